From an optimization exercise on the open Yosys and OpenROAD flow, aimed at small area and a short achievable clock period; shortcuts taken in it are not production practice. The RTL was checked by simulation tests, not by an equivalence proof against the original design. Runs are listed by start time; runs that overlapped did not see each other's results, and the first one shown may already differ from the original design. Not every run is shown, and edits may drop behaviour that the tests do not exercise. Power is estimated from default activity; no workload was simulated. No driver is modelled on the clock port, so clocking that relies on it looks cheaper here than on a real chip.

===== flow/design.v =====
package caster_pkg;
    localparam int MEM_WORD_BYTES = 8;
    localparam int MEM_BL_W       = 6;
    typedef enum logic [1:0] {
        IDLE = 2'd0,
        DATA = 2'd1,
        CMD  = 2'd2
    } wb_state_t;
endpackage
module wb_fifo #(
    parameter int STAGES = 16,
    parameter int WIDTH  = 64
) (
    input  logic             clk,
    input  logic             rst_n,
    input  logic             i_push,
    input  logic [WIDTH-1:0] i_wdata,
    input  logic             i_pop,
    output logic [WIDTH-1:0] o_head
);
    logic [STAGES-1:0] r_vld;
    logic [WIDTH-1:0]  r_dat [STAGES];
    logic [STAGES:0]   w_hole;       
    assign w_hole[STAGES] = 1'b0;
    for (genvar i = 0; i < STAGES; i++) begin : g_hole
        assign w_hole[i] = ~r_vld[i] | w_hole[i+1];
    end
    for (genvar i = 0; i < STAGES; i++) begin : g_stage
        always_ff @(posedge clk) begin
            if (w_hole[i]) begin
                if (i == 0) r_dat[i] <= i_wdata;
                else        r_dat[i] <= r_dat[(i == 0) ? 0 : i-1];
            end
        end
        always_ff @(posedge clk or negedge rst_n) begin
            if (!rst_n) begin
                r_vld[i] <= 1'b0;
            end else if (i == 0) begin
                r_vld[i] <= i_push | (r_vld[i] & ~w_hole[i+1]);
            end else if (i == STAGES-1) begin
                r_vld[i] <= (r_vld[(i == 0) ? 0 : i-1] & w_hole[i]) | (r_vld[i] & ~i_pop);
            end else begin
                r_vld[i] <= (r_vld[(i == 0) ? 0 : i-1] & w_hole[i]) | (r_vld[i] & ~w_hole[i+1]);
            end
        end
    end
    assign o_head = r_dat[STAGES-1];
endmodule
module vram_writeback #(
    parameter int                ADDR_W     = 30,
    parameter logic [ADDR_W-1:0] BASE_ADDR  = '0,
    parameter int                FIFO_DEPTH = 64,
    parameter int                BURST_LEN  = 16,
    parameter int                FLUSH_IDLE = 16
) (
    input  logic                          clk,
    input  logic                          rst_n,
    input  logic                          b_trigger,
    input  logic [63:0]                   bo_pixel,
    input  logic                          bo_valid,
    output logic                          mem_wr_valid,
    input  logic                          mem_wr_ready,
    output logic [63:0]                   mem_wr_data,
    output logic                          mem_cmd_valid,
    input  logic                          mem_cmd_ready,
    output logic [ADDR_W-1:0]             mem_cmd_addr,
    output logic [5:0]                    mem_cmd_bl,
    output logic                          status_ovf,
    output logic [$clog2(FIFO_DEPTH):0]   status_level
);
    localparam int LVL_W  = $clog2(FIFO_DEPTH) + 1;
    localparam int LANES  = 4;
    localparam int IDLE_W = $clog2(FLUSH_IDLE + 1);
    if (FIFO_DEPTH != 64 || BURST_LEN != 16 || FLUSH_IDLE != 16) begin : g_bad_param
        $error("vram_writeback: lane FIFO is built for 64 words, 16-word bursts and a 16-cycle flush");
    end
    logic [1:0]          r_state;
    logic [LVL_W-1:0]    r_level;
    logic [1:0]          r_wr_lane;
    logic [1:0]          r_rd_lane;
    logic [LANES-1:0]    r_sel;         
    logic [3:0]          r_rem;         
    logic [ADDR_W-1:0]   r_wr_addr;
    logic [5:0]          r_cmd_bl;
    logic                r_trig_d;
    logic                r_trig_pend;
    logic                r_ovf;
    logic [IDLE_W-1:0]   r_idle_cnt;
    logic                w_idle;
    logic                w_full;
    logic                w_nonempty;
    logic                w_push;
    logic                w_pop;
    logic                w_start16;
    logic                w_flush;
    logic                w_start;
    logic                w_trig_svc;
    logic                w_last;
    logic [1:0]          w_state_nx;
    logic [1:0]          w_rd_lane_nx;
    logic [5:0]          w_start_bl;
    logic [63:0]         w_head [LANES];
    logic [63:0]         w_rdata;
    assign w_idle     = (r_state == 2'd0);
    assign w_full     = r_level[LVL_W-1];
    assign w_nonempty = |r_level;
    assign w_push     = bo_valid & ~w_full;
    assign w_pop      = r_state[0] & mem_wr_ready;
    assign w_start16  = |r_level[LVL_W-1:4];
    assign w_flush    = w_nonempty & (r_idle_cnt == IDLE_W'(FLUSH_IDLE));
    assign w_start    = w_idle & (w_start16 | w_flush);
    assign w_trig_svc = w_idle & r_trig_pend & ~w_nonempty;
    assign w_last     = w_pop & (r_rem == 4'd0);
    assign w_start_bl = w_start16 ? 6'd15 : 6'(r_level - LVL_W'(1));
    for (genvar l = 0; l < LANES; l++) begin : g_lane
        wb_fifo #(
            .STAGES (FIFO_DEPTH / LANES),
            .WIDTH  (64)
        ) u_lane (
            .clk     (clk),
            .rst_n   (rst_n),
            .i_push  (w_push & (r_wr_lane == 2'(l))),
            .i_wdata (bo_pixel),
            .i_pop   (mem_wr_ready & r_sel[l]),
            .o_head  (w_head[l])
        );
    end
    always_comb begin
        w_rdata = '0;
        for (int l = 0; l < LANES; l++) begin
            w_rdata = w_rdata | (w_head[l] & {64{r_sel[l]}});
        end
    end
    always_comb begin
        w_state_nx = r_state;
        if (w_start) w_state_nx = 2'd1;
        else if (r_state[0] && w_last) w_state_nx = 2'd2;
        else if (r_state[1] && mem_cmd_ready) w_state_nx = 2'd0;
    end
    assign w_rd_lane_nx = r_rd_lane + 2'(w_pop);
    always_ff @(posedge clk or negedge rst_n) begin
        if (!rst_n) begin
            r_idle_cnt <= '0;
        end else if (bo_valid) begin
            r_idle_cnt <= '0;
        end else if (r_idle_cnt != IDLE_W'(FLUSH_IDLE)) begin
            r_idle_cnt <= r_idle_cnt + IDLE_W'(1);
        end
    end
    always_ff @(posedge clk or negedge rst_n) begin
        if (!rst_n) begin
            r_state     <= 2'd0;
            r_level     <= '0;
            r_wr_lane   <= '0;
            r_rd_lane   <= '0;
            r_sel       <= '0;
            r_rem       <= '0;
            r_wr_addr   <= BASE_ADDR;
            r_cmd_bl    <= '0;
            r_trig_d    <= 1'b0;
            r_trig_pend <= 1'b0;
            r_ovf       <= 1'b0;
        end else begin
            r_state   <= w_state_nx;
            r_level   <= r_level + LVL_W'(w_push) - LVL_W'(w_pop);
            r_wr_lane <= r_wr_lane + 2'(w_push);
            r_rd_lane <= w_rd_lane_nx;
            for (int l = 0; l < LANES; l++) begin
                r_sel[l] <= (w_state_nx == 2'd1) && (w_rd_lane_nx == 2'(l));
            end
            r_trig_d <= b_trigger;
            if (b_trigger && !r_trig_d) begin
                r_trig_pend <= 1'b1;
            end else if (w_trig_svc) begin
                r_trig_pend <= 1'b0;
            end
            if (bo_valid && w_full) begin
                r_ovf <= 1'b1;
            end
            if (w_trig_svc) begin
                r_wr_addr <= BASE_ADDR;
            end else if (r_state[1] && mem_cmd_ready) begin
                r_wr_addr <= r_wr_addr + (ADDR_W'(r_cmd_bl) + ADDR_W'(1)) * ADDR_W'(caster_pkg::MEM_WORD_BYTES);
            end
            if (w_start) begin
                r_cmd_bl <= w_start_bl;
                r_rem    <= w_start_bl[3:0];
            end else if (w_pop) begin
                r_rem    <= r_rem - 4'd1;
            end
        end
    end
    assign mem_wr_valid  = r_state[0];
    assign mem_wr_data   = w_rdata;
    assign mem_cmd_valid = r_state[1];
    assign mem_cmd_addr  = r_wr_addr;
    assign mem_cmd_bl    = r_cmd_bl;
    assign status_ovf    = r_ovf;
    assign status_level  = r_level;
endmodule

===== flow/config.mk =====
export PLATFORM = sky130hd
export DESIGN_NAME = vram_writeback
export DESIGN_NICKNAME = vram_writeback
export VERILOG_FILES = /design/flow/design.v
export SDC_FILE = /design/flow/constraint.sdc
export NUM_CORES = 4
export LEC_CHECK = 0
export CAP_MARGIN = 20
export CORE_MARGIN = 2
export CORE_UTILIZATION = 45
export SETUP_SLACK_MARGIN = 2.0
export SLEW_MARGIN = 20
export SYNTH_MEMORY_MAX_BITS = 8192
export TNS_END_PERCENT = 5

===== flow/run.sh =====
#!/bin/bash
# synth_recipe.tcl (not shown) runs the flow's synth.tcl, then flattens the netlist and writes it again
# the make line also repeats each setting of config.mk as NAME=value (left out here)
make -C /OpenROAD-flow-scripts/flow DESIGN_CONFIG=/design/flow/config.mk WORK_HOME=/design/flow/orfs CLKGATE_MAP_FILE= SYNTH_SCRIPT=/design/flow/synth_recipe.tcl finish

===== flow/constraint.sdc =====
create_clock -name core_clock -period 6.0 [get_ports {clk}]
set_input_delay 1.2000 -clock core_clock [delete_from_list [all_inputs] [get_ports {clk}]]
set_output_delay 1.2000 -clock core_clock [all_outputs]
set_load 0.01 [all_outputs]

==> results of run 1 <==
## power breakdown
group	internal (W)	leakage, nW	switching (W)
clock	0.0137	6.10	0.0100
sequential	0.0354	44.7	0.00117
combinational	0.00146	3.30	0.00239
## worst reg2reg max path, cell delays in order, from the launching register on
cell	delay (ps)
dfrtp_1	490
and4_1	400
and4_1	420
and3_1	470
nand2_2	700
buf_4	620
## cell families (layout without fill, tap and decap cells)
kind of cell    Yosys count  after routing
fa+ha+maj                29             29
simple gates            307            307
compound gates          194            194
xor+xnor                 42             42
buf+inv                  85           1024
mux                       1              1
flops                  4222           4222
other cells               1              9
## layout make-up
class                           count  area, um^2  area share, %
Inverter                           46       172.7         0.1149
Timing Repair Buffer              273        2715          1.806
Clock inverter                    239        2312          1.538
Sequential cell                  4222      126200          83.93
Multi-Input combinational cell    576        4056          2.698
Clock buffer                      466       10160          6.758
Antenna cell                        6       15.01       0.009988
Tap cell                         3781        4731          3.147
## state kept, by name (all words and copies together) (netlist names), 2 cells and up
signal and cells:
r_sel 4, r_wr_lane 2, r_rem 4, r_state 2
r_rd_lane 2, g_lane.u_lane.r_dat 4096, r_level 7, r_idle_cnt 5
r_wr_addr 27, r_cmd_bl 6, g_lane.u_lane.r_vld 64
## cells in the mapped netlist (4+ instances only)
| cell type | number | area [um^2] |
|---|---|---|
| xnor2_1 | 18 | 157.7 |
| dfrtp_1 | 126 | 3153 |
| edfxtp_1 | 4096 | 123000 |
| ha_1 | 27 | 337.8 |
| or2_2 | 13 | 81.33 |
| nor2_1 | 36 | 135.1 |
| inv_1 | 46 | 172.7 |
| a21oi_1 | 13 | 65.06 |
| nand3_1 | 29 | 145.1 |
| a21o_1 | 6 | 45.04 |
| buf_4 | 4 | 30.03 |
| and4_1 | 8 | 70.07 |
| and3_1 | 21 | 131.4 |
| a31oi_1 | 10 | 62.56 |
| nand2b_1 | 47 | 294.0 |
| xor2_1 | 24 | 210.2 |
| nor4_1 | 4 | 25.02 |
| o21ai_0 | 12 | 60.06 |
| a22oi_1 | 128 | 960.9 |
| nor3_1 | 9 | 45.04 |
| nand2_1 | 111 | 416.7 |
| o21bai_1 | 6 | 45.04 |
| clkbuf_1 | 26 | 97.59 |
| nand4_1 | 14 | 87.58 |
| buf_1 | 9 | 33.78 |
## per-layer routing
layer,track usage (%),vias up
li1,-,20941
met1,22.18,23572
met2,25.92,1438
met3,3.038,374
met4,4.606,18
met5,0,-
## cell usage in the layout, fill, tap and decap left out, drive strengths merged, types with 6 or more instances in the layout
cell and n:
nor3 9, a21oi 13, and3 21, clkinvlp 13, nand3 30, nand4 15
dfrtp 126, clkinv 174, nand2 112, and4 8, a31oi 10, o21bai 6
nor2 36, clkbuf 467, ha 27, clkdlybuf4s50 175, o21ai 14, xor2 24
a21o 6, nand2b 47, bufinv 37, a22oi 128, or2 13, buf 97
inv 61, edfxtp 4096, diode 6, xnor2 18
## repair_timing
| action | CTS | global route |
|---|---|---|
| cloned | 0 | 1 |
| resized for setup | 9 | 1 |
| setup buffers | 9 | 2 |
| hold endpoints to repair | 0 | 0 |
| endpoints found under the setup margin | 64 | 5 |
## path summary, 6_finish.rpt
kind                                               start                       endpoint  slack [ps]  cells past startpoint
hold reg to reg            g_lane[2].u_lane.r_dat[10][0]  g_lane[2].u_lane.r_dat[11][0]         370                      0
max in group asynchronous                          rst_n     g_lane[2].u_lane.r_vld[11]        4230                      2
setup reg to reg              g_lane[3].u_lane.r_vld[15]  g_lane[3].u_lane.r_dat[4][44]        2540                      5
hold / removal             g_lane[2].u_lane.r_dat[10][0]  g_lane[2].u_lane.r_dat[11][0]         370                      0
setup / recovery                                r_sel[0]                mem_wr_data[11]        2070                      5
min in group asynchronous                          rst_n                   r_wr_addr[7]         440                      1
## per-stage QoR
| step | cell area, um^2 | util [%] | total power [W] | hold slack, ps |
|---|---|---|---|---|
| floorplan | 130200 | - | 0.03835 | 399.6 |
| global placement | 137500 | 47.75 | 0.04081 | 400.5 |
| detailed placement | 137500 | 47.77 | 0.04095 | 404.5 |
| CTS | 150200 | 52.16 | 0.06475 | 371.6 |
| global route | 150300 | 52.21 | 0.06641 | 380.1 |
| finish | 150300 | 52.22 | 0.06417 | 367.9 |
==> out/qor.csv, run 1 <==
stage,metric,value,unit
detailed_routing,drc,0,
status,outcome,no timing/DRC/antenna violations,
placed_design,gp_congestion,0.8275,
sta,period_minus_slack,3929,ps
placed_design,place_inst,8883,
critical_path,path_cells,"buf_4, buf_16, a22oi_1, nand2_1, clkdlybuf4s50_1",
sta,clock.fmax,0.2545,GHz
detailed_routing,drtIter0Drc,4294,
final_layout,fill_cells,21437,
final_layout,area_growth,15.46,%
critical_path,crit_type,reg -> out,
sta,finalClockSkew,57.50,ps
placed_design,dp_hpwl,146000,um
cts,cts_hold_buf,0,
sta,period_share,65.48,%
logic_synthesis,synthCells,4881,
hold_path,min_path_type,reg -> reg,
detailed_routing,topRoutingLayerUsed,met5,
sta,finalSetupViolations,0,
cts,numCtsBuffers,389,
detailed_routing,wirelength,233200,um
placed_design,port_buffers,176,
detailed_routing,wl_per_cell,24.27,um
sta,rsz0062_at_grt,yes,
critical_path,end_kind,output port,
cts,cts.sinks,4222,
floorplan,die_area,293700,um^2
cts,h-tree-depth,5,
sta,finalSetupTns,0,ps
cts,cts_root_buf,clkbuf_16,
critical_path,crit_family,buffers and inverters,
grt,antenna_found_initial,35,
grt,grt_usage,15.97,%
sta,relSlewSlack,26.05,%
final_layout,final_cells,9609,
detailed_routing,viasPerCell,4.823,
critical_path,cp.required,4800,ps
logic_synthesis,avgSynthCellArea,26.68,um^2
cts,insertion_delay,890,ps
logic_synthesis,async_reset_ff_share,2.984,%
logic_synthesis,synth.cell_area,130200,um^2
floorplan,num_rows,197,
floorplan,start_util,45.23,%
floorplan,top_level_ports,180,
detailed_routing,antenna_left,0,
floorplan,core_area,287900,um^2
placed_design,place_ws,1739,ps
logic_synthesis,yosys_register_bits,4222,
detailed_routing,route.met2.wl,113500,um
grt,grt_pass1_vias,46759,
logic_synthesis,yosys_warnings,4,
final_layout,drive_above_1_share,12.71,%
critical_path,cp_max_fo,16,
detailed_routing,met3WireLength,15760,um
cts,clockBufferDepth,4,
cts,tritoncts,built,
logic_synthesis,synthSimpleGateAreaFrac,1.206,%
floorplan,die_h,541.9,um
sta,worstMarginPinSlew,1109,ps
pwr,ir_worst_vdd,0.3293,mV
job,max-cap-violations,0,
pwr,p_leak,54.08,nW
logic_synthesis,synth_mux_area_share,0.007688,%
floorplan,die_w,541.9,um
logic_synthesis,synth_edf_count,4096,
grt,grt_first_pass_wirelength,335300,um
logic_synthesis,synthAdderAreaFrac,0.2902,%
detailed_routing,drtPass1Iterations,7,
sta,slew_violations,0,
critical_path,crit_slowest_cell,clkdlybuf4s50_1,
critical_path,worstPathBufferInverterCount,3,
detailed_routing,vias,46343,
logic_synthesis,synth_compound_area_share,1.066,%
detailed_routing,wl_met1,98160,um
logic_synthesis,yosysUniqueCellTypes,49,
final_layout,fin_nets,5607,
logic_synthesis,synth_xor_area_share,0.2825,%
sta,hold_viol_final,0,
critical_path,max_stage_delay,570,ps
critical_path,start_kind,register,
grt,grt_overflow,0,
logic_synthesis,yosys_most_used_dff,edfxtp_1,
grt,grt_max_degree,66,
logic_synthesis,synth.yosys.seq_area_share,96.89,%
critical_path,arrival,2730,ps
logic_synthesis,synth_comb_area_leader,simple AND/OR/NAND/NOR gates,
pwr,power_density,426.8,nW/um^2
cts,clk_transition_reported_paths,60,ps
sta,final.setup.worst_slack,2071,ps
==> run 2, diff against run 1 <==
--- a/flow/design.v
+++ b/flow/design.v
@@ -79,4 +79,4 @@
     logic [1:0]          r_wr_lane;
-    logic [1:0]          r_rd_lane;
-    logic [LANES-1:0]    r_sel;         
+    logic [LANES-1:0]    r_rd_oh;       
+    logic [63:0]         r_wr_data;     
     logic [3:0]          r_rem;         
@@ -99,3 +99,3 @@
     logic [1:0]          w_state_nx;
-    logic [1:0]          w_rd_lane_nx;
+    logic [LANES-1:0]    w_sel;         
     logic [5:0]          w_start_bl;
@@ -121,5 +121,5 @@
             .rst_n   (rst_n),
-            .i_push  (w_push & (r_wr_lane == 2'(l))),
+            .i_push  (w_push && (r_wr_lane == 2'(l))),
             .i_wdata (bo_pixel),
-            .i_pop   (mem_wr_ready & r_sel[l]),
+            .i_pop   (w_pop & r_rd_oh[l]),
             .o_head  (w_head[l])
@@ -128,5 +128,9 @@
     always_comb begin
+        for (int l = 0; l < LANES; l++) begin
+            w_sel[l] = (w_state_nx == 2'd1) &&
+                       (w_pop ? r_rd_oh[(l + LANES - 1) % LANES] : r_rd_oh[l]);
+        end
         w_rdata = '0;
         for (int l = 0; l < LANES; l++) begin
-            w_rdata = w_rdata | (w_head[l] & {64{r_sel[l]}});
+            w_rdata = w_rdata | (w_head[l] & {64{w_sel[l]}});
         end
@@ -139,3 +143,2 @@
     end
-    assign w_rd_lane_nx = r_rd_lane + 2'(w_pop);
     always_ff @(posedge clk or negedge rst_n) begin
@@ -154,4 +157,4 @@
             r_wr_lane   <= '0;
-            r_rd_lane   <= '0;
-            r_sel       <= '0;
+            r_rd_oh     <= LANES'(1);
+            r_wr_data   <= '0;
             r_rem       <= '0;
@@ -166,6 +169,6 @@
             r_wr_lane <= r_wr_lane + 2'(w_push);
-            r_rd_lane <= w_rd_lane_nx;
-            for (int l = 0; l < LANES; l++) begin
-                r_sel[l] <= (w_state_nx == 2'd1) && (w_rd_lane_nx == 2'(l));
-            end
+            if (w_pop) begin
+                r_rd_oh <= {r_rd_oh[LANES-2:0], r_rd_oh[LANES-1]};
+            end
+            r_wr_data <= w_rdata;
             r_trig_d <= b_trigger;
@@ -193,3 +196,3 @@
     assign mem_wr_valid  = r_state[0];
-    assign mem_wr_data   = w_rdata;
+    assign mem_wr_data   = r_wr_data;
     assign mem_cmd_valid = r_state[1];
--- a/flow/config.mk
+++ b/flow/config.mk
@@ -7,8 +7,11 @@
 export LEC_CHECK = 0
+export ABC_CLOCK_PERIOD_IN_PS = 2500
 export CAP_MARGIN = 20
 export CORE_MARGIN = 2
-export CORE_UTILIZATION = 45
-export SETUP_SLACK_MARGIN = 2.0
+export CORE_UTILIZATION = 70
+export CTS_CLUSTER_DIAMETER = 80
+export CTS_CLUSTER_SIZE = 30
+export SETUP_SLACK_MARGIN = 3.5
 export SLEW_MARGIN = 20
 export SYNTH_MEMORY_MAX_BITS = 8192
-export TNS_END_PERCENT = 5
+export TNS_END_PERCENT = 100
==> out/qor.csv, run 2 <==
stage,metric,value,unit,change
status,outcome,no timing/DRC/antenna violations,,
logic_synthesis,yosysTopAreaCellShare,92.65,%,-1.8 points
logic_synthesis,async_reset_ff_share,4.388,%,+1.4 points
sta,clock.fmax,0.3773,GHz,+48%
floorplan,core_area,188200,um^2,-35%
pwr,p_sw,0.01062,W,-22%
logic_synthesis,synth.yosys.seq_area_share,96.20,%,-0.69 points
pwr,seqPwrFrac,69.4,%,+12 points
placed_design,dp_hpwl,156500,um,+7.2%
final_layout,utilization,76.95,%,+25 points
pwr,swShare,20.26,%,-0.92 points
logic_synthesis,ys_top_cells_by_count,"4096 x edfxtp_1, 187 x dfrtp_1, 126 x o21ai_0",,
placed_design,gp_congestion,0.9741,,+18%
critical_path,crit_type,reg -> out,,
final_layout,regMostFlops,g_lane.u_lane.r_dat,,
pwr,p_leak,50.32,nW,-7.0%
floorplan,num_rows,159,,-19%
sta,relSlewSlack,32.07,%,+6.0 points
sta,slew_violations,0,,unchanged
final_layout,stdcell_area,144800,um^2,-3.7%
pwr,ir_worst_vdd,0.4708,mV,+43%
grt,grt_overflow,0,,unchanged
placed_design,port_buffers,176,,unchanged
critical_path,cp.required,4800,ps,about the same
critical_path,path_cells,buf_2,,
floorplan,die_area,193100,um^2,-34%
final_layout,drive_above_1_share,11.54,%,-1.2 points
logic_synthesis,avgSynthCellArea,26.17,um^2,-1.9%
detailed_routing,antenna_left,0,,unchanged
hold_path,min_path_type,in -> async,,
pwr,p_int,0.04181,W,-17%
critical_path,worstPathBufferInverterCount,1,,-2
logic_synthesis,yosysUniqueCellTypes,59,,+20%
detailed_routing,drtPass1Iterations,5,,-2
cts,insertion_delay,870,ps,-20 ps
sta,final.setup.worst_slack,3350,ps,+1279 ps
pwr,clkPwrFrac,26.2,%,-11 points
detailed_routing,viasPerCell,5.866,,+22%
floorplan,die_h,439.5,um,-19%
grt,grt_usage,25.91,%,+9.9 points
sta,worstMarginPinSlew,1019,ps,-90.21 ps
final_layout,final_common_cell,edfxtp_1,,
final_layout,mostFrequentLayoutCells,"4096 x edfxtp_1, 173 x clkbuf_16, 173 x dfrtp_1, 150 x buf_4, 124 x o21ai_0",,
cts,numCtsBuffers,166,,-57%
critical_path,max_stage_delay,430,ps,-140 ps
logic_synthesis,ys_top_cells_by_area,"edfxtp_1 93%, dfrtp_1 3.5%, o21ai_0 0.48%, a221o_1 0.42%, a211oi_1 0.34%",,
critical_path,arrival,1450,ps,-1280 ps
sta,period_minus_slack,2650,ps,-1279 ps
final_layout,reg_top3,"g_lane.u_lane.r_dat: 4096 flops, g_lane.u_lane.r_vld: 64 flops, r_wr_data: 64 flops",,
detailed_routing,vias,48077,,+3.7%
final_layout,final_cells,8196,,-15%
critical_path,start_kind,register,,
sta,period_share,44.17,%,-21 points
job,max-cap-violations,0,,unchanged
cts,cts_root_buf,clkbuf_16,,
grt,antenna_found_initial,27,,-23%
final_layout,fill_cells,9602,,-55%
logic_synthesis,yosysTopAreaCell,edfxtp_1,,
cts,clk_transition_reported_paths,110,ps,+50 ps
grt,grt_pass1_vias,45380,,-2.9%
critical_path,end_kind,output port,,
cts,cts_hold_buf,0,,unchanged
final_layout,fin_nets,5640,,+0.59%
placed_design,place_ws,1776,ps,+37.03 ps
logic_synthesis,synthCells,5073,,+3.9%
grt,grt_first_pass_wirelength,342300,um,+2.1%
critical_path,crit_slowest_cell,dfrtp_1,,
pwr,power_frac_comb,4.4,%,-1.6 points
placed_design,placed_area,138100,um^2,+0.45%
detailed_routing,wl_per_cell,29.75,um,+23%
sta,rsz0062_at_grt,yes,,
logic_synthesis,yosys_register_bits,4284,,+1.5%
pwr,power_density,362.1,nW/um^2,-15%
detailed_routing,wirelength,243800,um,+4.5%
cts,h-tree-depth,4,,-1
critical_path,crit_family,flip-flops,,
floorplan,die_w,439.5,um,-19%
logic_synthesis,yosys_warnings,4,,unchanged
floorplan,top_level_ports,180,,unchanged
sta,hold_viol_final,0,,unchanged
sta,finalSetupViolations,0,,unchanged
critical_path,cp_max_fo,1,,-15
logic_synthesis,yosys_most_used_dff,edfxtp_1,,
cts,tritoncts,built,,
final_layout,area_growth,9.086,%,
floorplan,start_util,70.54,%,+25 points
final_layout,largest_register_ffs,4096,,unchanged
detailed_routing,drtIter0Drc,6279,,+46%
logic_synthesis,yosysMostFrequentCell,edfxtp_1,,
sta,finalClockSkew,36.02,ps,-21.49 ps
detailed_routing,drc,0,,unchanged
cts,clockBufferDepth,3,,-1
placed_design,place_inst,7743,,-13%
grt,grt_max_degree,116,,+76%
logic_synthesis,synth.cell_area,132800,um^2,+2.0%
cts,cts.sinks,4284,,+1.5%
logic_synthesis,synth_edf_count,4096,,unchanged
[run 2: changes by cell type in the layout (fill, tap and decap cells not counted), sizes merged, moves of 13 or more]
cell and delta:
a211oi +58, a221o +56, a22oi -123, and3 -13
buf +183, bufinv -35, clkbuf -185, clkdlybuf4s50 -109
clkinv -168, dfrtp +61, diode +18, nand2 -43
o21ai +115, xor2 -16
[run 2: cell families after synthesis]
group | after synthesis | synth area share, %
simple gates | 265 | 1.093
xor+xnor | 21 | 0.1385
flops | 4284 | 96.20
buf+inv | 126 | 0.4185
other cells | 1 | 0.002825
compound gates | 333 | 1.755
fa+ha+maj | 30 | 0.2941
mux | 13 | 0.1018
[run 2: area by class of cell]
type	instances	area [um^2]	area share (%)
repair buffers	349	3049	2.106
well taps	2495	3122	2.156
flip-flops and latches	4284	127700	88.20
clock inverters	25	379.1	0.2618
diodes	24	60.06	0.04147
multi-input cells	685	5528	3.817
clock buffers	280	4710	3.252
inverters	54	247.7	0.1711
[run 2: routing by layer]
layer,vias to the layer above,routed length (um),track usage (%),share of wire (%)
met5,-,31,0,0.013
met4,2,13630,11.50,5.6
met1,24459,102100,41.06,42
li1,21261,-,-,-
met2,1963,111700,37.88,46
met3,392,16380,3.005,6.7
[run 2: power groups by stage]
stage               Clock, W  Combinational [W]  Sequential, W
floorplan                  0            0.00104         0.0366
global placement           0            0.00179         0.0370
detailed placement         0            0.00183         0.0371
CTS                   0.0140            0.00210         0.0364
global route          0.0150            0.00248         0.0366
finish                0.0137            0.00231         0.0364
[run 2: final timing paths]
| path | from | endpoint | slack (ps) | cells after the start |
|---|---|---|---|---|
| worst min-delay path | rst_n | r_wr_addr[28] | 320 | 1 |
| max in group asynchronous | rst_n | g_lane[2].u_lane.r_vld[0] | 4370 | 2 |
| worst min register to register | g_lane[3].u_lane.r_dat[4][17] | g_lane[3].u_lane.r_dat[5][17] | 410 | 0 |
| min in group core_clock | g_lane[3].u_lane.r_dat[4][17] | g_lane[3].u_lane.r_dat[5][17] | 410 | 0 |
| worst max-delay path | r_wr_data[32] | mem_wr_data[32] | 3350 | 1 |
| worst max register to register | r_cmd_bl[0] | r_wr_addr[26] | 3400 | 9 |
[run 2: per-stage QoR]
step                      power (W)  hold slack [ps]  TNS, ps
final                       0.05244            317.0        0
after CTS                   0.05250            317.5        0
after global placement      0.03876            400.3        0
after detailed placement    0.03890            404.5        0
after global routing        0.05407            338.3        0
after floorplan             0.03762            399.6   -44940
[run 2: what timing repair did]
action | CTS | global route
resized for setup | 556 | 99
setup endpoints to repair | 1628 | 1061
cloned | 17 | 5
pin swaps | 24 | 16
setup buffers | 65 | 37
endpoints found under the hold margin | 0 | 0
==> run 3, diff against run 2 <==
--- a/flow/config.mk
+++ b/flow/config.mk
@@ -11,5 +11,6 @@
 export CORE_UTILIZATION = 70
+export CTS_BUF_LIST = sky130_fd_sc_hd__clkbuf_4 sky130_fd_sc_hd__clkbuf_8 sky130_fd_sc_hd__clkbuf_16
 export CTS_CLUSTER_DIAMETER = 80
 export CTS_CLUSTER_SIZE = 30
-export SETUP_SLACK_MARGIN = 3.5
+export SETUP_SLACK_MARGIN = 3.3
 export SLEW_MARGIN = 20
==> out/qor.csv, run 3 <==
stage,metric,value,unit,change
status,outcome,no timing/DRC/antenna violations,,
grt,grt_usage,25.52,%,-0.39 points
logic_synthesis,yosysTopAreaCellShare,92.65,%,unchanged
cts,clockBufferDepth,3,,unchanged
placed_design,gp_congestion,0.9741,,unchanged
detailed_routing,viasPerCell,5.833,,-0.56%
logic_synthesis,ys_top_cells_by_count,"4096 x edfxtp_1, 187 x dfrtp_1, 126 x o21ai_0",,
sta,slew_violations,0,,unchanged
critical_path,arrival,3480,ps,+2030 ps
critical_path,crit_family,compound AO/OA/AOI/OAI gates,,
sta,hold_viol_final,0,,unchanged
cts,cts.sinks,4284,,unchanged
logic_synthesis,synth_edf_count,4096,,unchanged
pwr,clkPwrFrac,27.0,%,+0.8 points
critical_path,r2r_setup_slack,3300,ps,-100 ps
critical_path,end_kind,register,,
critical_path,reg2reg_depth,7,,-2
logic_synthesis,yosys_most_used_dff,edfxtp_1,,
floorplan,start_util,70.54,%,unchanged
detailed_routing,vias,47511,,-1.2%
sta,clock.fmax,0.3700,GHz,-1.9%
logic_synthesis,synth.cell_area,132800,um^2,unchanged
logic_synthesis,async_reset_ff_share,4.388,%,unchanged
logic_synthesis,yosys_register_bits,4284,,unchanged
critical_path,path_cells,"buf_4, ha_1, ha_1, a211oi_1, o21bai_1, a2111oi_0, nand3b_1",,
grt,grt_pass1_vias,45058,,-0.71%
final_layout,drive_above_1_share,12.08,%,+0.54 points
floorplan,die_area,193100,um^2,unchanged
floorplan,die_h,439.5,um,unchanged
sta,finalSetupViolations,0,,unchanged
grt,grt_overflow,0,,unchanged
critical_path,start_kind,register,,
pwr,p_leak,50.32,nW,about the same
floorplan,die_w,439.5,um,unchanged
logic_synthesis,ys_top_cells_by_area,"edfxtp_1 93%, dfrtp_1 3.5%, o21ai_0 0.48%, a221o_1 0.42%, a211oi_1 0.34%",,
cts,cts_root_buf,clkbuf_16,,
floorplan,top_level_ports,180,,unchanged
cts,cts_hold_buf,0,,unchanged
cts,numCtsBuffers,166,,unchanged
logic_synthesis,yosysUniqueCellTypes,59,,unchanged
cts,insertion_delay,860,ps,about the same
pwr,p_int,0.04214,W,+0.78%
grt,grt_max_degree,116,,unchanged
placed_design,dp_hpwl,156500,um,unchanged
detailed_routing,drtPass1Iterations,6,,+1
cts,h-tree-depth,4,,unchanged
placed_design,place_inst,7743,,unchanged
critical_path,cp_max_fo,4,,+3
logic_synthesis,yosys_warnings,4,,unchanged
cts,tritoncts,built,,
detailed_routing,drc,0,,unchanged
pwr,ir_worst_vdd,0.4567,mV,-3.0%
pwr,swShare,19.90,%,-0.36 points
sta,worstMarginPinSlew,1037,ps,+17.97 ps
logic_synthesis,yosysTopAreaCell,edfxtp_1,,
pwr,seqPwrFrac,69.1,%,-0.3 points
critical_path,cp_common_cell,ha_1,,
logic_synthesis,synth.yosys.seq_area_share,96.20,%,unchanged
final_layout,largest_register_ffs,4096,,unchanged
floorplan,num_rows,159,,unchanged
critical_path,rr_endpoint,r_wr_addr[8],,
pwr,p_sw,0.01047,W,-1.5%
critical_path,worstPathBufferInverterCount,1,,unchanged
hold_path,min_path_type,in -> async,,
sta,relSlewSlack,30.87,%,-1.2 points
detailed_routing,drtIter0Drc,6050,,-3.6%
critical_path,max_stage_delay,570,ps,+140 ps
grt,grt_first_pass_wirelength,337900,um,-1.3%
logic_synthesis,synthCells,5073,,unchanged
pwr,power_density,365.0,nW/um^2,+0.81%
final_layout,mostFrequentLayoutCells,"4096 x edfxtp_1, 175 x dfrtp_1, 173 x clkbuf_16, 124 x o21ai_0, 118 x buf_4",,
job,max-cap-violations,0,,unchanged
critical_path,cp.required,6780,ps,+1980 ps
sta,finalSetupTns,0,ps,unchanged
sta,final.setup.worst_slack,3297,ps,-52.59 ps
placed_design,port_buffers,176,,unchanged
placed_design,place_ws,1776,ps,unchanged
critical_path,crit_type,reg -> reg,,
sta,finalClockSkew,28.66,ps,-7.355 ps
final_layout,fin_nets,5586,,-0.96%
final_layout,final_cells,8145,,-0.62%
cts,clk_transition_reported_paths,100,ps,about the same
sta,period_share,45.05,%,+0.88 points
logic_synthesis,yosysMostFrequentCell,edfxtp_1,,
final_layout,reg_top3,"g_lane.u_lane.r_dat: 4096 flops, g_lane.u_lane.r_vld: 64 flops, r_wr_data: 64 flops",,
final_layout,area_growth,8.555,%,
final_layout,final_common_cell,edfxtp_1,,
critical_path,crit_slowest_cell,a211oi_1,,
grt,antenna_found_initial,20,,-26%
logic_synthesis,avgSynthCellArea,26.17,um^2,unchanged
detailed_routing,wl_per_cell,29.27,um,-1.6%
detailed_routing,antenna_left,0,,unchanged
sta,period_minus_slack,2703,ps,+52.59 ps
pwr,power_frac_comb,3.9,%,-0.5 points
critical_path,timing.rr.start,r_cmd_bl[0],,
sta,rsz0062_at_grt,yes,,
final_layout,regMostFlops,g_lane.u_lane.r_dat,,
floorplan,core_area,188200,um^2,unchanged
detailed_routing,wirelength,238400,um,-2.2%
==> run 3: cell counts after synthesis <==
No cell type changed its count.
==> run 3: worst max-delay path by stage <==
| stage | start | end | slack (ps) | cells after the start |
|---|---|---|---|---|
| after floorplan | g_lane[2].u_lane.r_vld[15] | g_lane[2].u_lane.r_dat[0][0] | -360 | 3 |
| after global placement | bo_valid | r_level[6] | 1720 | 11 |
| after detailed placement | mem_wr_ready | r_wr_data[44] | 1780 | 6 |
| after CTS | r_state[0] | mem_wr_valid | 3160 | 1 |
| after global routing | r_cmd_bl[0] | r_wr_addr[8] | 3140 | 7 |
| final | r_cmd_bl[0] | r_wr_addr[8] | 3300 | 7 |
==> run 3: logic make-up after synthesis <==
family	after synthesis	share of synthesized area [%]
flip-flops	4284	96.20
AO/OA/AOI/OAI	333	1.755
AND/OR/NAND/NOR	265	1.093
buffers and inverters	126	0.4185
adder cells (fa/ha/maj)	30	0.2941
XOR/XNOR	21	0.1385
multiplexers	13	0.1018
other	1	0.002825
==> run 3: what timing repair did <==
action / in CTS / in global routing
setup buffers: 49 / 9
endpoints found under the hold margin: 0 / 0
gates cloned: 6 / 6
endpoints found under the setup margin: 1282 / 554
gates resized for setup: 493 / 40
pin swaps: 9 / 8
==> run 3: metal layers <==
layer  GRT usage, %  wire, um  up-vias  share of wire, %
met4          11.44     13650        2               5.7
met2          37.32    108100     1819                45
met3          2.948     15040      365               6.3
li1               -         -    21152                 -
met1          40.39    101600    24173                43
met5              0         9        -            0.0038
==> run 3: final cells by class <==
type / instances / area, um^2
repair buffers: 304 / 2307
well taps: 2495 / 3122
fillers: 9665 / 44090
inverters: 54 / 224.0
multi-input cells: 676 / 5177
flip-flops and latches: 4284 / 127700
clock buffers: 280 / 5115
diodes: 27 / 67.56
clock inverters: 25 / 379.1
==> run 3: power by group through the flow <==
stage               Clock [W]  Sequential (W)  Combinational [W]
floorplan                   0          0.0366            0.00104
global placement            0          0.0370            0.00179
detailed placement          0          0.0371            0.00183
CTS                    0.0145          0.0364            0.00197
global route           0.0154          0.0366            0.00222
finish                 0.0142          0.0364            0.00203
==> run 3: stage by stage <==
stage	util (%)	power, W	cell area, um^2	hold WS, ps
final	76.57	0.05260	144100	314.9
after global routing	76.54	0.05426	144000	336.0
after CTS	76.40	0.05285	143800	299.6
after detailed placement	73.40	0.03890	138100	404.5
after global placement	73.40	0.03876	138100	400.3
after floorplan	-	0.03762	132900	399.6
==> run 4, diff against run 3 <==
--- a/flow/config.mk
+++ b/flow/config.mk
@@ -10,7 +10,6 @@
 export CORE_MARGIN = 2
-export CORE_UTILIZATION = 70
-export CTS_BUF_LIST = sky130_fd_sc_hd__clkbuf_4 sky130_fd_sc_hd__clkbuf_8 sky130_fd_sc_hd__clkbuf_16
+export CORE_UTILIZATION = 85
 export CTS_CLUSTER_DIAMETER = 80
 export CTS_CLUSTER_SIZE = 30
-export SETUP_SLACK_MARGIN = 3.3
+export SETUP_SLACK_MARGIN = 3.5
 export SLEW_MARGIN = 20
==> out/qor.csv, run 4 <==
stage,metric,value,unit,change
status,outcome,aborted with a tool error,,
status,haltStage,detailed placement,,
status,error,[ERROR DPL-0033] detailed placement checks failed during check placement.,,
floorplan,die_h,399.2,um,-9.2%
floorplan,top_level_ports,180,,unchanged
placed_design,gp_congestion,0.9030,,-7.3%
logic_synthesis,avgSynthCellArea,26.17,um^2,unchanged
logic_synthesis,synth_edf_count,4096,,unchanged
logic_synthesis,synth.cell_area,132800,um^2,unchanged
logic_synthesis,yosysTopAreaCell,edfxtp_1,,
placed_design,dp_hpwl,230900,um,+48%
logic_synthesis,yosys_most_used_dff,edfxtp_1,,
logic_synthesis,yosys_register_bits,4284,,unchanged
logic_synthesis,ys_top_cells_by_area,"edfxtp_1 93%, dfrtp_1 3.5%, o21ai_0 0.48%, a221o_1 0.42%, a211oi_1 0.34%",,
logic_synthesis,yosys_warnings,4,,unchanged
logic_synthesis,yosysUniqueCellTypes,59,,unchanged
floorplan,start_util,85.28,%,+15 points
logic_synthesis,yosysTopAreaCellShare,92.65,%,unchanged
logic_synthesis,ys_top_cells_by_count,"4096 x edfxtp_1, 187 x dfrtp_1, 126 x o21ai_0",,
logic_synthesis,synthCells,5073,,unchanged
floorplan,die_w,399.2,um,-9.2%
floorplan,num_rows,145,,-8.8%
placed_design,port_buffers,176,,unchanged
logic_synthesis,synth.yosys.seq_area_share,96.20,%,unchanged
logic_synthesis,async_reset_ff_share,4.388,%,unchanged
logic_synthesis,yosysMostFrequentCell,edfxtp_1,,
==> run 4: cell counts after synthesis <==
No cell type changed its count.
==> run 4: worst max-delay path by stage <==
stage	from	end	slack (ps)	cells after the start
global placement	bo_valid	r_level[6]	1840	11
floorplan	g_lane[2].u_lane.r_vld[15]	g_lane[2].u_lane.r_dat[0][0]	-360	3
==> run 4: power by group through the flow <==
stage                   Clock (W)  Sequential [W]  Combinational, W
after floorplan                 0          0.0366           0.00104
after global placement          0          0.0369           0.00177
==> run 4: through the flow <==
stage / hold WS [ps] / setup TNS [ps] / instance area, um^2
after floorplan: 399.6 / -44940 / 132900
after global placement: 400.3 / 0 / 137600
==> run 4: logic make-up after synthesis <==
logic type | share of synthesized area (%)
AOI/OAI and AO/OA | 1.755
xor gates and xnor gates | 0.1385
adders and majority gates | 0.2941
buffers and inverters | 0.4185
DFF | 96.20
muxes | 0.1018
other | 0.002825
and+or+nand+nor | 1.093
==> run 5, diff against run 4 <==
--- a/flow/design.v
+++ b/flow/design.v
@@ -129,4 +129,5 @@
         for (int l = 0; l < LANES; l++) begin
-            w_sel[l] = (w_state_nx == 2'd1) &&
-                       (w_pop ? r_rd_oh[(l + LANES - 1) % LANES] : r_rd_oh[l]);
+            w_sel[l] = (w_start & r_rd_oh[l]) |
+                       (r_state[0] & ~mem_wr_ready & r_rd_oh[l]) |
+                       (r_state[0] & mem_wr_ready & (r_rem != 4'd0) & r_rd_oh[(l + LANES - 1) % LANES]);
         end
@@ -167,3 +168,7 @@
             r_state   <= w_state_nx;
-            r_level   <= r_level + LVL_W'(w_push) - LVL_W'(w_pop);
+            if (w_push && !w_pop) begin
+                r_level <= r_level + LVL_W'(1);
+            end else if (!w_push && w_pop) begin
+                r_level <= r_level - LVL_W'(1);
+            end
             r_wr_lane <= r_wr_lane + 2'(w_push);
--- a/flow/config.mk
+++ b/flow/config.mk
@@ -10,3 +10,3 @@
 export CORE_MARGIN = 2
-export CORE_UTILIZATION = 85
+export CORE_UTILIZATION = 70
 export CTS_CLUSTER_DIAMETER = 80
==> out/qor.csv, run 5 <==
stage,metric,value,unit,change
grt,grt_usage,26.54,%,
final_layout,mostFrequentLayoutCells,"4096 x edfxtp_1, 171 x clkbuf_16, 168 x dfrtp_1, 142 x buf_4, 118 x nand2_1",,
sta,slew_violations,0,,
sta,finalSetupTns,0,ps,
final_layout,drive_above_1_share,12.95,%,
placed_design,dp_hpwl,153100,um,-34%
cts,insertion_delay,840,ps,
sta,worstMarginPinSlew,1130,ps,
critical_path,cp_max_fo,1,,
critical_path,crit_type,reg -> out,,
logic_synthesis,synth.yosys.seq_area_share,96.77,%,+0.57 points
critical_path,crit_family,flip-flops,,
critical_path,path_cells,buf_2,,
grt,met1_usage,42.99,%,
logic_synthesis,ys_top_cells_by_area,"edfxtp_1 93%, dfrtp_1 3.5%, a22oi_1 0.73%, nand2_1 0.38%, nand2b_1 0.22%",,
pwr,ir_worst_vdd,0.3959,mV,
pwr,power_density,385.4,nW/um^2,
hold_path,min_path_type,in -> async,,
cts,cts.sinks,4284,,
sta,period_minus_slack,2651,ps,
cts,tritoncts,built,,
detailed_routing,antenna_left,0,,
final_layout,final_common_cell,edfxtp_1,,
job,max-cap-violations,0,,
logic_synthesis,yosysMostFrequentCell,edfxtp_1,,
final_layout,regMostFlops,g_lane.u_lane.r_dat,,
floorplan,core_area,187600,um^2,
detailed_routing,drtIter0Drc,6678,,
detailed_routing,wl_per_cell,30.20,um,
floorplan,die_area,192000,um^2,
critical_path,crit_slowest_cell,dfrtp_1,,
critical_path,r2r_setup_slack,3390,ps,
cts,h-tree-depth,4,,
placed_design,place_ws,2181,ps,
grt,grt_overflow,0,,
logic_synthesis,yosysUniqueCellTypes,63,,+6.8%
detailed_routing,drc,0,,
critical_path,worstPathBufferInverterCount,1,,
status,outcome,no timing/DRC/antenna violations,,
grt,grt_max_degree,82,,
critical_path,end_kind,output port,,
final_layout,fin_nets,5641,,
critical_path,max_stage_delay,450,ps,
cts,clockBufferDepth,3,,
floorplan,start_util,70.34,%,-15 points
sta,hold_viol_final,0,,
sta,relSlewSlack,24.70,%,
logic_synthesis,avgSynthCellArea,26.50,um^2,+1.3%
grt,met2_usage,37.37,%,
logic_synthesis,synth_edf_count,4096,,unchanged
cts,clk_transition_reported_paths,120,ps,
sta,clock.fmax,0.3772,GHz,
floorplan,die_w,438.2,um,+9.8%
logic_synthesis,synth.cell_area,132000,um^2,-0.59%
detailed_routing,vias,47849,,
placed_design,gp_congestion,0.9226,,+2.2%
sta,rsz0062_at_grt,yes,,
cts,cts_root_buf,clkbuf_16,,
floorplan,die_h,438.2,um,+9.8%
grt,grt_use_met3,3.189,%,
critical_path,cp.depth,1,,
logic_synthesis,async_reset_ff_share,4.388,%,unchanged
final_layout,reg_top3,"g_lane.u_lane.r_dat: 4096 flops, g_lane.u_lane.r_vld: 64 flops, r_wr_data: 64 flops",,
grt,grt_pass1_vias,44975,,
logic_synthesis,yosys_most_used_dff,edfxtp_1,,
grt,antenna_found_initial,9,,
pwr,p_total,0.05586,W,
sta,period_share,44.18,%,
logic_synthesis,yosys_register_bits,4284,,unchanged
critical_path,start_kind,register,,
sta,final.setup.worst_slack,3349,ps,
logic_synthesis,yosysTopAreaCell,edfxtp_1,,
cts,cts_hold_buf,0,,
pwr,p_leak,50.85,nW,
detailed_routing,wirelength,247100,um,
detailed_routing,viasPerCell,5.849,,
grt,top_usage_layer,met1,,
critical_path,rr_endpoint,r_wr_addr[19],,
critical_path,timing.rr.start,r_cmd_bl[0],,
critical_path,arrival,1450,ps,
logic_synthesis,yosys_warnings,4,,unchanged
detailed_routing,drtPass1Iterations,7,,
critical_path,reg2reg_depth,10,,
placed_design,port_buffers,176,,unchanged
sta,finalSetupViolations,0,,
floorplan,num_rows,159,,+9.7%
logic_synthesis,yosysTopAreaCellShare,93.20,%,+0.55 points
grt,grt_first_pass_wirelength,347300,um,
final_layout,area_growth,9.835,%,
logic_synthesis,synthCells,4979,,-1.9%
floorplan,top_level_ports,180,,unchanged
cts,numCtsBuffers,162,,
logic_synthesis,ys_top_cells_by_count,"4096 x edfxtp_1, 187 x dfrtp_1, 135 x nand2_1",,
final_layout,largest_register_ffs,4096,,
sta,finalClockSkew,29.98,ps,
critical_path,cp.required,4800,ps,
==> run 5: metal layers <==
| metal | share of wire, % | vias up | wire length [um] |
|---|---|---|---|
| li1 | - | 21040 | - |
| met1 | 43 | 24234 | 105200 |
| met2 | 45 | 2170 | 110800 |
| met3 | 6.9 | 405 | 17080 |
| met4 | 5.7 | 0 | 14000 |
| met5 | 0 | - | 0 |
==> run 5: how the worst max path moves through the flow <==
| stage | startpoint | end | slack (ps) |
|---|---|---|---|
| floorplan | g_lane[3].u_lane.r_vld[15] | g_lane[3].u_lane.r_dat[7][0] | 1400 |
| global placement | mem_wr_ready | r_wr_data[34] | 2280 |
| detailed placement | mem_wr_ready | r_wr_data[36] | 2180 |
| CTS | r_wr_data[49] | mem_wr_data[49] | 3250 |
| global route | r_wr_data[26] | mem_wr_data[26] | 3280 |
| finish | r_wr_data[26] | mem_wr_data[26] | 3350 |
==> run 5: timing repair <==
item | in CTS | in global routing
cloned | 67 | 11
setup buffers | 112 | 31
resized for setup | 619 | 98
endpoints found under the setup margin | 2470 | 1581
pin swaps | 53 | 29
==> run 5: cell families after synthesis <==
logic type,after synthesis,synth area share [%]
AOI/OAI and AO/OA,215,1.176
and+or+nand+nor,343,1.354
adders and majority gates,17,0.1669
DFF,4284,96.77
other,1,0.002842
muxes,5,0.03793
buffers and inverters,85,0.3015
xor gates and xnor gates,29,0.1925
==> run 5: where the power goes <==
group	leakage, nW	internal, W	switching [W]	total (W)
Combinational	4.15	0.00132	0.00270	0.00402
Clock	2.25	0.00534	0.00788	0.0132
Sequential	44.5	0.0370	0.00160	0.0386
==> run 5: metrics by stage <==
step	cell area [um^2]	hold slack (ps)	util [%]	std cells
3_3_place_gp	137400	400.2	73.25	7662
5_1_grt	144900	368.2	77.24	8162
3_5_place_dp	137400	404.5	73.26	7664
4_1_cts	144000	323.3	76.78	8120
6_report	144900	338.6	77.26	8181
2_1_floorplan	132300	399.6	-	4981
==> run 5: final cells by class <==
class                           count  area, um^2
Timing Repair Buffer              377        3659
Sequential cell                  4284      127700
Timing Repair inverter              3       22.52
Tap cell                         2495        3122
Clock inverter                     12       136.4
Antenna cell                       19       47.55
Multi-Input combinational cell    679        5450
Clock buffer                      265        4557
Fill cell                        9449       42650
Inverter                           47       225.2
==> run 6, diff against run 5 <==
==> flow/flow/run.sh (new file) <==
#!/bin/bash
# The standard layout, except that clock tree synthesis adds no dummy balancing loads.
# Each tool's output goes to standard.log (ORFS keeps per-step logs under orfs/logs).
export CTS_ARGS="-sink_clustering_enable -repair_clock_nets -sink_clustering_size 30 -sink_clustering_max_diameter 80 -dont_use_dummy_load"
bash standard.sh > standard.log 2>&1
==> flow/standard.sh (new file) <==
#!/bin/bash
# synth_recipe.tcl (not shown) runs the flow's synth.tcl, then flattens the netlist and writes it again
# the make line also repeats each setting of config.mk as NAME=value (left out here)
make -C /OpenROAD-flow-scripts/flow DESIGN_CONFIG=/design/flow/config.mk WORK_HOME=/design/flow/orfs CLKGATE_MAP_FILE= SYNTH_SCRIPT=/design/flow/synth_recipe.tcl "${@:-finish}"
removed: flow/run.sh
==> out/qor.csv, run 6 <==
stage,metric,value,unit,change
final_layout,drive_above_1_share,12.77,%,-0.18 points
floorplan,die_h,438.2,um,unchanged
critical_path,cp_max_fo,1,,unchanged
final_layout,stdcell_area,144300,um^2,-0.45%
sta,clock.fmax,0.3776,GHz,+0.11%
final_layout,final_cells,8075,,-1.3%
logic_synthesis,synthCells,4979,,unchanged
detailed_routing,antenna_left,0,,unchanged
detailed_routing,wl_per_cell,30.43,um,+0.77%
sta,finalClockSkew,41.69,ps,+11.70 ps
critical_path,crit_slowest_cell,dfrtp_1,,
sta,period_minus_slack,2648,ps,-2.980 ps
status,outcome,no timing/DRC/antenna violations,,
placed_design,gp_congestion,0.9226,,unchanged
detailed_routing,viasPerCell,5.883,,+0.58%
sta,rsz0062_at_grt,yes,,
critical_path,crit_type,reg -> out,,
grt,grt_first_pass_wirelength,343000,um,-1.2%
final_layout,largest_register_ffs,4096,,unchanged
cts,tritoncts,built,,
critical_path,worstPathBufferInverterCount,1,,unchanged
critical_path,crit_family,flip-flops,,
grt,grt_usage,26.18,%,-0.36 points
grt,grt_pass1_vias,44706,,-0.60%
cts,cts_root_buf,clkbuf_16,,
pwr,p_leak,50.61,nW,-0.47%
floorplan,num_rows,159,,unchanged
sta,worstMarginPinSlew,1113,ps,-16.97 ps
critical_path,path_cells,buf_2,,
final_layout,fin_nets,5639,,-0.035%
logic_synthesis,yosys_register_bits,4284,,unchanged
final_layout,reg_top3,"g_lane.u_lane.r_dat: 4096 flops, g_lane.u_lane.r_vld: 64 flops, r_wr_data: 64 flops",,
cts,clk_transition_reported_paths,120,ps,about the same
cts,insertion_delay,850,ps,about the same
final_layout,mostFrequentLayoutCells,"4096 x edfxtp_1, 168 x clkbuf_16, 168 x dfrtp_1, 130 x buf_4, 118 x nand2_1",,
cts,h-tree-depth,4,,unchanged
final_layout,regMostFlops,g_lane.u_lane.r_dat,,
logic_synthesis,yosysTopAreaCell,edfxtp_1,,
final_layout,fill_cells,9541,,+0.97%
logic_synthesis,ys_top_cells_by_count,"4096 x edfxtp_1, 187 x dfrtp_1, 135 x nand2_1",,
sta,period_share,44.14,%,-0.050 points
sta,finalSetupTns,0,ps,unchanged
cts,numCtsBuffers,162,,unchanged
detailed_routing,drc,0,,unchanged
critical_path,max_stage_delay,450,ps,about the same
placed_design,place_inst,7664,,unchanged
placed_design,placed_area,137400,um^2,unchanged
final_layout,area_growth,9.346,%,
detailed_routing,vias,47505,,-0.72%
job,max-cap-violations,0,,unchanged
detailed_routing,wirelength,245700,um,-0.54%
cts,clockBufferDepth,3,,unchanged
logic_synthesis,yosysMostFrequentCell,edfxtp_1,,
logic_synthesis,ys_top_cells_by_area,"edfxtp_1 93%, dfrtp_1 3.5%, a22oi_1 0.73%, nand2_1 0.38%, nand2b_1 0.22%",,
floorplan,core_area,187600,um^2,unchanged
detailed_routing,drtPass1Iterations,5,,-2
critical_path,end_kind,output port,,
logic_synthesis,avgSynthCellArea,26.50,um^2,unchanged
sta,slew_violations,0,,unchanged
sta,relSlewSlack,25.83,%,+1.1 points
floorplan,die_w,438.2,um,unchanged
critical_path,start_kind,register,,
floorplan,start_util,70.34,%,unchanged
grt,grt_max_degree,82,,unchanged
logic_synthesis,yosys_warnings,4,,unchanged
grt,grt_overflow,0,,unchanged
placed_design,dp_hpwl,153100,um,unchanged
pwr,ir_worst_vdd,0.3916,mV,-1.1%
logic_synthesis,yosysUniqueCellTypes,63,,unchanged
logic_synthesis,async_reset_ff_share,4.388,%,unchanged
logic_synthesis,yosys_most_used_dff,edfxtp_1,,
placed_design,port_buffers,176,,unchanged
grt,antenna_found_initial,8,,-1
critical_path,arrival,1450,ps,about the same
logic_synthesis,synth_edf_count,4096,,unchanged
detailed_routing,drtIter0Drc,6388,,-4.3%
cts,cts.sinks,4284,,unchanged
sta,hold_viol_final,0,,unchanged
pwr,power_density,382.0,nW/um^2,-0.88%
final_layout,utilization,76.92,%,-0.34 points
floorplan,top_level_ports,180,,unchanged
critical_path,cp.required,4800,ps,about the same
final_layout,final_common_cell,edfxtp_1,,
logic_synthesis,synth.cell_area,132000,um^2,unchanged
logic_synthesis,yosysTopAreaCellShare,93.20,%,unchanged
sta,hold_ws,344.8,ps,+6.201 ps
floorplan,die_area,192000,um^2,unchanged
sta,finalSetupViolations,0,,unchanged
logic_synthesis,synth.yosys.seq_area_share,96.77,%,unchanged
hold_path,min_path_type,in -> async,,
==> run 6: changes by cell type in the layout (fill, tap and decap cells not counted), sizes merged, moves of 2 or more <==
cell / previous run / this run
clkbuf: 270 / 169
dlymetal6s2s: 0 / 2
inv: 46 / 38
clkinv: 4 / 1
buf: 303 / 301
diode: 19 / 30
==> run 6: area by class of cell <==
class	instances	area, um^2	share of cell area, %
inverter	47	220.2	0.1526
timing repair buffer	377	3735	2.588
sequential	4284	127700	88.51
tap	2495	3122	2.163
antenna	30	75.07	0.05202
multi-input combinational	677	5345	3.704
timing repair inverter	3	22.52	0.01561
clock buffer	162	4054	2.809
==> run 6: cells by family (layout without fill, tap and decap cells) <==
| family | count (synthesis) | after routing | synth area share, % |
|---|---|---|---|
| XOR/XNOR | 29 | 29 | 0.1925 |
| other | 1 | 33 | 0.002842 |
| flip-flops | 4284 | 4284 | 96.77 |
| AND/OR/NAND/NOR | 343 | 405 | 1.354 |
| AO/OA/AOI/OAI | 215 | 218 | 1.176 |
| buffers and inverters | 85 | 589 | 0.3015 |
| multiplexers | 5 | 5 | 0.03793 |
| adder cells (fa/ha/maj) | 17 | 17 | 0.1669 |
==> run 6: power breakdown <==
group	switching, W	internal, W	total (W)
combinational	0.00267	0.00131	0.00398
clock	0.00765	0.00487	0.0125
sequential	0.00158	0.0370	0.0386
total	0.0119	0.0432	0.0551
==> run 6: final timing paths <==
check / slack (ps) / to / startpoint / cells after the start
min: 340 / r_wr_addr[11] / rst_n / 1
min reg2reg: 390 / g_lane[1].u_lane.r_dat[1][58] / g_lane[1].u_lane.r_dat[0][58] / 0
max in group asynchronous: 4450 / g_lane[3].u_lane.r_vld[12] / rst_n / 2
min in group core_clock: 390 / g_lane[1].u_lane.r_dat[1][58] / g_lane[1].u_lane.r_dat[0][58] / 0
max reg2reg: 3440 / r_wr_addr[19] / r_cmd_bl[0] / 10
max: 3350 / mem_wr_data[53] / r_wr_data[53] / 1
==> run 6: per-layer routing <==
metal / wire [um] / track usage (%) / vias to the layer above
li1: - / - / 20916
met1: 106600 / 42.96 / 24192
met2: 108800 / 36.94 / 1990
met3: 15610 / 2.803 / 407
met4: 14730 / 11.90 / 0
met5: 0 / 0 / -
==> run 6: repair_timing <==
item / 4_1_cts / 5_1_grt
endpoints found under the hold margin: 0 / 0
hold buffers: 0 / 0
setup endpoints to repair: 2470 / 1313
setup buffers: 95 / 46
resized for setup: 604 / 97
gates cloned: 62 / 16
pin swaps: 45 / 39
==> run 6: per-stage QoR <==
step	power (W)	worst slack, ps
after floorplan	0.04030	1399
after global placement	0.04235	2283
after detailed placement	0.04255	2181
after CTS	0.05500	3267
after global routing	0.05691	3299
final	0.05512	3352
==> run 7, diff against run 6 <==
--- a/flow/config.mk
+++ b/flow/config.mk
@@ -10,3 +10,3 @@
 export CORE_MARGIN = 2
-export CORE_UTILIZATION = 70
+export CORE_UTILIZATION = 76
 export CTS_CLUSTER_DIAMETER = 80
==> out/qor.csv, run 7 <==
stage,metric,value,unit,change
floorplan,start_util,76.67,%,+6.3 points
status,outcome,aborted with a tool error,,
logic_synthesis,yosysMostFrequentCell,edfxtp_1,,
logic_synthesis,synth_edf_count,4096,,unchanged
status,error,[ERROR DPL-0033] detailed placement checks failed during check placement.,,
cts,postCtsSetupBuffers,110,,+16%
logic_synthesis,async_reset_ff_share,4.388,%,unchanged
placed_design,place_inst,7479,,-2.4%
placed_design,place_ws,1655,ps,-525.5 ps
logic_synthesis,ys_top_cells_by_count,"4096 x edfxtp_1, 187 x dfrtp_1, 135 x nand2_1",,
cts,clockBufferDepth,3,,unchanged
logic_synthesis,synthCells,4979,,unchanged
cts,cts_hold_buf,0,,unchanged
floorplan,top_level_ports,180,,unchanged
logic_synthesis,yosys_register_bits,4284,,unchanged
logic_synthesis,synth_xor_area_share,0.1925,%,unchanged
placed_design,port_buffers,176,,unchanged
logic_synthesis,synth_comb_area_leader,simple AND/OR/NAND/NOR gates,,
logic_synthesis,ys_top_cells_by_area,"edfxtp_1 93%, dfrtp_1 3.5%, a22oi_1 0.73%, nand2_1 0.38%, nand2b_1 0.22%",,
logic_synthesis,yosys_warnings,4,,unchanged
cts,cts.sinks,4284,,unchanged
logic_synthesis,synth_mux_area_share,0.03792,%,unchanged
logic_synthesis,synthAdderAreaFrac,0.1669,%,unchanged
logic_synthesis,synth.cell_area,132000,um^2,unchanged
placed_design,dp_hpwl,142700,um,-6.8%
logic_synthesis,synth.yosys.seq_area_share,96.77,%,unchanged
cts,h-tree-depth,4,,unchanged
logic_synthesis,yosysTopAreaCellShare,93.20,%,unchanged
logic_synthesis,synth_compound_area_share,1.176,%,unchanged
status,haltStage,clock tree synthesis,,
floorplan,die_w,420.7,um,-4.0%
logic_synthesis,avgSynthCellArea,26.50,um^2,unchanged
cts,numCtsBuffers,163,,+0.62%
floorplan,num_rows,152,,-4.4%
cts,cts_root_buf,clkbuf_16,,
cts,ctsResizeCount,653,,+8.1%
logic_synthesis,synthSimpleGateAreaFrac,1.354,%,unchanged
logic_synthesis,yosysUniqueCellTypes,63,,unchanged
logic_synthesis,yosys_most_used_dff,edfxtp_1,,
logic_synthesis,yosysTopAreaCell,edfxtp_1,,
floorplan,die_h,420.7,um,-4.0%
placed_design,gp_congestion,0.8288,,-10%
-- run 7: worst max-delay path by stage --
stage	from	end	slack, ps	cells after the start
global placement	g_lane[2].u_lane.r_vld[15]	g_lane[2].u_lane.r_dat[0][36]	1790	7
floorplan	g_lane[3].u_lane.r_vld[15]	g_lane[3].u_lane.r_dat[7][0]	1400	4
detailed placement	g_lane[2].u_lane.r_vld[15]	g_lane[2].u_lane.r_dat[0][26]	1660	7
-- run 7: cell families after synthesis --
logic type | Yosys count
flip-flops | 4284
AND/OR/NAND/NOR | 343
AO/OA/AOI/OAI | 215
buffers and inverters | 85
XOR/XNOR | 29
adder cells (fa/ha/maj) | 17
multiplexers | 5
other | 1
-- run 7: stage by stage --
stage               util (%)  area (um^2)
global placement       79.71       137200
floorplan                  -       132300
detailed placement     79.71       137200
-- run 7: power by group through the flow --
| stage | logic [W] | clock network (W) | registers (W) |
|---|---|---|---|
| floorplan | 0.00188 | 0 | 0.0384 |
| global placement | 0.00318 | 0 | 0.0390 |
| detailed placement | 0.00326 | 0 | 0.0393 |
==> run 8, diff against run 7 <==
--- a/flow/config.mk
+++ b/flow/config.mk
@@ -10,6 +10,6 @@
 export CORE_MARGIN = 2
-export CORE_UTILIZATION = 76
+export CORE_UTILIZATION = 70
 export CTS_CLUSTER_DIAMETER = 80
 export CTS_CLUSTER_SIZE = 30
-export SETUP_SLACK_MARGIN = 3.5
+export SETUP_SLACK_MARGIN = 3.4
 export SLEW_MARGIN = 20
==> out/qor.csv, run 8 <==
stage,metric,value,unit,change
sta,finalSetupTns,0,ps,
cts,tritoncts,built,,
detailed_routing,antenna_left,0,,
critical_path,crit_slowest_cell,dfrtp_1,,
logic_synthesis,yosys_most_used_dff,edfxtp_1,,
logic_synthesis,async_reset_ff_share,4.388,%,unchanged
logic_synthesis,synthCells,4979,,unchanged
logic_synthesis,avgSynthCellArea,26.50,um^2,unchanged
critical_path,arrival,1470,ps,
critical_path,end_kind,output port,,
grt,grt_max_degree,98,,
hold_path,min_path_type,reg -> reg,,
sta,worstMarginPinSlew,1097,ps,
placed_design,place_ws,1661,ps,+5.490 ps
pwr,power_density,379.8,nW/um^2,
logic_synthesis,synth.yosys.seq_area_share,96.77,%,unchanged
logic_synthesis,synth.cell_area,132000,um^2,unchanged
sta,period_minus_slack,2670,ps,
sta,hold_viol_final,0,,
logic_synthesis,yosysTopAreaCell,edfxtp_1,,
cts,cts_hold_buf,0,,unchanged
sta,period_share,44.50,%,
hold_path,hold_start,g_lane[0].u_lane.r_dat[14][13],,
sta,finalClockSkew,68.14,ps,
placed_design,placed_area,137400,um^2,+0.18%
placed_design,gp_congestion,0.8008,,-3.4%
critical_path,reg2reg_depth,7,,
floorplan,core_area,187600,um^2,
final_layout,regMostFlops,g_lane.u_lane.r_dat,,
floorplan,die_w,438.2,um,+4.2%
detailed_routing,drtIter0Drc,5669,,
critical_path,crit_family,flip-flops,,
critical_path,timing.rr.start,g_lane[3].u_lane.r_vld[15],,
logic_synthesis,ys_top_cells_by_area,"edfxtp_1 93%, dfrtp_1 3.5%, a22oi_1 0.73%, nand2_1 0.38%, nand2b_1 0.22%",,
sta,slew_violations,0,,
grt,grt_pass1_vias,43685,,
logic_synthesis,yosysMostFrequentCell,edfxtp_1,,
cts,clk_transition_reported_paths,110,ps,
detailed_routing,drtPass1Iterations,5,,
detailed_routing,wirelength,229300,um,
critical_path,worstPathBufferInverterCount,1,,
critical_path,start_kind,register,,
critical_path,startpoint,r_wr_data[44],,
detailed_routing,drc,0,,
grt,grt_first_pass_wirelength,323200,um,
detailed_routing,wl_per_cell,28.64,um,
floorplan,start_util,70.34,%,-6.3 points
sta,relSlewSlack,26.85,%,
final_layout,stdcell_area,143600,um^2,
grt,grt_overflow,0,,
hold_path,hold_path_depth,0,,
grt,grt_usage,24.28,%,
floorplan,die_area,192000,um^2,
floorplan,die_h,438.2,um,+4.2%
final_layout,mostFrequentLayoutCells,"4096 x edfxtp_1, 170 x clkbuf_16, 166 x dfrtp_1, 128 x a22oi_1, 121 x buf_4",,
final_layout,final_common_cell,edfxtp_1,,
critical_path,max_stage_delay,470,ps,
final_layout,fin_nets,5589,,
sta,finalSetupViolations,0,,
final_layout,drive_above_1_share,11.49,%,
detailed_routing,viasPerCell,5.811,,
hold_path,holdPathEnd,g_lane[0].u_lane.r_dat[15][13],,
critical_path,crit_type,reg -> out,,
final_layout,area_growth,8.824,%,
logic_synthesis,yosysTopAreaCellShare,93.20,%,unchanged
pwr,ir_worst_vdd,0.3251,mV,
placed_design,port_buffers,176,,unchanged
logic_synthesis,yosysUniqueCellTypes,63,,unchanged
cts,cts.sinks,4284,,unchanged
job,max-cap-violations,0,,
cts,numCtsBuffers,162,,-0.61%
grt,antenna_found_initial,19,,
final_layout,reg_top3,"g_lane.u_lane.r_dat: 4096 flops, g_lane.u_lane.r_vld: 64 flops, r_wr_data: 64 flops",,
floorplan,num_rows,159,,+4.6%
logic_synthesis,ys_top_cells_by_count,"4096 x edfxtp_1, 187 x dfrtp_1, 135 x nand2_1",,
critical_path,path_cells,buf_2,,
critical_path,cp.required,4800,ps,
floorplan,top_level_ports,180,,unchanged
final_layout,largest_register_ffs,4096,,
cts,h-tree-depth,4,,unchanged
logic_synthesis,yosys_register_bits,4284,,unchanged
sta,final.setup.worst_slack,3330,ps,
critical_path,rr_endpoint,g_lane[3].u_lane.r_dat[2][15],,
detailed_routing,vias,46517,,
cts,cts_root_buf,clkbuf_16,,
critical_path,r2r_setup_slack,3350,ps,
status,outcome,no timing/DRC/antenna violations,,
critical_path,cp_max_fo,1,,
logic_synthesis,synth_edf_count,4096,,unchanged
cts,clockBufferDepth,3,,unchanged
sta,rsz0062_at_grt,yes,,
cts,insertion_delay,830,ps,
placed_design,dp_hpwl,138800,um,-2.8%
sta,clock.fmax,0.3745,GHz,
pwr,p_leak,50.54,nW,
logic_synthesis,yosys_warnings,4,,unchanged
## run 8: where the power goes
| group | total (W) | switching, W | internal (W) |
|---|---|---|---|
| clock | 0.0124 | 0.00758 | 0.00487 |
| sequential | 0.0386 | 0.00153 | 0.0370 |
| combinational | 0.00354 | 0.00254 | 0.000997 |
## run 8: worst max path at each step
stage,cells after the start,endpoint
after detailed placement,8,g_lane[2].u_lane.r_dat[0][51]
after global routing,1,mem_wr_data[3]
after floorplan,4,g_lane[3].u_lane.r_dat[7][0]
final,1,mem_wr_data[44]
after global placement,8,g_lane[2].u_lane.r_dat[0][48]
after CTS,1,mem_wr_data[3]
## run 8: per-stage QoR
step | utilization [%] | total power (W) | cells | hold slack, ps
final | 76.55 | 0.05455 | 8005 | 387.4
after floorplan | - | 0.04030 | 4981 | 399.6
after global placement | 73.26 | 0.04238 | 7666 | 400.1
after global routing | 76.55 | 0.05640 | 8001 | 413.6
after detailed placement | 73.26 | 0.04258 | 7666 | 404.5
after CTS | 76.09 | 0.05476 | 7944 | 397.3
## run 8: timing repair
| action | in CTS | in global routing |
|---|---|---|
| gates resized for setup | 552 | 67 |
| gates cloned | 37 | 19 |
| pin swaps | 20 | 19 |
| setup endpoints to repair | 2023 | 895 |
| setup buffers | 79 | 32 |
## run 8: kinds of logic after synthesis
logic type	Yosys count	share of synthesized area, %
other	1	0.002842
DFF	4284	96.77
xor gates and xnor gates	29	0.1925
muxes	5	0.03793
buffers and inverters	85	0.3015
and+or+nand+nor	343	1.354
AOI/OAI and AO/OA	215	1.176
adders and majority gates	17	0.1669
## run 8: worst reg2reg max path: stages (launching register included)
cell	delay [ps]
dfrtp_1	370
and3_4	220
clkinvlp_4	110
or3_4	400
nor3_4	160
buf_12	140
buf_4	280
nand3_2	520
## run 8: layout make-up
cell class                 count  area, um^2
clock buffer                 162        4054
antenna                       10       25.02
timing repair buffer         359        3547
timing repair inverter         2       12.51
fill                        9488       43990
sequential                  4284      127700
multi-input combinational    646        4905
tap                         2495        3122
inverter                      47       217.7
## run 8: layer usage
metal | vias to the layer above | share of wire (%) | global-route usage (%)
li1 | 20744 | - | -
met1 | 23610 | 45 | 41.62
met2 | 1860 | 45 | 34.45
met3 | 303 | 6.8 | 2.740
met4 | 0 | 3.0 | 6.641
met5 | - | 0 | 0
==> run 9, diff against run 8 <==
--- a/flow/config.mk
+++ b/flow/config.mk
@@ -7,3 +7,3 @@
 export LEC_CHECK = 0
-export ABC_CLOCK_PERIOD_IN_PS = 2500
+export ABC_CLOCK_PERIOD_IN_PS = 1500
 export CAP_MARGIN = 20
@@ -13,3 +13,3 @@
 export CTS_CLUSTER_SIZE = 30
-export SETUP_SLACK_MARGIN = 3.4
+export SETUP_SLACK_MARGIN = 3.5
 export SLEW_MARGIN = 20
==> out/qor.csv, run 9 <==
stage,metric,value,unit,change
logic_synthesis,async_reset_ff_share,4.388,%,unchanged
pwr,ir_worst_vdd,0.3916,mV,+20%
floorplan,die_area,192000,um^2,unchanged
cts,clockBufferDepth,3,,unchanged
detailed_routing,wirelength,245700,um,+7.2%
logic_synthesis,yosysUniqueCellTypes,63,,unchanged
logic_synthesis,synth_xor_area_share,0.1925,%,unchanged
job,max-cap-violations,0,,unchanged
placed_design,gp_congestion,0.9226,,+15%
grt,grt_max_degree,82,,-16%
critical_path,max_stage_delay,450,ps,-20 ps
detailed_routing,drtIter0Drc,6388,,+13%
sta,finalSetupTns,0,ps,unchanged
final_layout,reg_top3,"g_lane.u_lane.r_dat: 4096 flops, g_lane.u_lane.r_vld: 64 flops, r_wr_data: 64 flops",,
logic_synthesis,avgSynthCellArea,26.50,um^2,unchanged
sta,period_share,44.14,%,-0.37 points
final_layout,mostFrequentLayoutCells,"4096 x edfxtp_1, 168 x clkbuf_16, 168 x dfrtp_1, 130 x buf_4, 118 x nand2_1",,
sta,slew_violations,0,,unchanged
logic_synthesis,synthCells,4979,,unchanged
critical_path,crit_type,reg -> out,,
floorplan,num_rows,159,,unchanged
logic_synthesis,yosys_register_bits,4284,,unchanged
final_layout,stdcell_area,144300,um^2,+0.48%
sta,hold_viol_final,0,,unchanged
sta,finalClockSkew,41.69,ps,-26.45 ps
sta,period_minus_slack,2648,ps,-22.12 ps
logic_synthesis,synth_mux_area_share,0.03792,%,unchanged
logic_synthesis,yosysTopAreaCell,edfxtp_1,,
critical_path,arrival,1450,ps,-20 ps
logic_synthesis,synth_compound_area_share,1.176,%,unchanged
logic_synthesis,synthAdderAreaFrac,0.1669,%,unchanged
grt,grt_overflow,0,,unchanged
sta,rsz0062_at_grt,yes,,
sta,clock.fmax,0.3776,GHz,+0.84%
logic_synthesis,synthSimpleGateAreaFrac,1.354,%,unchanged
cts,insertion_delay,850,ps,+20 ps
detailed_routing,wl_per_cell,30.43,um,+6.2%
cts,cts.sinks,4284,,unchanged
logic_synthesis,yosysMostFrequentCell,edfxtp_1,,
critical_path,start_kind,register,,
cts,cts_hold_buf,0,,unchanged
placed_design,port_buffers,176,,unchanged
sta,worstMarginPinSlew,1113,ps,+15.35 ps
pwr,p_total,0.05512,W,+1.1%
logic_synthesis,yosysTopAreaCellShare,93.20,%,unchanged
pwr,p_leak,50.61,nW,+0.15%
sta,finalSetupViolations,0,,unchanged
logic_synthesis,ys_top_cells_by_count,"4096 x edfxtp_1, 187 x dfrtp_1, 135 x nand2_1",,
detailed_routing,drtPass1Iterations,5,,unchanged
floorplan,core_area,187600,um^2,unchanged
critical_path,crit_family,flip-flops,,
cts,clk_transition_reported_paths,120,ps,about the same
detailed_routing,antenna_left,0,,unchanged
floorplan,top_level_ports,180,,unchanged
logic_synthesis,yosys_warnings,4,,unchanged
grt,grt_usage,26.18,%,+1.9 points
final_layout,fin_nets,5639,,+0.89%
cts,numCtsBuffers,162,,unchanged
critical_path,cp.required,4800,ps,about the same
final_layout,largest_register_ffs,4096,,unchanged
sta,final.setup.worst_slack,3352,ps,+22.12 ps
pwr,power_density,382.0,nW/um^2,+0.58%
cts,h-tree-depth,4,,unchanged
critical_path,worstPathBufferInverterCount,1,,unchanged
logic_synthesis,synth_edf_count,4096,,unchanged
logic_synthesis,ys_top_cells_by_area,"edfxtp_1 93%, dfrtp_1 3.5%, a22oi_1 0.73%, nand2_1 0.38%, nand2b_1 0.22%",,
critical_path,cp.depth,1,,unchanged
logic_synthesis,synth_comb_area_leader,simple AND/OR/NAND/NOR gates,,
final_layout,drive_above_1_share,12.77,%,+1.3 points
detailed_routing,viasPerCell,5.883,,+1.2%
final_layout,regArea,127700,um^2,about the same
floorplan,die_h,438.2,um,unchanged
placed_design,place_ws,2181,ps,+520.0 ps
grt,grt_pass1_vias,44706,,+2.3%
hold_path,min_path_type,in -> async,,
logic_synthesis,yosys_most_used_dff,edfxtp_1,,
sta,relSlewSlack,25.83,%,-1.0 points
critical_path,path_cells,buf_2,,
final_layout,fill_cells,9541,,+0.56%
detailed_routing,vias,47505,,+2.1%
final_layout,area_growth,9.346,%,
placed_design,placed_area,137400,um^2,about the same
floorplan,start_util,70.34,%,unchanged
floorplan,die_w,438.2,um,unchanged
critical_path,crit_slowest_cell,dfrtp_1,,
critical_path,reg2reg_depth,10,,+3
grt,antenna_found_initial,8,,-11
final_layout,final_common_cell,edfxtp_1,,
cts,cts_root_buf,clkbuf_16,,
grt,grt_first_pass_wirelength,343000,um,+6.1%
placed_design,dp_hpwl,153100,um,+10%
final_layout,multi_input_area,5345,um^2,+9.0%
final_layout,utilization,76.92,%,+0.37 points
logic_synthesis,synth.yosys.seq_area_share,96.77,%,unchanged
final_layout,regMostFlops,g_lane.u_lane.r_dat,,
critical_path,cp_max_fo,1,,unchanged
status,outcome,no timing/DRC/antenna violations,,
detailed_routing,drc,0,,unchanged
cts,tritoncts,built,,
critical_path,end_kind,output port,,
logic_synthesis,synth.cell_area,132000,um^2,unchanged
run 9: cell counts after synthesis:
Identical to the previous run, type by type.
run 9: path summary, 6_finish.rpt:
kind,from,endpoint,slack [ps]
worst max register to register,r_cmd_bl[0],r_wr_addr[19],3440
worst min register to register,g_lane[1].u_lane.r_dat[0][58],g_lane[1].u_lane.r_dat[1][58],390
min in group core_clock,g_lane[1].u_lane.r_dat[0][58],g_lane[1].u_lane.r_dat[1][58],390
max in group asynchronous,rst_n,g_lane[3].u_lane.r_vld[12],4450
worst max-delay path,r_wr_data[53],mem_wr_data[53],3350
worst min-delay path,rst_n,r_wr_addr[11],340
run 9: power breakdown:
group	switching, W	total [W]	leakage [nW]	internal (W)
Sequential	0.00158	0.0386	44.5	0.0370
Clock	0.00765	0.0125	2.00	0.00487
Combinational	0.00267	0.00398	4.16	0.00131
run 9: kinds of logic (layout without fill, tap and decap cells):
family,after synthesis,after routing
flops,4284,4284
simple gates,343,405
compound gates,215,218
buf+inv,85,589
xor+xnor,29,29
fa+ha+maj,17,17
mux,5,5
other cells,1,33
run 9: metrics by stage:
stage / hold WS (ps) / cells
finish: 344.8 / 8075
global route: 372.8 / 8045
CTS: 334.2 / 7983
detailed placement: 404.5 / 7664
global placement: 400.2 / 7662
floorplan: 399.6 / 4981
run 9: cell type report:
type / instances / area share [%]
antenna: 30 / 0.05202
clock buffer: 162 / 2.809
inverter: 47 / 0.1526
multi-input combinational: 677 / 3.704
sequential: 4284 / 88.51
tap: 2495 / 2.163
timing repair buffer: 377 / 2.588
timing repair inverter: 3 / 0.01561
run 9: what timing repair did:
action | 4_1_cts | 5_1_grt
cloned | 62 | 16
setup endpoints to repair | 2470 | 1313
setup buffers | 95 | 46
pin swaps | 45 | 39
gates resized for setup | 604 | 97
run 9: layer usage:
| metal | part of all wire [%] | track usage [%] | vias up |
|---|---|---|---|
| li1 | - | - | 20916 |
| met1 | 43 | 42.96 | 24192 |
| met2 | 44 | 36.94 | 1990 |
| met3 | 6.4 | 2.803 | 407 |
| met4 | 6.0 | 11.90 | 0 |
| met5 | 0 | 0 | - |
==> run 10, diff against run 9 <==
--- a/flow/design.v
+++ b/flow/design.v
@@ -20,8 +20,14 @@
 );
+    localparam int HALF = STAGES / 2;
     logic [STAGES-1:0] r_vld;
+    logic              r_upper_full;    
     logic [WIDTH-1:0]  r_dat [STAGES];
-    logic [STAGES:0]   w_hole;       
-    assign w_hole[STAGES] = 1'b0;
+    logic [STAGES-1:0] w_hole;          
+    logic [STAGES-1:0] w_vld_nx;
     for (genvar i = 0; i < STAGES; i++) begin : g_hole
-        assign w_hole[i] = ~r_vld[i] | w_hole[i+1];
+        if (i >= HALF) begin : g_upper
+            assign w_hole[i] = ~&r_vld[STAGES-1:i];
+        end else begin : g_lower
+            assign w_hole[i] = ~&r_vld[HALF-1:i] | ~r_upper_full;
+        end
     end
@@ -34,12 +40,17 @@
         end
-        always_ff @(posedge clk or negedge rst_n) begin
-            if (!rst_n) begin
-                r_vld[i] <= 1'b0;
-            end else if (i == 0) begin
-                r_vld[i] <= i_push | (r_vld[i] & ~w_hole[i+1]);
-            end else if (i == STAGES-1) begin
-                r_vld[i] <= (r_vld[(i == 0) ? 0 : i-1] & w_hole[i]) | (r_vld[i] & ~i_pop);
-            end else begin
-                r_vld[i] <= (r_vld[(i == 0) ? 0 : i-1] & w_hole[i]) | (r_vld[i] & ~w_hole[i+1]);
-            end
+        if (i == 0) begin : g_first
+            assign w_vld_nx[i] = i_push | (r_vld[i] & ~w_hole[i+1]);
+        end else if (i == STAGES-1) begin : g_last
+            assign w_vld_nx[i] = (r_vld[i-1] & w_hole[i]) | (r_vld[i] & ~i_pop);
+        end else begin : g_mid
+            assign w_vld_nx[i] = (r_vld[i-1] & w_hole[i]) | (r_vld[i] & ~w_hole[i+1]);
+        end
+    end
+    always_ff @(posedge clk or negedge rst_n) begin
+        if (!rst_n) begin
+            r_vld        <= '0;
+            r_upper_full <= 1'b0;
+        end else begin
+            r_vld        <= w_vld_nx;
+            r_upper_full <= &w_vld_nx[STAGES-1:HALF];
         end
==> flow/flow/run.sh (replaced) <==
#!/bin/bash
# The standard layout, except that clock tree synthesis adds no dummy balancing loads and
# the port buffers are plain buf_2 cells. All tool output goes to standard.log (ORFS also keeps
# per-step logs under orfs/logs).
export CTS_ARGS="-sink_clustering_enable -repair_clock_nets -sink_clustering_size 30 -sink_clustering_max_diameter 80 -dont_use_dummy_load"
export BUFFER_PORTS_ARGS="-buffer_cell sky130_fd_sc_hd__buf_2"
bash standard.sh > standard.log 2>&1
--- a/flow/config.mk
+++ b/flow/config.mk
@@ -7,8 +7,8 @@
 export LEC_CHECK = 0
-export ABC_CLOCK_PERIOD_IN_PS = 1500
+export ABC_CLOCK_PERIOD_IN_PS = 2500
 export CAP_MARGIN = 20
-export CORE_MARGIN = 2
-export CORE_UTILIZATION = 70
+export CORE_AREA = 2 2 436.195 436.195
 export CTS_CLUSTER_DIAMETER = 80
 export CTS_CLUSTER_SIZE = 30
+export DIE_AREA = 0 0 438.195 438.195
 export SETUP_SLACK_MARGIN = 3.5
==> out/qor.csv, run 10 <==
stage,metric,value,unit,change
status,outcome,no timing/DRC/antenna violations,,
logic_synthesis,yosys_register_bits,4288,,+0.093%
logic_synthesis,ys_top_cells_by_area,"edfxtp_1 93%, dfrtp_1 3.6%, a22oi_1 0.73%, nand2_1 0.40%, nand2b_1 0.18%",,
sta,finalSetupViolations,0,,unchanged
detailed_routing,wirelength,220000,um,-10%
logic_synthesis,yosys_warnings,4,,unchanged
floorplan,core_area,187600,um^2,unchanged
critical_path,worstPathBufferInverterCount,1,,unchanged
logic_synthesis,yosysTopAreaCellShare,93.19,%,about the same
logic_synthesis,ys_top_cells_by_count,"4096 x edfxtp_1, 191 x dfrtp_1, 140 x nand2_1",,
sta,finalSetupTns,0,ps,unchanged
final_layout,largest_register_ffs,4096,,unchanged
sta,slew_violations,0,,unchanged
final_layout,drive_above_1_share,13.12,%,+0.34 points
logic_synthesis,yosysMostFrequentCell,edfxtp_1,,
floorplan,num_rows,159,,unchanged
job,max-cap-violations,0,,unchanged
placed_design,gp_congestion,0.8155,,-12%
critical_path,crit_type,reg -> out,,
critical_path,timing.rr.start,r_cmd_bl[1],,
hold_path,min_path_type,reg -> reg,,
critical_path,cp_max_fo,1,,unchanged
grt,grt_overflow,0,,unchanged
critical_path,start_kind,register,,
pwr,p_total,0.05186,W,-5.9%
logic_synthesis,synth.cell_area,132000,um^2,about the same
critical_path,path_cells,buf_6,,
cts,insertion_delay,860,ps,about the same
cts,clk_transition_reported_paths,100,ps,-20 ps
grt,met2_usage,31.06,%,-5.9 points
detailed_routing,viasPerCell,5.773,,-1.9%
detailed_routing,vias,46099,,-3.0%
pwr,p_leak,49.24,nW,-2.7%
logic_synthesis,synth.yosys.seq_area_share,96.83,%,about the same
sta,relSlewSlack,26.60,%,+0.77 points
pwr,ir_worst_vdd,0.3132,mV,-20%
final_layout,stdcell_area,143100,um^2,-0.80%
cts,clockBufferDepth,3,,unchanged
logic_synthesis,yosysTopAreaCell,edfxtp_1,,
cts,cts.sinks,4288,,+0.093%
critical_path,crit_slowest_cell,dfrtp_2,,
pwr,power_density,362.3,nW/um^2,-5.2%
logic_synthesis,synth_edf_count,4096,,unchanged
critical_path,rr_endpoint,r_wr_addr[28],,
logic_synthesis,synthCells,4993,,+0.28%
logic_synthesis,yosysUniqueCellTypes,52,,-17%
critical_path,startpoint,r_wr_data[47],,
sta,clock.fmax,0.3756,GHz,-0.55%
grt,grt_pass1_vias,43580,,-2.5%
detailed_routing,drtPass1Iterations,6,,+1
grt,grt_use_met3,2.595,%,-0.21 points
critical_path,endpoint,mem_wr_data[47],,
floorplan,start_util,70.35,%,about the same
grt,met1_usage,41.80,%,-1.2 points
grt,grt_max_degree,100,,+22%
detailed_routing,drtIter0Drc,5897,,-7.7%
logic_synthesis,avgSynthCellArea,26.43,um^2,-0.27%
sta,worstMarginPinSlew,1101,ps,-11.52 ps
final_layout,fin_nets,5571,,-1.2%
placed_design,port_buffers,176,,unchanged
sta,hold_ws,397.4,ps,+52.64 ps
detailed_routing,drc,0,,unchanged
critical_path,arrival,1460,ps,about the same
critical_path,reg2reg_depth,11,,+1
floorplan,die_area,192000,um^2,unchanged
cts,cts_root_buf,clkbuf_16,,
grt,grt_first_pass_wirelength,313500,um,-8.6%
floorplan,die_h,438.2,um,unchanged
detailed_routing,wl_per_cell,27.55,um,-9.5%
detailed_routing,antenna_left,0,,unchanged
sta,period_share,44.38,%,+0.24 points
grt,grt_usage,23.12,%,-3.1 points
grt,antenna_found_initial,18,,+10
final_layout,final_common_cell,edfxtp_1,,
critical_path,end_kind,output port,,
final_layout,fill_cells,9597,,+0.59%
final_layout,mostFrequentLayoutCells,"4096 x edfxtp_1, 169 x clkbuf_16, 168 x dfrtp_1, 128 x buf_2, 124 x buf_4",,
sta,period_minus_slack,2663,ps,+14.66 ps
placed_design,placed_area,136800,um^2,-0.46%
sta,rsz0062_at_grt,yes,,
logic_synthesis,yosys_most_used_dff,edfxtp_1,,
cts,tritoncts,built,,
final_layout,regMostFlops,g_lane.u_lane.r_dat,,
sta,hold_viol_final,0,,unchanged
cts,numCtsBuffers,163,,+0.62%
critical_path,max_stage_delay,490,ps,+40 ps
grt,top_usage_layer,met1,,
cts,h-tree-depth,4,,unchanged
critical_path,crit_family,flip-flops,,
placed_design,dp_hpwl,136100,um,-11%
final_layout,area_growth,8.457,%,
critical_path,cp.depth,1,,unchanged
critical_path,cp.required,4800,ps,about the same
final_layout,utilization,76.30,%,-0.62 points
logic_synthesis,async_reset_ff_share,4.478,%,+0.089 points
floorplan,top_level_ports,180,,unchanged
final_layout,reg_top3,"g_lane.u_lane.r_dat: 4096 flops, g_lane.u_lane.r_vld: 64 flops, r_wr_data: 64 flops",,
sta,finalClockSkew,53.23,ps,+11.55 ps
critical_path,r2r_setup_slack,3450,ps,about the same
floorplan,die_w,438.2,um,unchanged
-- run 10: how the worst min path moves through the flow --
stage	startpoint	endpoint	slack, ps	depth (start not counted)
after floorplan	g_lane[0].u_lane.r_dat[9][0]	g_lane[0].u_lane.r_dat[10][0]	400	0
after global placement	g_lane[0].u_lane.r_dat[0][37]	g_lane[0].u_lane.r_dat[1][37]	400	0
after detailed placement	g_lane[0].u_lane.r_dat[9][16]	g_lane[0].u_lane.r_dat[10][16]	400	0
after CTS	g_lane[2].u_lane.r_dat[11][7]	g_lane[2].u_lane.r_dat[12][7]	400	0
after global routing	g_lane[0].u_lane.r_dat[1][15]	g_lane[0].u_lane.r_dat[2][15]	400	0
final	g_lane[2].u_lane.r_dat[11][7]	g_lane[2].u_lane.r_dat[12][7]	400	0
-- run 10: layout make-up --
class	instances	area (um^2)	area share, %
Timing Repair Buffer	346	2853	1.993
Antenna cell	8	20.02	0.01399
Inverter	46	193.9	0.1355
Multi-Input combinational cell	639	5044	3.523
Clock buffer	163	4079	2.850
Sequential cell	4288	127800	89.30
Tap cell	2495	3122	2.181
-- run 10: cell families after synthesis --
kind of cell | after synthesis | synth area share (%)
mux | 4 | 0.03034
compound gates | 224 | 1.213
fa+ha+maj | 25 | 0.2275
other cells | 1 | 0.002841
flops | 4288 | 96.83
simple gates | 336 | 1.233
buf+inv | 85 | 0.2597
xor+xnor | 30 | 0.1991
-- run 10: per-layer routing --
layer  wire length, um  vias to the layer above
met2             96080                     1630
met5                 0                        -
met4              4859                        0
met3             13280                      267
li1                  -                    20697
met1            105800                    23505
-- run 10: report_power, final --
part / total, W / internal, W / leakage [nW] / switching [W]
clock network: 0.0125 / 0.00490 / 2.01 / 0.00761
logic: 0.00251 / 0.000865 / 3.83 / 0.00165
registers: 0.0368 / 0.0357 / 43.4 / 0.00115
total: 0.0519 / 0.0415 / 49.2 / 0.0104
-- run 10: metrics by stage --
stage / instances / setup WS (ps)
2_1_floorplan: 4995 / 1831
5_1_grt: 7985 / 3221
6_report: 7985 / 3337
4_1_cts: 7930 / 3260
3_3_place_gp: 7692 / 2263
3_5_place_dp: 7693 / 2162
-- run 10: repair_timing --
action,4_1_cts,5_1_grt
cloned,9,17
pin swaps,17,57
hold buffers,0,0
setup buffers,65,30
endpoints found under the hold margin,0,0
resized for setup,108,139
endpoints found under the setup margin,880,1037
==> run 11, diff against run 10 <==
--- a/flow/design.v
+++ b/flow/design.v
@@ -124,3 +124,3 @@
     assign w_last     = w_pop & (r_rem == 4'd0);
-    assign w_start_bl = w_start16 ? 6'd15 : 6'(r_level - LVL_W'(1));
+    assign w_start_bl = {2'b00, w_start16 ? 4'd15 : r_level[3:0] - 4'd1};
     for (genvar l = 0; l < LANES; l++) begin : g_lane
@@ -201,3 +201,3 @@
             end else if (r_state[1] && mem_cmd_ready) begin
-                r_wr_addr <= r_wr_addr + (ADDR_W'(r_cmd_bl) + ADDR_W'(1)) * ADDR_W'(caster_pkg::MEM_WORD_BYTES);
+                r_wr_addr <= r_wr_addr + (ADDR_W'(r_cmd_bl[3:0]) + ADDR_W'(1)) * ADDR_W'(caster_pkg::MEM_WORD_BYTES);
             end
==> flow/run.sh (new file) <==
#!/bin/bash
# synth_recipe.tcl (not shown) runs the flow's synth.tcl, then flattens the netlist and writes it again
# the make line also repeats each setting of config.mk as NAME=value (left out here)
make -C /OpenROAD-flow-scripts/flow DESIGN_CONFIG=/design/flow/config.mk WORK_HOME=/design/flow/orfs CLKGATE_MAP_FILE= SYNTH_SCRIPT=/design/flow/synth_recipe.tcl finish
removed: flow/flow/run.sh
removed: flow/standard.sh
==> out/qor.csv, run 11 <==
stage,metric,value,unit,change
detailed_routing,drtIter0Drc,6018,,+2.1%
final_layout,largest_register_ffs,4096,,unchanged
final_layout,reg_top3,"g_lane.u_lane.r_dat: 4096 flops, g_lane.u_lane.r_vld: 64 flops, r_wr_data: 64 flops",,
floorplan,top_level_ports,180,,unchanged
final_layout,regMostFlops,g_lane.u_lane.r_dat,,
sta,finalSetupViolations,0,,unchanged
critical_path,path_cells,buf_6,,
grt,grt_max_degree,84,,-16%
detailed_routing,drtPass1Iterations,6,,unchanged
logic_synthesis,yosysMostFrequentCell,edfxtp_1,,
sta,finalClockSkew,29.93,ps,-23.31 ps
sta,clock.fmax,0.3714,GHz,-1.1%
placed_design,port_buffers,174,,-1.1%
final_layout,final_cells,8182,,+2.5%
logic_synthesis,yosysTopAreaCellShare,92.13,%,-1.1 points
placed_design,placed_area,139000,um^2,+1.6%
logic_synthesis,yosys_warnings,4,,unchanged
critical_path,max_stage_delay,500,ps,about the same
logic_synthesis,yosysUniqueCellTypes,62,,+19%
sta,hold_viol_final,0,,unchanged
critical_path,crit_type,reg -> out,,
grt,grt_overflow,0,,unchanged
cts,cts_hold_buf,0,,unchanged
cts,numCtsBuffers,165,,+1.2%
sta,slew_violations,0,,unchanged
logic_synthesis,async_reset_ff_share,4.433,%,-0.045 points
detailed_routing,antenna_left,0,,unchanged
sta,worstMarginPinSlew,1057,ps,-44.00 ps
logic_synthesis,ys_top_cells_by_count,"4096 x edfxtp_1, 189 x dfrtp_1, 127 x a221oi_1",,
sta,rsz0062_at_grt,yes,,
critical_path,crit_family,flip-flops,,
detailed_routing,wirelength,224500,um,+2.1%
final_layout,area_growth,8.518,%,about the same
grt,antenna_found_initial,6,,-12
cts,clockBufferDepth,3,,unchanged
critical_path,start_kind,register,,
cts,tritoncts,built,,
grt,grt_first_pass_wirelength,327500,um,+4.5%
critical_path,reg2reg_depth,10,,-1
critical_path,cp.required,4800,ps,about the same
detailed_routing,wl_per_cell,27.44,um,-0.39%
critical_path,r2r_setup_slack,3520,ps,+70 ps
cts,cts.sinks,4286,,-0.047%
sta,period_share,44.87,%,+0.49 points
detailed_routing,vias,48385,,+5.0%
logic_synthesis,yosys_most_used_dff,edfxtp_1,,
critical_path,timing.rr.start,r_cmd_bl[0],,
logic_synthesis,ys_top_cells_by_area,"edfxtp_1 92%, dfrtp_1 3.5%, a221oi_1 0.83%, a22o_1 0.83%, o21ai_0 0.34%",,
final_layout,fin_nets,5692,,+2.2%
critical_path,cp_max_fo,1,,unchanged
cts,cts_root_buf,clkbuf_16,,
cts,h-tree-depth,4,,unchanged
pwr,power_density,358.1,nW/um^2,-1.1%
floorplan,die_w,438.2,um,unchanged
cts,insertion_delay,860,ps,about the same
logic_synthesis,yosys_register_bits,4286,,-0.047%
placed_design,gp_congestion,0.8478,,+4.0%
pwr,p_leak,50.26,nW,+2.1%
placed_design,dp_hpwl,142000,um,+4.4%
final_layout,final_common_cell,edfxtp_1,,
detailed_routing,viasPerCell,5.914,,+2.4%
final_layout,drive_above_1_share,10.68,%,-2.4 points
critical_path,arrival,1490,ps,+30 ps
grt,grt_pass1_vias,45935,,+5.4%
logic_synthesis,synth.cell_area,133500,um^2,+1.2%
logic_synthesis,synth_edf_count,4096,,unchanged
job,max-cap-violations,0,,unchanged
floorplan,die_h,438.2,um,unchanged
sta,relSlewSlack,29.53,%,+2.9 points
sta,period_minus_slack,2692,ps,+29.69 ps
logic_synthesis,avgSynthCellArea,25.88,um^2,-2.1%
floorplan,start_util,71.17,%,+0.82 points
critical_path,crit_slowest_cell,dfrtp_2,,
logic_synthesis,synth.yosys.seq_area_share,95.69,%,-1.1 points
floorplan,num_rows,159,,unchanged
floorplan,die_area,192000,um^2,unchanged
critical_path,end_kind,output port,,
grt,grt_usage,24.06,%,+0.94 points
pwr,ir_worst_vdd,0.3681,mV,+18%
final_layout,mostFrequentLayoutCells,"4096 x edfxtp_1, 172 x clkbuf_16, 163 x dfrtp_1, 127 x a221oi_1, 126 x a22o_1",,
cts,clk_transition_reported_paths,100,ps,about the same
final_layout,utilization,77.23,%,+0.93 points
critical_path,rr_endpoint,r_wr_addr[29],,
logic_synthesis,yosysTopAreaCell,edfxtp_1,,
final_layout,stdcell_area,144900,um^2,+1.2%
floorplan,core_area,187600,um^2,unchanged
critical_path,worstPathBufferInverterCount,1,,unchanged
placed_design,place_inst,7831,,+1.8%
hold_path,min_path_type,in -> async,,
status,outcome,no timing/DRC/antenna violations,,
sta,finalSetupTns,0,ps,unchanged
detailed_routing,drc,0,,unchanged
logic_synthesis,synthCells,5158,,+3.3%
## run 11: cell type report
type	instances	area, um^2
antenna	1	2.502
clock buffer	238	4562
tap	2495	3122
inverter	45	198.9
clock inverter	13	192.7
sequential	4286	127800
multi-input combinational	765	5889
fill	9399	42720
timing repair buffer	339	3131
## run 11: how the worst max path moves through the flow
stage                                   start                            to  depth (start not counted)
CTS                             r_wr_data[20]               mem_wr_data[20]                          1
floorplan           g_lane[0].u_lane.r_vld[7]  g_lane[0].u_lane.r_dat[0][0]                          4
global placement                     bo_valid                    r_level[6]                          9
finish                          r_wr_data[20]               mem_wr_data[20]                          1
detailed placement                   bo_valid                    r_level[6]                          9
global route                     r_wr_data[1]                mem_wr_data[1]                          1
## run 11: cell families (layout without fill, tap and decap cells)
logic type | Yosys count | in the layout | synth area share, %
flip-flops | 4286 | 4286 | 95.69
buffers and inverters | 120 | 635 | 0.3749
other | 1 | 6 | 0.002809
adder cells (fa/ha/maj) | 28 | 28 | 0.2587
XOR/XNOR | 29 | 29 | 0.1902
AND/OR/NAND/NOR | 266 | 274 | 1.058
AO/OA/AOI/OAI | 426 | 427 | 2.412
multiplexers | 2 | 2 | 0.01593
## run 11: power breakdown
group	internal (W)	total, W	switching, W
combinational	0.000806	0.00225	0.00144
sequential	0.0354	0.0363	0.000956
clock	0.00541	0.0133	0.00788
## run 11: repair_timing
| item | 4_1_cts | 5_1_grt |
|---|---|---|
| cloned | 7 | 2 |
| setup endpoints to repair | 1147 | 891 |
| pin swaps | 18 | 19 |
| setup buffers | 73 | 15 |
| gates resized for setup | 551 | 46 |
## run 11: routing by layer
metal  vias to the layer above  global-route usage [%]  wire length, um  share of wire (%)
met1                     24612                   42.27           105300                 47
met3                       281                   2.827            14690                6.5
met5                         -                       0               11             0.0049
met2                      1915                   33.13            98940                 44
met4                         2                   6.352             5620                2.5
li1                      21575                       -                -                  -
## run 11: through the flow
stage	total power [W]	hold WS, ps	worst slack, ps
after CTS	0.05203	251.4	3235
after floorplan	0.03759	399.6	321.8
after global routing	0.05352	284.2	3254
after global placement	0.03873	400.3	1881
final	0.05189	289.3	3308
after detailed placement	0.03888	404.5	1872
==> run 12, diff against run 11 <==
==> flow/flow/run.sh (new file) <==
#!/bin/bash
# The standard layout, except that the port buffers are plain buf_2 cells.
# All tool output goes to standard.log (ORFS also keeps per-step logs under orfs/logs).
export BUFFER_PORTS_ARGS="-buffer_cell sky130_fd_sc_hd__buf_2"
bash standard.sh > standard.log 2>&1
==> flow/standard.sh (new file) <==
#!/bin/bash
# synth_recipe.tcl (not shown) runs the flow's synth.tcl, then flattens the netlist and writes it again
# the make line also repeats each setting of config.mk as NAME=value (left out here)
make -C /OpenROAD-flow-scripts/flow DESIGN_CONFIG=/design/flow/config.mk WORK_HOME=/design/flow/orfs CLKGATE_MAP_FILE= SYNTH_SCRIPT=/design/flow/synth_recipe.tcl "${@:-finish}"
removed: flow/run.sh
==> out/qor.csv, run 12 <==
stage,metric,value,unit,change
sta,worstMarginPinSlew,1056,ps,-1.057 ps
final_layout,final_common_cell,edfxtp_1,,
grt,antenna_found_initial,17,,+11
sta,period_minus_slack,2692,ps,-0.9300 ps
placed_design,place_ws,2429,ps,+557.2 ps
final_layout,final_cells,8193,,+0.13%
logic_synthesis,avgSynthCellArea,25.88,um^2,unchanged
pwr,p_leak,50.27,nW,about the same
final_layout,drive_above_1_share,11.78,%,+1.1 points
cts,cts_root_buf,clkbuf_16,,
grt,grt_usage,24.20,%,+0.14 points
final_layout,largest_register_ffs,4096,,unchanged
logic_synthesis,yosys_most_used_dff,edfxtp_1,,
cts,cts.sinks,4286,,unchanged
grt,grt_overflow,0,,unchanged
final_layout,reg_top3,"g_lane.u_lane.r_dat: 4096 flops, g_lane.u_lane.r_vld: 64 flops, r_wr_data: 64 flops",,
pwr,ir_worst_vdd,0.4981,mV,+35%
floorplan,start_util,71.17,%,unchanged
floorplan,top_level_ports,180,,unchanged
floorplan,num_rows,159,,unchanged
detailed_routing,antenna_left,0,,unchanged
hold_path,min_path_type,reg -> reg,,
sta,finalClockSkew,33.55,ps,+3.619 ps
critical_path,cp_max_fo,1,,unchanged
logic_synthesis,yosysTopAreaCellShare,92.13,%,unchanged
logic_synthesis,yosysTopAreaCell,edfxtp_1,,
sta,relSlewSlack,29.60,%,+0.070 points
floorplan,die_h,438.2,um,unchanged
logic_synthesis,ys_top_cells_by_area,"edfxtp_1 92%, dfrtp_1 3.5%, a221oi_1 0.83%, a22o_1 0.83%, o21ai_0 0.34%",,
placed_design,port_buffers,174,,unchanged
final_layout,mostFrequentLayoutCells,"4096 x edfxtp_1, 173 x clkbuf_16, 167 x dfrtp_1, 135 x buf_2, 134 x buf_4",,
sta,clock.fmax,0.3715,GHz,about the same
cts,tritoncts,built,,
logic_synthesis,yosys_register_bits,4286,,unchanged
cts,clockBufferDepth,3,,unchanged
job,max-cap-violations,0,,unchanged
grt,grt_max_degree,100,,+19%
logic_synthesis,yosysMostFrequentCell,edfxtp_1,,
detailed_routing,drtPass1Iterations,5,,-1
floorplan,die_area,192000,um^2,unchanged
critical_path,crit_family,flip-flops,,
detailed_routing,drc,0,,unchanged
grt,grt_pass1_vias,45812,,-0.27%
critical_path,cp.required,4800,ps,about the same
floorplan,core_area,187600,um^2,unchanged
sta,period_share,44.86,%,about the same
detailed_routing,viasPerCell,5.899,,-0.25%
sta,slew_violations,0,,unchanged
critical_path,end_kind,output port,,
pwr,power_density,361.1,nW/um^2,+0.82%
detailed_routing,wl_per_cell,27.54,um,+0.34%
logic_synthesis,synth.yosys.seq_area_share,95.69,%,unchanged
logic_synthesis,async_reset_ff_share,4.433,%,unchanged
logic_synthesis,yosysUniqueCellTypes,62,,unchanged
sta,final.setup.worst_slack,3308,ps,+0.9300 ps
sta,finalSetupTns,0,ps,unchanged
logic_synthesis,yosys_warnings,4,,unchanged
cts,numCtsBuffers,168,,+1.8%
logic_synthesis,synthCells,5158,,unchanged
placed_design,place_inst,7825,,-0.077%
sta,finalSetupViolations,0,,unchanged
floorplan,die_w,438.2,um,unchanged
final_layout,regMostFlops,g_lane.u_lane.r_dat,,
grt,grt_first_pass_wirelength,328300,um,+0.23%
critical_path,max_stage_delay,490,ps,about the same
critical_path,crit_type,reg -> out,,
final_layout,area_growth,8.184,%,
critical_path,arrival,1490,ps,about the same
cts,h-tree-depth,4,,unchanged
placed_design,dp_hpwl,144300,um,+1.6%
detailed_routing,vias,48327,,-0.12%
cts,insertion_delay,860,ps,about the same
critical_path,worstPathBufferInverterCount,1,,unchanged
logic_synthesis,synth_edf_count,4096,,unchanged
sta,hold_viol_final,0,,unchanged
sta,rsz0062_at_grt,yes,,
final_layout,fin_nets,5689,,-0.053%
critical_path,start_kind,register,,
critical_path,crit_slowest_cell,dfrtp_2,,
detailed_routing,drtIter0Drc,6226,,+3.5%
logic_synthesis,ys_top_cells_by_count,"4096 x edfxtp_1, 189 x dfrtp_1, 127 x a221oi_1",,
placed_design,gp_congestion,0.8171,,-3.6%
cts,clk_transition_reported_paths,110,ps,about the same
detailed_routing,wirelength,225600,um,+0.47%
critical_path,path_cells,buf_6,,
status,outcome,no timing/DRC/antenna violations,,
final_layout,utilization,76.99,%,-0.24 points
logic_synthesis,synth.cell_area,133500,um^2,unchanged
==> run 12: cell counts after synthesis <==
No cell type changed its count.
==> run 12: kinds of logic (layout without fill, tap and decap cells) <==
kind of cell / count (synthesis) / in the layout / share of synthesized area, %
flops: 4286 / 4286 / 95.69
compound gates: 426 / 426 / 2.412
simple gates: 266 / 271 / 1.058
buf+inv: 120 / 643 / 0.3749
xor+xnor: 29 / 29 / 0.1902
fa+ha+maj: 28 / 28 / 0.2587
mux: 2 / 2 / 0.01593
other cells: 1 / 13 / 0.002809
==> run 12: layout make-up <==
class	instances	area [um^2]
Sequential cell	4286	127800
Multi-Input combinational cell	761	5849
Fill cell	9452	43160
Tap cell	2495	3122
Antenna cell	8	20.02
Timing Repair Buffer	337	2531
Clock buffer	235	4551
Inverter	45	190.2
Clock inverter	26	394.1
==> run 12: per-stage QoR <==
step	total power [W]	hold slack, ps	instance area (um^2)
2_1_floorplan	0.03759	399.6	133700
3_3_place_gp	0.03867	400.3	138100
3_5_place_dp	0.03883	404.5	138100
4_1_cts	0.05223	404.8	143800
5_1_grt	0.05379	409.5	144400
6_report	0.05215	403.9	144400
==> run 12: what timing repair did <==
| item | in CTS | in global routing |
|---|---|---|
| setup endpoints to repair | 746 | 888 |
| pin swaps | 9 | 11 |
| cloned | 4 | 2 |
| gates resized for setup | 82 | 56 |
| hold buffers | 0 | 0 |
| setup buffers | 53 | 39 |
==> run 12: worst paths after layout <==
| path | slack [ps] | startpoint | endpoint | cells after the start |
|---|---|---|---|---|
| max | 3310 | r_wr_data[20] | mem_wr_data[20] | 1 |
| min | 400 | g_lane[3].u_lane.r_dat[0][56] | g_lane[3].u_lane.r_dat[1][56] | 0 |
| max reg2reg | 3560 | r_cmd_bl[0] | r_wr_addr[15] | 10 |
| min reg2reg | 400 | g_lane[3].u_lane.r_dat[0][56] | g_lane[3].u_lane.r_dat[1][56] | 0 |
| max in group asynchronous | 4400 | rst_n | r_wr_data[53] | 2 |
| min in group asynchronous | 470 | rst_n | r_wr_addr[29] | 1 |
==> run 12: layer usage <==
layer	vias to the layer above	GRT usage, %	wire length (um)
li1	21583	-	-
met1	24612	42.25	105800
met2	1868	33.71	99720
met3	262	2.753	14710
met4	2	6.257	5304
met5	-	0	18
==> run 12: where the power goes <==
part / switching [W] / internal, W
logic: 0.00146 / 0.000779
clock network: 0.00806 / 0.00548
registers: 0.000980 / 0.0354
total: 0.0105 / 0.0417
==> run 13, diff against run 12 <==
==> flow/flow/run.sh (replaced) <==
#!/bin/bash
# The standard layout, except that the port buffers are plain buf_2 cells and, after global
# placement, each output port buffer is moved next to the register that drives it.
# Each tool's output goes to a log of its own here (ORFS also keeps per-step logs in orfs/logs).
set -euo pipefail
export BUFFER_PORTS_ARGS="-buffer_cell sky130_fd_sc_hd__buf_2"
bash standard.sh 3_3_place_gp > standard_place.log 2>&1
ODB="$PWD/orfs/results/sky130hd/vram_writeback/base/3_3_place_gp.odb" \
  openroad -no_init -exit flow/near_flops.tcl > near_flops.log 2>&1
bash standard.sh > standard.log 2>&1
==> flow/flow/near_flops.tcl (new file) <==
# Move each output port's buffer next to the register that drives it, so that the register
# drives a short net and the (stronger) port buffer drives the long wire to the pin.
# Runs on the global placement result; detailed placement legalises the moved buffers.
read_db $::env(ODB)
set block [ord::get_db_block]
set moved 0
foreach bterm [$block getBTerms] {
  if {[$bterm getIoType] != "OUTPUT"} continue
  set net [$bterm getNet]
  if {$net == "NULL" || $net == ""} continue
  set drv ""
  foreach it [$net getITerms] { if {[$it isOutputSignal]} { set drv $it } }
  if {$drv == ""} continue
  set buf [$drv getInst]
  set inet ""
  foreach it [$buf getITerms] { if {[$it isInputSignal]} { set inet [$it getNet] } }
  if {$inet == "" || $inet == "NULL"} continue
  set src ""
  foreach it [$inet getITerms] { if {[$it isOutputSignal]} { set src [$it getInst] } }
  if {$src == ""} continue
  if {![string match "sky130_fd_sc_hd__df*" [[$src getMaster] getName]]} continue
  set loc [$src getLocation]
  set w [[$src getMaster] getWidth]
  $buf setPlacementStatus PLACED
  $buf setLocation [expr {[lindex $loc 0] + $w}] [lindex $loc 1]
  incr moved
}
puts "moved $moved output buffers"
write_db $::env(ODB)
==> out/qor.csv, run 13 <==
stage,metric,value,unit,change
hold_path,min_path_type,reg -> reg,,
logic_synthesis,synth_mux_area_share,0.01593,%,unchanged
floorplan,die_h,438.2,um,unchanged
cts,clk_transition_reported_paths,100,ps,about the same
cts,cts.sinks,4286,,unchanged
sta,finalSetupTns,0,ps,unchanged
sta,hold_viol_final,0,,unchanged
critical_path,crit_slowest_cell,dfrtp_2,,
cts,h-tree-depth,4,,unchanged
grt,grt_usage,24.16,%,-0.044 points
sta,clock.fmax,0.3779,GHz,+1.7%
placed_design,placed_area,138100,um^2,unchanged
final_layout,utilization,77.00,%,about the same
sta,worstMarginPinSlew,1047,ps,-8.588 ps
sta,relSlewSlack,30.17,%,+0.57 points
floorplan,top_level_ports,180,,unchanged
pwr,p_leak,50.22,nW,-0.11%
sta,period_share,44.11,%,-0.75 points
logic_synthesis,avgSynthCellArea,25.88,um^2,unchanged
logic_synthesis,yosysTopAreaCell,edfxtp_1,,
logic_synthesis,synthCells,5158,,unchanged
placed_design,port_buffers,174,,unchanged
critical_path,cp.required,4800,ps,about the same
final_layout,area_growth,8.190,%,about the same
pwr,power_density,360.1,nW/um^2,-0.26%
final_layout,mostFrequentLayoutCells,"4096 x edfxtp_1, 177 x dfrtp_1, 174 x clkbuf_16, 127 x a221oi_1, 126 x a22o_1",,
critical_path,timing.rr.start,r_level[4],,
final_layout,fill_cells,9454,,+0.021%
detailed_routing,wirelength,225200,um,-0.17%
logic_synthesis,synthSimpleGateAreaFrac,1.058,%,unchanged
cts,numCtsBuffers,168,,unchanged
critical_path,crit_type,reg -> out,,
placed_design,gp_congestion,0.8171,,unchanged
sta,finalClockSkew,42.08,ps,+8.530 ps
detailed_routing,wl_per_cell,27.56,um,about the same
logic_synthesis,synth_edf_count,4096,,unchanged
final_layout,fin_nets,5668,,-0.37%
critical_path,path_cells,buf_6,,
logic_synthesis,synth.cell_area,133500,um^2,unchanged
critical_path,crit_family,flip-flops,,
cts,insertion_delay,870,ps,about the same
critical_path,r2r_setup_slack,3460,ps,-100 ps
grt,grt_max_degree,100,,unchanged
logic_synthesis,yosysTopAreaCellShare,92.13,%,unchanged
critical_path,arrival,1450,ps,-40 ps
logic_synthesis,yosysUniqueCellTypes,62,,unchanged
pwr,ir_worst_vdd,0.4007,mV,-20%
logic_synthesis,yosys_most_used_dff,edfxtp_1,,
cts,clockBufferDepth,3,,unchanged
cts,cts_root_buf,clkbuf_16,,
critical_path,startpoint,r_level[6],,
sta,period_minus_slack,2646,ps,-45.08 ps
grt,grt_overflow,0,,unchanged
critical_path,end_kind,output port,,
cts,cts_hold_buf,0,,unchanged
logic_synthesis,yosys_warnings,4,,unchanged
final_layout,largest_register_ffs,4096,,unchanged
detailed_routing,antenna_left,0,,unchanged
final_layout,stdcell_area,144400,um^2,about the same
logic_synthesis,yosysMostFrequentCell,edfxtp_1,,
logic_synthesis,synth_comb_area_leader,compound AO/OA/AOI/OAI gates,,
critical_path,cp_max_fo,4,,+3
logic_synthesis,synth_xor_area_share,0.1902,%,unchanged
cts,tritoncts,built,,
detailed_routing,drc,0,,unchanged
grt,grt_first_pass_wirelength,327500,um,-0.22%
logic_synthesis,synth.yosys.seq_area_share,95.69,%,unchanged
logic_synthesis,synthAdderAreaFrac,0.2587,%,unchanged
sta,finalSetupViolations,0,,unchanged
detailed_routing,drtIter0Drc,5998,,-3.7%
floorplan,core_area,187600,um^2,unchanged
critical_path,max_stage_delay,460,ps,-30 ps
final_layout,regMostFlops,g_lane.u_lane.r_dat,,
floorplan,num_rows,159,,unchanged
logic_synthesis,yosys_register_bits,4286,,unchanged
floorplan,die_area,192000,um^2,unchanged
logic_synthesis,ys_top_cells_by_area,"edfxtp_1 92%, dfrtp_1 3.5%, a221oi_1 0.83%, a22o_1 0.83%, o21ai_0 0.34%",,
logic_synthesis,ys_top_cells_by_count,"4096 x edfxtp_1, 189 x dfrtp_1, 127 x a221oi_1",,
detailed_routing,drtPass1Iterations,5,,unchanged
critical_path,start_kind,register,,
sta,rsz0062_at_grt,yes,,
final_layout,drive_above_1_share,11.18,%,-0.60 points
detailed_routing,viasPerCell,5.888,,-0.18%
floorplan,start_util,71.17,%,unchanged
hold_path,hold_start,g_lane[3].u_lane.r_dat[7][12],,
floorplan,die_w,438.2,um,unchanged
critical_path,worstPathBufferInverterCount,1,,unchanged
grt,grt_pass1_vias,45645,,-0.36%
final_layout,final_common_cell,edfxtp_1,,
final_layout,reg_top3,"g_lane.u_lane.r_dat: 4096 flops, g_lane.u_lane.r_vld: 64 flops, r_wr_data: 64 flops",,
placed_design,dp_hpwl,144400,um,about the same
logic_synthesis,synth_compound_area_share,2.412,%,unchanged
sta,hold_ws,393.5,ps,-10.41 ps
sta,slew_violations,0,,unchanged
logic_synthesis,async_reset_ff_share,4.433,%,unchanged
status,outcome,no timing/DRC/antenna violations,,
job,max-cap-violations,0,,unchanged
grt,antenna_found_initial,16,,-1
detailed_routing,vias,48124,,-0.42%
## run 13: worst reg2reg max path, cell delays in order, from the launching register on
cell	delay, ps
dfrtp_2	420
buf_4	160
nor3_2	640
a21boi_4	280
nor2b_4	180
buf_6	440
o21ai_0	280
## run 13: metrics by stage
| step | total power (W) | std cells | setup slack [ps] |
|---|---|---|---|
| after floorplan | 0.03759 | 5162 | 321.8 |
| after global placement | 0.03867 | 7825 | 2397 |
| after detailed placement | 0.03883 | 7825 | 2423 |
| after CTS | 0.05221 | 8142 | 3288 |
| after global routing | 0.05367 | 8173 | 3289 |
| final | 0.05202 | 8173 | 3354 |
## run 13: per-layer routing
| layer | GRT usage [%] | vias up | wire length, um |
|---|---|---|---|
| met5 | 0 | - | 0 |
| met4 | 6.240 | 0 | 5662 |
| met3 | 3.373 | 285 | 15300 |
| met2 | 33.53 | 1809 | 99600 |
| met1 | 41.81 | 24490 | 104700 |
| li1 | - | 21540 | - |
## run 13: worst paths after layout
path                                                 endpoint  cells after the start
worst min-delay path            g_lane[3].u_lane.r_dat[8][12]                      0
worst min register to register  g_lane[3].u_lane.r_dat[8][12]                      0
min in group asynchronous                       r_wr_addr[28]                      1
max in group asynchronous          g_lane[0].u_lane.r_vld[10]                      2
worst max-delay path                          status_level[6]                      1
worst max register to register                  r_wr_data[46]                      6
## run 13: cell families (layout without fill, tap and decap cells)
kind of cell             after synthesis  in the layout
buffers and inverters                120            625
other                                  1             10
multiplexers                           2              2
AND/OR/NAND/NOR                      266            270
AO/OA/AOI/OAI                        426            428
XOR/XNOR                              29             29
flip-flops                          4286           4286
adder cells (fa/ha/maj)               28             28
## run 13: area by class of cell
type	count	area, um^2	area share (%)
Clock inverter	25	395.4	0.2737
Antenna cell	5	12.51	0.008662
Multi-Input combinational cell	762	5781	4.002
Clock buffer	240	4602	3.186
Tap cell	2495	3122	2.161
Timing Repair Buffer	315	2579	1.785
Sequential cell	4286	127800	88.45
Inverter	45	187.7	0.1299
## run 13: power breakdown
part / internal [W] / leakage, nW / switching [W] / total [W]
clock: 0.00552 / 2.39 / 0.00807 / 0.0136
sequential: 0.0354 / 44.0 / 0.000970 / 0.0364
combinational: 0.000654 / 3.82 / 0.00140 / 0.00206
## run 13: timing repair
action | CTS | global route
pin swaps | 5 | 4
cloned | 4 | 2
setup endpoints to repair | 768 | 976
gates resized for setup | 163 | 38
setup buffers | 48 | 22

-- what the ideal ports hide --
How much do the figures lean on ideal ports? The routed layouts below were timed once more, with nothing changed but the port constraints. Step 1 sets driving cells, clkbuf_16 on the clock port and buf_2 on the other inputs (assumed; they add their load-dependent delay and slew). Step 2 adds t to the input delays and takes it off the output delays; t is the mean of the earliest and latest rising clock arrival at the registers after step 1. Input paths then give back, and output paths get back, about the clock's delay inside the block. Slacks: ideal / step 1 / step 2; pairs: ideal / step 1.
run | t (ns) | setup slack, ns | hold WS [ns] | worst setup path at the end | worst slew at a driven data input, ns
run 1 | 0.954 | 2.071 / 1.981 / 1.707 | 0.368 / 0.368 / 0.368 | input to register | 0.22
run 2 | 0.938 | 3.350 / 3.259 / 2.592 | 0.317 / 0.279 / 0.407 | input to register | 0.06
run 3 | 0.940 | 3.297 / 3.251 / 2.519 | 0.315 / 0.275 / 0.414 | input to register | 0.06
run 5 | 0.914 | 3.349 / 3.254 / 2.665 | 0.339 / 0.279 / 0.408 | input to register | 0.06
run 6 | 0.913 | 3.352 / 3.262 / 2.670 | 0.345 / 0.291 / 0.387 | input to register | 0.07
run 8 | 0.890 | 3.330 / 3.239 / 2.690 | 0.387 / 0.387 / 0.387 | input to register | 0.19
run 9 | 0.913 | 3.352 / 3.262 / 2.670 | 0.345 / 0.291 / 0.387 | input to register | 0.07
run 10 | 0.913 | 3.337 / 3.246 / 2.719 | 0.397 / 0.367 / 0.397 | input to register | 0.18
run 11 | 0.942 | 3.308 / 3.214 / 2.704 | 0.289 / 0.230 / 0.414 | input to register | 0.13
run 12 | 0.945 | 3.308 / 3.207 / 2.868 | 0.404 / 0.404 / 0.404 | input to register | 0.18
run 13 | 0.951 | 3.354 / 3.253 / 2.664 | 0.393 / 0.382 / 0.393 | input to register | 0.15
After both steps setup and hold are still met in every run listed. The setup slack of run 3, which loses most, moves by -0.046 ns with the drivers and by -0.778 ns with both steps.
